From an optimization exercise on the open Yosys and OpenROAD flow, aimed at small area; shortcuts taken in it are not production practice.
In this exercise RTL edits were held to simulation tests only and were not proved equivalent to the original.
Order is by start time. A run may have started before the one above it ended, and the first run may already hold edits.
The series may have gaps, and a smaller design here may also do less where the tests do not look.
Power is estimated from default activity; no workload was simulated. The flow treats the clock pin as an ideal source, which a real chip does not have.

==> design/flow/design.v <==
`timescale 1ns/1ps
module spi_eeprom_slave #(
  parameter int AW      = 7,
  parameter int PAGE_AW = 4
) (
  input  logic clk,
  input  logic rst,
  input  logic sck,
  input  logic csn,
  input  logic mosi,
  output logic miso,
  output logic miso_oe,
  output logic wel
);
  typedef enum logic [2:0] {
    IDLE    = 3'd0,
    CMD     = 3'd1,
    ADDR    = 3'd2,
    RD_DATA = 3'd3,
    WR_DATA = 3'd4,
    STATUS  = 3'd5,
    IGNORE  = 3'd6
  } state_t;
  localparam logic [1:0] WOP_NONE  = 2'd0;
  localparam logic [1:0] WOP_SET   = 2'd1;
  localparam logic [1:0] WOP_CLEAR = 2'd2;
  logic [2:0]    sck_q;
  logic [1:0]    csn_q;
  logic [1:0]    mosi_q;
  state_t        state_q;
  logic [2:0]    bit_cnt_q;
  logic [6:0]    shift_q;
  logic [7:0]    tx_q;
  logic [AW-1:0] addr_q;
  logic          rd_q;
  logic          miso_q;
  logic          miso_oe_q;
  logic          wel_q;
  logic [1:0]    wen_op_q;
  logic          extra_q;
  logic          wrote_q;
  logic          wr_pend_q;
  logic [7:0]    wr_data_q;
  logic [7:0]    mem_q [0:(1<<AW)-1];
  logic          sck_rise;
  logic          sck_fall;
  logic          csn_s;
  logic          mosi_s;
  logic          last_bit;
  logic [7:0]    rx_byte;
  logic [7:0]    status_byte;
  logic [AW-1:0] addr_inc;
  logic [AW-1:0] addr_page_inc;
  assign sck_rise      = sck_q[1] & ~sck_q[2];
  assign sck_fall      = ~sck_q[1] & sck_q[2];
  assign csn_s         = csn_q[1];
  assign mosi_s        = mosi_q[1];
  assign last_bit      = (bit_cnt_q == 3'd7);
  assign rx_byte       = {shift_q, mosi_s};
  assign status_byte   = {6'b000000, wel_q, 1'b0};
  assign addr_inc      = addr_q + AW'(1);
  assign addr_page_inc = {addr_q[AW-1:PAGE_AW], addr_q[PAGE_AW-1:0] + PAGE_AW'(1)};
  always_ff @(posedge clk) begin
    if (rst) begin
      sck_q  <= 3'b000;
      csn_q  <= 2'b11;
      mosi_q <= 2'b00;
    end else begin
      sck_q  <= {sck_q[1:0], sck};
      csn_q  <= {csn_q[0], csn};
      mosi_q <= {mosi_q[0], mosi};
    end
  end
  always_ff @(posedge clk) begin
    if (rst) begin
      state_q   <= IDLE;
      bit_cnt_q <= 3'd0;
      shift_q   <= 7'd0;
      tx_q      <= 8'd0;
      addr_q    <= '0;
      rd_q      <= 1'b0;
      miso_q    <= 1'b0;
      miso_oe_q <= 1'b0;
      wel_q     <= 1'b0;
      wen_op_q  <= WOP_NONE;
      extra_q   <= 1'b0;
      wrote_q   <= 1'b0;
      wr_pend_q <= 1'b0;
      wr_data_q <= 8'd0;
      for (int i = 0; i < (1 << AW); i++) begin
        mem_q[i] <= 8'hFF;
      end
    end else begin
      wr_pend_q <= 1'b0;
      if (wr_pend_q) begin
        mem_q[addr_q] <= wr_data_q;
        addr_q        <= addr_page_inc;
      end
      if (csn_s) begin
        if (state_q == IGNORE && !extra_q) begin
          case (wen_op_q)
            WOP_SET:   wel_q <= 1'b1;
            WOP_CLEAR: wel_q <= 1'b0;
            default:   wel_q <= wel_q;
          endcase
        end
        if (state_q == WR_DATA && wrote_q) begin
          wel_q <= 1'b0;
        end
        state_q   <= IDLE;
        bit_cnt_q <= 3'd0;
        miso_q    <= 1'b0;
        miso_oe_q <= 1'b0;
      end else begin
        case (state_q)
          IDLE: begin
            state_q   <= CMD;
            bit_cnt_q <= 3'd0;
            extra_q   <= 1'b0;
            wrote_q   <= 1'b0;
            wen_op_q  <= WOP_NONE;
          end
          CMD: begin
            if (sck_rise) begin
              shift_q   <= rx_byte[6:0];
              bit_cnt_q <= bit_cnt_q + 3'd1;
              if (last_bit) begin
                case (rx_byte)
                  8'h06: begin
                    state_q  <= IGNORE;
                    wen_op_q <= WOP_SET;
                  end
                  8'h04: begin
                    state_q  <= IGNORE;
                    wen_op_q <= WOP_CLEAR;
                  end
                  8'h05: begin
                    state_q   <= STATUS;
                    tx_q      <= status_byte;
                    miso_oe_q <= 1'b1;
                  end
                  8'h03: begin
                    state_q <= ADDR;
                    rd_q    <= 1'b1;
                  end
                  8'h02: begin
                    state_q <= wel_q ? ADDR : IGNORE;
                    rd_q    <= 1'b0;
                  end
                  default: state_q <= IGNORE;
                endcase
              end
            end
          end
          ADDR: begin
            if (sck_rise) begin
              shift_q   <= rx_byte[6:0];
              bit_cnt_q <= bit_cnt_q + 3'd1;
              if (last_bit) begin
                addr_q <= rx_byte[AW-1:0];
                if (rd_q) begin
                  state_q   <= RD_DATA;
                  tx_q      <= mem_q[rx_byte[AW-1:0]];
                  miso_oe_q <= 1'b1;
                end else begin
                  state_q <= WR_DATA;
                end
              end
            end
          end
          RD_DATA, STATUS: begin
            if (sck_fall) begin
              miso_q    <= tx_q[7];
              bit_cnt_q <= bit_cnt_q + 3'd1;
              if (!last_bit) begin
                tx_q <= {tx_q[6:0], 1'b0};
              end else if (state_q == RD_DATA) begin
                addr_q <= addr_inc;
                tx_q   <= mem_q[addr_inc];
              end else begin
                tx_q <= status_byte;
              end
            end
          end
          WR_DATA: begin
            if (sck_rise) begin
              shift_q   <= rx_byte[6:0];
              bit_cnt_q <= bit_cnt_q + 3'd1;
              if (last_bit) begin
                wr_pend_q <= 1'b1;
                wr_data_q <= rx_byte;
                wrote_q   <= 1'b1;
              end
            end
          end
          IGNORE: begin
            if (sck_rise) begin
              extra_q <= 1'b1;
            end
          end
          default: state_q <= IDLE;
        endcase
      end
    end
  end
  assign miso    = miso_q;
  assign miso_oe = miso_oe_q;
  assign wel     = wel_q;
endmodule
==> design/flow/run.sh <==
#!/bin/bash
# synth_recipe.tcl (not shown) runs the flow's synth.tcl, then flattens the netlist and writes it again
# the make line also repeats each setting of config.mk as NAME=value (left out here)
make -C /OpenROAD-flow-scripts/flow DESIGN_CONFIG=/design/flow/config.mk WORK_HOME=/design/flow/orfs CLKGATE_MAP_FILE= SYNTH_SCRIPT=/design/flow/synth_recipe.tcl finish
==> design/flow/config.mk <==
export PLATFORM = sky130hd
export DESIGN_NAME = spi_eeprom_slave
export DESIGN_NICKNAME = spi_eeprom_slave
export VERILOG_FILES = /design/flow/design.v
export SDC_FILE = /design/flow/constraint.sdc
export NUM_CORES = 4
export LEC_CHECK = 0
export CAP_MARGIN = 20
export CORE_MARGIN = 2
export CORE_UTILIZATION = 40
export SLEW_MARGIN = 20
==> design/flow/constraint.sdc <==
create_clock -name core_clock -period 8.0 [get_ports {clk}]
set_input_delay 1.6000 -clock core_clock [delete_from_list [all_inputs] [get_ports {clk}]]
set_output_delay 1.6000 -clock core_clock [all_outputs]
set_load 0.01 [all_outputs]
==> results of run 1 <==
==> metal layers <==
| layer | routed length (µm) | vias to the layer above | GRT usage (%) |
|---|---|---|---|
| met5 | 73 | - | 0 |
| met4 | 9220 | 8 | 11.1 |
| met3 | 21700 | 388 | 5.85 |
| met2 | 88100 | 2358 | 38.5 |
| met1 | 79300 | 20400 | 37.0 |
| li1 | - | 16000 | - |
==> worst max-delay path: stages (launching register included) <==
cell and delay [ns]:
sky130_fd_sc_hd__dfxtp_4 0.95, sky130_fd_sc_hd__and3_1 0.89, sky130_fd_sc_hd__xnor2_2 0.54, sky130_fd_sc_hd__buf_4 0.48, sky130_fd_sc_hd__and3_1 0.23, sky130_fd_sc_hd__a311oi_1 0.46
sky130_fd_sc_hd__a311oi_1 0.28, sky130_fd_sc_hd__a311o_1 0.46, sky130_fd_sc_hd__a21o_1 0.19, sky130_fd_sc_hd__a211oi_1 0.23
==> synthesized netlist by cell type, types with 6 or more instances <==
cell and instances:
sky130_fd_sc_hd__dfxtp_1 52, sky130_fd_sc_hd__buf_4 36, sky130_fd_sc_hd__nor2b_1 23, sky130_fd_sc_hd__buf_2 85, sky130_fd_sc_hd__nand2_1 338, sky130_fd_sc_hd__a311oi_1 28
sky130_fd_sc_hd__inv_1 11, sky130_fd_sc_hd__mux2i_1 105, sky130_fd_sc_hd__nand4_1 17, sky130_fd_sc_hd__mux4_2 536, sky130_fd_sc_hd__nor3_1 35, sky130_fd_sc_hd__a21oi_1 49
sky130_fd_sc_hd__mux2_2 8, sky130_fd_sc_hd__o21ai_0 23, sky130_fd_sc_hd__nand2b_1 99, sky130_fd_sc_hd__clkbuf_1 287, sky130_fd_sc_hd__o22ai_1 7, sky130_fd_sc_hd__nor4_1 8
sky130_fd_sc_hd__xnor2_1 6, sky130_fd_sc_hd__a211oi_1 16, sky130_fd_sc_hd__buf_1 18, sky130_fd_sc_hd__buf_6 18, sky130_fd_sc_hd__a22oi_1 27, sky130_fd_sc_hd__o21bai_1 49
sky130_fd_sc_hd__nor2_1 92, sky130_fd_sc_hd__or3_1 485, sky130_fd_sc_hd__nand3_1 89, sky130_fd_sc_hd__a31oi_1 16, sky130_fd_sc_hd__edfxtp_1 1024, sky130_fd_sc_hd__o211ai_1 8
sky130_fd_sc_hd__and2_1 9, sky130_fd_sc_hd__a32oi_1 6, sky130_fd_sc_hd__a21o_1 14, sky130_fd_sc_hd__and3_1 25, sky130_fd_sc_hd__or2_2 530
==> final timing paths <==
path,from,to,slack [ns],cells after the start
max,addr_q[0],tx_q[5],3.17,9
min,csn_q[0],csn_q[1],0.41,1
max reg2reg,addr_q[0],tx_q[5],3.17,9
min reg2reg,csn_q[0],csn_q[1],0.41,1
==> registers in the layout, summed over array words and instances, names as in the netlist <==
name and cells:
state_q 3, tx_q 8, wel_q 1, wr_pend_q 1, extra_q 1, miso_q 1
rd_q 1, miso_oe_q 1, wen_op_q 2, sck_q 3, shift_q 7, mosi_q 2
mem_q 1024, wrote_q 1, addr_q 7, csn_q 2, wr_data_q 8, bit_cnt_q 3
==> cell usage in the layout, fill, tap and decap left out, drive strengths merged, types with 7 or more instances in the layout <==
master,count
o22ai,7
nor2b,23
a211oi,16
nor4,9
nor2,93
mux4,536
mux2i,105
bufinv,14
or2,532
or3,485
a21oi,49
buf,89
nand3,90
nand2b,99
o21ai,28
a311oi,28
and2,9
and3,25
dfxtp,52
nor3,36
o21bai,49
clkbuf,127
inv,20
a31oi,16
nand2,338
nand4,17
edfxtp,1024
clkinv,58
a21o,14
o211ai,10
a22oi,27
xnor2,7
mux2,8
==> through the flow <==
step	power (mW)	area [µm²]	util (%)
final	11.8	64300	43.6
after CTS	11.8	64300	43.6
after global placement	6.49	60600	41.1
after floorplan	6.41	59300	-
after global routing	12.0	64300	43.6
after detailed placement	6.49	60700	41.1
==> final cells by class <==
cell class	instances	area, µm²
inverters	14	52.6
fillers	13100	83100
well taps	1930	2410
flip-flops and latches	1076	31800
clock buffers	127	2880
repair buffers	95	873
clock inverters	83	798
diodes	2	5.00
multi-input cells	2723	25500
==> cell families (layout without fill, tap and decap cells) <==
logic type / count (synthesis) / after routing / synth area share, %
buffers and inverters: 462 / 319 / 3.64
other: 0 / 2 / 0
and+or+nand+nor: 1777 / 1777 / 16.8
AOI/OAI and AO/OA: 282 / 282 / 3.40
xor gates and xnor gates: 12 / 12 / 0.190
DFF: 1076 / 1076 / 53.6
muxes: 649 / 649 / 22.3
adders and majority gates: 3 / 3 / 0.0633
==> report_power, final <==
| group | switching (mW) | internal, mW |
|---|---|---|
| combinational | 0.172 | 0.0435 |
| clock | 2.36 | 3.03 |
| sequential | 0.0111 | 6.15 |
==> impl_metrics.json, run 1 <==
{
  "grt_setup_unrepaired": "false",
  "num-nets-final": 4031,
  "p_per_area_nw_per_um2": 183,
  "portBuffers": 7,
  "post-place-ws_ns": 3.10,
  "clkSlewWorstSetupHoldPaths_ns": 0.07,
  "async_reset_ff_share_pct": 0,
  "final_min_period_over_clock_period_pct": 60.4,
  "synthFlopType": "sky130_fd_sc_hd__edfxtp_1",
  "routabilityCongestion": 0.961,
  "cts-root-to-sink-buffers": 3,
  "initial_utilization_pct": 40.2,
  "post-route-drc-count": 0,
  "antenna_left": 0,
  "final-instance-count-excl-fill": 6050,
  "fmax_achieved_mhz": 207,
  "antenna_found_initial": 8,
  "crit_type": "register to register",
  "synthDominantCellAreaShare_pct": 51.9,
  "synth_largest_area_cell": "sky130_fd_sc_hd__edfxtp_1",
  "post_synthesis_cell_count": 4261,
  "hold_buffers": 0,
  "yosys_register_bits": 1076,
  "cts_setup_buffers": 0,
  "syn_area_per_cell_um2": 13.9,
  "post_route_clock_skew_ns": 0.0437,
  "fp.coreArea_um2": 147000,
  "die_area_um2": 151000,
  "worst_ir_drop_vdd_v": 0.000157,
  "tritoncts": "done",
  "hold_viol": 0,
  "detail_route.wirelength_um": 198000,
  "dieWidth_um": 389,
  "grtUsageTotal_pct": 26.0,
  "finalSetupViolCount": 0,
  "cts_num_sinks": 1076,
  "dp_cells": 5838,
  "cts_resized": 0,
  "route.detailed.wl_per_inst_um": 32.8,
  "seq_area_frac_synth_pct": 53.6,
  "fin_worst_hold_slack_ns": 0.408,
  "cts_inserted_buffers": 113,
  "critPathArrivalTime_ns": 5.52,
  "synthesis.yosys.warnings": 1,
  "first_pass_iters": 6,
  "finalSetupTns_ns": 0,
  "critical_path_peak_fanout": 41,
  "drv_slew": 0,
  "grt_pass1_wl_um": 285000,
  "htreeDepth": 3,
  "syn_area_um2": 59300,
  "floorplan.rows": 141,
  "relative_slew_slack_pct": 15.5,
  "grt_overflow": 0,
  "worstSkewPairLatency_ns": 0.78,
  "drv.max_cap_violation_count": 0,
  "synth-edff-count": 1024,
  "yosys-top-cells-area": "sky130_fd_sc_hd__edfxtp_1, sky130_fd_sc_hd__mux4_2, sky130_fd_sc_hd__or2_2, sky130_fd_sc_hd__or3_1, sky130_fd_sc_hd__nand2_1",
  "grt_max_degree": 89,
  "hold_path_class": "register to register",
  "worst_slew_pin_slew_ns": 1.26,
  "critPathRequiredTime_ns": 8.69,
  "synthesis.nets": 4269,
  "ctsRootBufferMaster": "sky130_fd_sc_hd__clkbuf_16",
  "fin_crit_ns": 4.83,
  "start_kind": "register",
  "area_delta_synth_final_pct": 8.57,
  "ioPinCount": 8,
  "vias_per_cell": 6.48,
  "p_leak_nw": 15.1,
  "drt_iter0_markers": 5684,
  "vias_after_detailed_routing": 39200,
  "fp.dieH_um": 389,
  "fraction_of_final_layout_cells_with_drive_strength_greater_than_1_pct": 33.4,
  "end_kind": "register",
  "status": "timing/DRC/antenna clean",
  "post-dp-hpwl_um": 125000,
  "synth.distinct_cells": 75,
  "layout_setup_ws_ns": 3.17,
  "number_of_global_route_vias_before_repair": 37700
}
==> run 2, diff against run 1 <==
==> design/flow/design.v (replaced) <==
`timescale 1ns/1ps
module spi_eeprom_slave #(
  parameter int AW      = 7,
  parameter int PAGE_AW = 4
) (
  input  logic clk,
  input  logic rst,
  input  logic sck,
  input  logic csn,
  input  logic mosi,
  output logic miso,
  output logic miso_oe,
  output logic wel
);
  localparam int NL = 64;    
  localparam int LW = 16;    
  typedef enum logic [3:0] {
    IDLE   = 4'd0,
    CMD    = 4'd1,
    ADDR_R = 4'd2,
    ADDR_W = 4'd3,
    WR0    = 4'd4,    
    WR1    = 4'd5,    
    IGN    = 4'd6,
    IGN_S  = 4'd7,    
    IGN_C  = 4'd8,    
    RD     = 4'd12,
    ST     = 4'd13
  } state_t;
  logic [2:0]    sck_q;
  logic [1:0]    csn_q;
  logic [1:0]    mosi_q;
  state_t        state_q;
  logic [2:0]    bit_cnt_q;
  logic [6:0]    shift_q;
  logic [AW-1:0] addr_q;
  logic          miso_q;
  logic          wel_q;
  logic [3:0]    phase_q;
  logic          fill_q;
  logic          wv_q;
  logic [7:0]    wbuf_q;
  logic [LW-1:0] loop_q [NL];
  logic          sck_rise;
  logic          sck_fall;
  logic          csn_s;
  logic          mosi_s;
  logic          last_bit;
  logic [7:0]    rx_byte;
  logic          out_state;
  logic          byte_done;
  logic [3:0]    enter;
  logic          wbit;
  logic          wr_half;
  logic [3:0]    rd_pos;
  logic          rd_bit;
  assign sck_rise  = sck_q[1] & ~sck_q[2];
  assign sck_fall  = ~sck_q[1] & sck_q[2];
  assign csn_s     = csn_q[1];
  assign mosi_s    = mosi_q[1];
  assign last_bit  = (bit_cnt_q == 3'd7);
  assign rx_byte   = {shift_q, mosi_s};
  assign out_state = (state_q == RD) || (state_q == ST);
  assign byte_done = !csn_s && (state_q == WR0 || state_q == WR1) && sck_rise && last_bit;
  always_ff @(posedge clk) begin
    if (rst) begin
      csn_q <= 2'b11;
    end else begin
      csn_q <= {csn_q[0], csn};
    end
    sck_q  <= {sck_q[1:0], sck};
    mosi_q <= {mosi_q[0], mosi};
  end
  always_ff @(posedge clk) begin
    if (sck_rise) shift_q <= rx_byte[6:0];
  end
  always_ff @(posedge clk) begin
    if (rst) begin
      phase_q <= 4'd0;
      fill_q  <= 1'b1;
    end else begin
      phase_q <= phase_q + 4'd1;
      if (phase_q == 4'd15) fill_q <= 1'b0;
    end
  end
  always_ff @(posedge clk) begin
    if (rst) begin
      wv_q <= 1'b0;
    end else if (byte_done) begin
      wv_q <= 1'b1;
    end else if (!csn_s && (state_q == ADDR_R || state_q == ADDR_W) && sck_rise) begin
      wv_q <= 1'b0;
    end
    if (byte_done) wbuf_q <= rx_byte;
  end
  assign enter   = ~phase_q;
  assign wr_half = (enter[3] == addr_q[0]);
  assign wbit    = fill_q | wbuf_q[enter[2:0]];
  always_ff @(posedge clk) begin
    for (int l = 0; l < NL; l++) begin
      loop_q[l][LW-1:1] <= loop_q[l][LW-2:0];
      if (fill_q || (wv_q && wr_half && addr_q[AW-1:1] == 6'(l))) loop_q[l][0] <= wbit;
      else loop_q[l][0] <= loop_q[l][LW-1];
    end
  end
  assign rd_pos = {addr_q[0], ~bit_cnt_q} + phase_q;
  assign rd_bit = loop_q[addr_q[AW-1:1]][rd_pos];
  always_ff @(posedge clk) begin
    if (rst) begin
      state_q <= IDLE;
      miso_q  <= 1'b0;
      wel_q   <= 1'b0;
    end else if (csn_s) begin
      if (state_q == IGN_S) wel_q <= 1'b1;
      if (state_q == IGN_C || state_q == WR1) wel_q <= 1'b0;
      state_q <= IDLE;
      miso_q  <= 1'b0;
    end else begin
      case (state_q)
        IDLE: state_q <= CMD;
        CMD: begin
          if (sck_rise && last_bit) begin
            case (rx_byte)
              8'h06:   state_q <= IGN_S;
              8'h04:   state_q <= IGN_C;
              8'h05:   state_q <= ST;
              8'h03:   state_q <= ADDR_R;
              8'h02:   state_q <= wel_q ? ADDR_W : IGN;
              default: state_q <= IGN;
            endcase
          end
        end
        ADDR_R: if (sck_rise && last_bit) state_q <= RD;
        ADDR_W: if (sck_rise && last_bit) state_q <= WR0;
        WR0:    if (sck_rise && last_bit) state_q <= WR1;
        IGN_S, IGN_C: if (sck_rise) state_q <= IGN;
        RD: if (sck_fall) miso_q <= rd_bit;
        ST: if (sck_fall) miso_q <= wel_q && (bit_cnt_q == 3'd6);
        default: ;
      endcase
    end
  end
  always_ff @(posedge clk) begin
    if (csn_s || state_q == IDLE) begin
      bit_cnt_q <= 3'd0;
    end else if (out_state ? sck_fall : sck_rise) begin
      bit_cnt_q <= bit_cnt_q + 3'd1;
    end
  end
  always_ff @(posedge clk) begin
    if (!csn_s && (state_q == ADDR_R || state_q == ADDR_W) && sck_rise) begin
      addr_q <= rx_byte[AW-1:0];
    end else if (byte_done && wv_q) begin
      addr_q <= {addr_q[AW-1:PAGE_AW], addr_q[PAGE_AW-1:0] + PAGE_AW'(1)};
    end else if (!csn_s && state_q == RD && sck_fall && last_bit) begin
      addr_q <= addr_q + AW'(1);
    end
  end
  assign miso    = miso_q;
  assign miso_oe = out_state;
  assign wel     = wel_q;
endmodule
==> run 2 against run 1 <==
Against the previous run:
- via count down 40%
- highest routed layer unchanged
- fmax grew 0.66%
- synthesized cell count fell by 42%
==> impl_metrics.json, run 2 <==
{
  "status": "timing/DRC/antenna clean",
  "dieWidth_um": 280,
  "die_area_um2": 78200,
  "yosys.area_share.adder_pct": 0.395,
  "filler_cell_count": 6765,
  "number_of_global_route_vias_before_repair": 22600,
  "critical_path_peak_fanout": 19,
  "yosys-top-cells-area": "sky130_fd_sc_hd__dfxtp_1, sky130_fd_sc_hd__a22oi_1, sky130_fd_sc_hd__edfxtp_1, sky130_fd_sc_hd__o21ai_0, sky130_fd_sc_hd__nand4_1",
  "area_delta_synth_final_pct": 17.1,
  "drv.max_cap_violation_count": 0,
  "yosys_register_bits": 1068,
  "post_synthesis_cell_count": 2455,
  "grt_max_degree": 65,
  "critPathArrivalTime_ns": 5.34,
  "synthesis.nets": 2469,
  "route.detailed.wl_per_inst_um": 40.1,
  "r2r_slack_ns": 3.20,
  "synthDominantCellAreaShare_pct": 68.9,
  "top_register": "loop_q",
  "finalSetupTns_ns": 0,
  "cts_num_sinks": 1068,
  "cts_resized": 0,
  "htreeDepth": 3,
  "synth_largest_area_cell": "sky130_fd_sc_hd__dfxtp_1",
  "async_reset_ff_share_pct": 0,
  "crit_path_top_delay_cell": "sky130_fd_sc_hd__edfxtp_1",
  "crit_type": "register to register",
  "cell_chain_of_the_critical_path": "nand2b_1 > nor3_2 > buf_4 > a2111oi_0 > and3_1 > nand4_1 > or4_1 > a211o_1 > a31oi_1 > a31oi_1",
  "detail_route.wirelength_um": 144000,
  "seq_area_frac_synth_pct": 71.0,
  "dp_cells": 3394,
  "grt_pass1_wl_um": 192000,
  "critPathRequiredTime_ns": 8.54,
  "portBuffers": 7,
  "leading_post_synthesis_cells_by_instance_count": "sky130_fd_sc_hd__dfxtp_1, sky130_fd_sc_hd__a22oi_1, sky130_fd_sc_hd__o21ai_0",
  "final_min_period_over_clock_period_pct": 60.0,
  "fin_worst_hold_slack_ns": 0.323,
  "cts_inserted_buffers": 102,
  "drv_slew": 0,
  "fin_crit_ns": 4.80,
  "path_common_cell": "sky130_fd_sc_hd__a31oi_1",
  "hold_viol": 0,
  "synth_comb_area_leader": "compound AO/OA/AOI/OAI gates",
  "share_of_the_core_filled_with_cells_pct": 47.1,
  "end_kind": "register",
  "synth.mux.area_fraction_pct": 1.13,
  "critical_path.top_delay_family": "simple AND/OR/NAND/NOR gates",
  "routabilityCongestion": 1.03,
  "cpPeakStageDelay_ns": 0.88,
  "fp.dieH_um": 280,
  "antenna_found_initial": 9,
  "drt_iter0_markers": 3789,
  "post-dp-hpwl_um": 105000,
  "fp.coreArea_um2": 75600,
  "worst-path-buf-inv": 1,
  "hold_buffers": 0,
  "final-instance-count-excl-fill": 3595,
  "synth_compound_gate_area_share_pct": 15.9,
  "synth.distinct_cells": 72,
  "fmax_achieved_mhz": 208,
  "grt_overflow": 0,
  "share_of_synthesized_cell_area_in_and_or_nand_and_nor_gates_pct": 9.05,
  "clkSlewWorstSetupHoldPaths_ns": 0.07,
  "post_route_clock_skew_ns": 0.0493,
  "ctsRootBufferMaster": "sky130_fd_sc_hd__clkbuf_16",
  "ioPinCount": 8,
  "grt_setup_unrepaired": "false",
  "most_frequent_cells_in_the_layout": "sky130_fd_sc_hd__dfxtp_1, sky130_fd_sc_hd__a22oi_1, sky130_fd_sc_hd__o21ai_0",
  "tritoncts": "done",
  "worst_slew_pin_slew_ns": 1.27,
  "post-route-drc-count": 0,
  "syn_area_per_cell_um2": 12.4,
  "layout_top_registers": "loop_q: 1024 flops, wbuf_q: 8 flops",
  "synth_xor_xnor_area_share_pct": 0.346,
  "fraction_of_final_layout_cells_with_drive_strength_greater_than_1_pct": 13.8,
  "synth-edff-count": 22,
  "worstSkewPairLatency_ns": 0.69,
  "relative_slew_slack_pct": 14.9,
  "most_common_cell_after_layout_fill_and_taps_aside": "sky130_fd_sc_hd__dfxtp_1",
  "synthesis.yosys.warnings": 2,
  "antenna_left": 0,
  "max_ffs_per_register": 1024,
  "syn_area_um2": 30400,
  "synthFlopType": "sky130_fd_sc_hd__dfxtp_1",
  "num-nets-final": 2534,
  "vias_per_cell": 6.51,
  "cts-root-to-sink-buffers": 3,
  "grtUsageTotal_pct": 36.3,
  "floorplan.rows": 101,
  "vias_after_detailed_routing": 23400,
  "cts_setup_buffers": 0,
  "hold_path_class": "register to register",
  "start_kind": "register",
  "initial_utilization_pct": 40.2,
  "first_pass_iters": 6,
  "finalSetupViolCount": 0,
  "synth_most_common_cell": "sky130_fd_sc_hd__dfxtp_1"
}
[run 2: final timing paths]
path | start | to | cells past startpoint
max reg2reg | addr_q[4] | miso_q | 10
min reg2reg | loop_q[11][3] | loop_q[11][4] | 0
min | loop_q[11][3] | loop_q[11][4] | 0
max | addr_q[4] | miso_q | 10
[run 2: layout make-up]
| class | count | area [µm²] | share of cell area, % |
|---|---|---|---|
| Tap cell | 978 | 1220 | 3.44 |
| Sequential cell | 1068 | 21600 | 60.7 |
| Inverter | 7 | 26.3 | 0.0738 |
| Timing Repair Buffer | 102 | 783 | 2.20 |
| Multi-Input combinational cell | 1239 | 8460 | 23.8 |
| Clock buffer | 133 | 2850 | 8.00 |
| Clock inverter | 59 | 633 | 1.78 |
| Antenna cell | 9 | 22.5 | 0.0633 |
[run 2: cells by family after synthesis]
group,count (synthesis)
muxes,30
adders and majority gates,9
and+or+nand+nor,510
xor gates and xnor gates,12
DFF,1068
buffers and inverters,148
AOI/OAI and AO/OA,678
[run 2: metrics by stage]
stage	setup slack, ns	cell area, µm²
floorplan	5.26	30400
global placement	3.36	32100
detailed placement	3.47	32100
CTS	3.45	35600
global route	3.22	35600
finish	3.20	35600
[run 2: worst reg2reg max path: stages (launching register included)]
cell,delay (ns)
sky130_fd_sc_hd__edfxtp_1,0.88
sky130_fd_sc_hd__nand2b_1,0.90
sky130_fd_sc_hd__nor3_2,0.12
sky130_fd_sc_hd__buf_4,0.28
sky130_fd_sc_hd__a2111oi_0,0.71
sky130_fd_sc_hd__and3_1,0.27
sky130_fd_sc_hd__nand4_1,0.09
sky130_fd_sc_hd__or4_1,0.60
sky130_fd_sc_hd__a211o_1,0.39
sky130_fd_sc_hd__a31oi_1,0.31
sky130_fd_sc_hd__a31oi_1,0.12
[run 2: routing by layer]
metal	up-vias	GRT usage (%)	share of wire, %
li1	9284	-	-
met1	11500	47.4	39
met2	2060	50.4	40
met3	575	12.2	13
met4	6	24.8	8.0
met5	-	0	0.030
Power of run 2 is not shown: the default activity estimate is doubtful for this run.
==> run 3, diff against run 2 <==
--- a/design/flow/design.v
+++ b/design/flow/design.v
@@ -29,29 +29,40 @@
   } state_t;
-  logic [2:0]    sck_q;
-  logic [1:0]    csn_q;
-  logic [1:0]    mosi_q;
-  state_t        state_q;
-  logic [2:0]    bit_cnt_q;
-  logic [6:0]    shift_q;
-  logic [AW-1:0] addr_q;
-  logic          miso_q;
-  logic          wel_q;
-  logic [3:0]    phase_q;
-  logic          fill_q;
-  logic          wv_q;
-  logic [7:0]    wbuf_q;
-  logic [LW-1:0] loop_q [NL];
-  logic          sck_rise;
-  logic          sck_fall;
-  logic          csn_s;
-  logic          mosi_s;
-  logic          last_bit;
-  logic [7:0]    rx_byte;
-  logic          out_state;
-  logic          byte_done;
-  logic [3:0]    enter;
-  logic          wbit;
-  logic          wr_half;
-  logic [3:0]    rd_pos;
-  logic          rd_bit;
+  logic [2:0]      sck_q;
+  logic [1:0]      csn_q;
+  logic [1:0]      mosi_q;
+  state_t          state_q;
+  logic [2:0]      bit_cnt_q;
+  logic [6:0]      shift_q;
+  logic [AW-1:0]   addr_q;
+  logic            miso_q;
+  logic            wel_q;
+  logic [3:0]      phase_q;
+  logic            fill_q;
+  logic            wv_q;
+  logic [7:0]      wbuf_q;
+  logic            near_q;
+  logic [LW-1:0]   loop_q [NL];
+  logic            sck_rise;
+  logic            sck_fall;
+  logic            csn_s;
+  logic            mosi_s;
+  logic            last_bit;
+  logic [7:0]      rx_byte;
+  logic            out_state;
+  logic            byte_done;
+  logic [3:0]      enter;
+  logic            wbit;
+  logic            wr_half;
+  logic            wr_on;
+  logic            wr_one;
+  logic            wr_zero;
+  logic [AW-1:0]   rd_addr;
+  logic [7:0]      pre_hi_n;
+  logic [7:0]      pre_lo_n;
+  logic [NL-1:0]   loop_sel;
+  logic [NL-1:0]   loop_d0;
+  logic [LW/2-1:0] tap_col;
+  logic [3:0]      rd_pos;
+  logic            tap_bit;
+  logic            rd_bit;
   assign sck_rise  = sck_q[1] & ~sck_q[2];
@@ -90,3 +101,3 @@
       wv_q <= 1'b1;
-    end else if (!csn_s && (state_q == ADDR_R || state_q == ADDR_W) && sck_rise) begin
+    end else if (!csn_s && state_q == CMD && sck_rise && last_bit) begin
       wv_q <= 1'b0;
@@ -98,11 +109,33 @@
   assign wbit    = fill_q | wbuf_q[enter[2:0]];
+  assign rd_addr = (state_q == ADDR_R) ? rx_byte[AW-1:0] : addr_q;
+  always_comb begin
+    for (int i = 0; i < 8; i++) begin
+      pre_hi_n[i] = !(fill_q || rd_addr[AW-1:4] == 3'(i));
+      pre_lo_n[i] = !(fill_q || rd_addr[3:1] == 3'(i));
+    end
+  end
+  assign wr_on   = fill_q || (wv_q && wr_half);
+  assign wr_one  = wr_on && wbit;
+  assign wr_zero = wr_on && !wbit;
+  for (genvar l = 0; l < NL; l++) begin : g_loop
+    spi_eeprom_nor2 u_sel (.a(pre_hi_n[l/8]), .b(pre_lo_n[l%8]), .y(loop_sel[l]));
+    spi_eeprom_loop_in u_in (.sel(loop_sel[l]), .one(wr_one), .zero(wr_zero),
+                             .q(loop_q[l][LW-1]), .d(loop_d0[l]));
+  end
   always_ff @(posedge clk) begin
     for (int l = 0; l < NL; l++) begin
-      loop_q[l][LW-1:1] <= loop_q[l][LW-2:0];
-      if (fill_q || (wv_q && wr_half && addr_q[AW-1:1] == 6'(l))) loop_q[l][0] <= wbit;
-      else loop_q[l][0] <= loop_q[l][LW-1];
-    end
-  end
-  assign rd_pos = {addr_q[0], ~bit_cnt_q} + phase_q;
-  assign rd_bit = loop_q[addr_q[AW-1:1]][rd_pos];
+      loop_q[l] <= {loop_q[l][LW-2:0], loop_d0[l]};
+    end
+  end
+  for (genvar t = 0; t < LW / 2; t++) begin : g_tap
+    logic [NL-1:0] col_in;
+    for (genvar l = 0; l < NL; l++) begin : g_in
+      assign col_in[l] = loop_q[l][2*t];
+    end
+    spi_eeprom_col u_col (.d(col_in), .sel(loop_sel), .y(tap_col[t]));
+  end
+  assign rd_pos  = {rd_addr[0], (state_q == ADDR_R) ? 3'd7 : ~bit_cnt_q} + phase_q;
+  assign tap_bit = tap_col[rd_pos[3:1]];
+  always_ff @(posedge clk) near_q <= tap_bit;
+  assign rd_bit = rd_pos[0] ? near_q : tap_bit;
   always_ff @(posedge clk) begin
@@ -162 +195,69 @@
 endmodule
+module spi_eeprom_nor2 (
+  input  logic a,
+  input  logic b,
+  output logic y
+);
+  assign y = ~(a | b);
+endmodule
+module spi_eeprom_loop_in (
+  input  logic sel,
+  input  logic one,
+  input  logic zero,
+  input  logic q,
+  output logic d
+);
+  assign d = (sel & one) | (q & ~(sel & zero));
+endmodule
+module spi_eeprom_aoi222 (
+  input  logic [2:0] d,
+  input  logic [2:0] s,
+  output logic       y
+);
+  assign y = ~((d[0] & s[0]) | (d[1] & s[1]) | (d[2] & s[2]));
+endmodule
+module spi_eeprom_nand2b (
+  input  logic d,
+  input  logic s,
+  output logic y
+);
+  assign y = ~(d & s);
+endmodule
+module spi_eeprom_nand4 (
+  input  logic [3:0] a,
+  output logic       y
+);
+  assign y = ~&a;
+endmodule
+module spi_eeprom_nand2 (
+  input  logic [1:0] a,
+  output logic       y
+);
+  assign y = ~&a;
+endmodule
+module spi_eeprom_nor3 (
+  input  logic [2:0] a,
+  output logic       y
+);
+  assign y = ~|a;
+endmodule
+module spi_eeprom_col (
+  input  logic [63:0] d,
+  input  logic [63:0] sel,
+  output logic        y
+);
+  logic [21:0] g;    
+  logic [5:0]  h;    
+  logic [1:0]  k;    
+  for (genvar i = 0; i < 21; i++) begin : g_aoi
+    spi_eeprom_aoi222 u (.d(d[3*i +: 3]), .s(sel[3*i +: 3]), .y(g[i]));
+  end
+  spi_eeprom_nand2b u_last (.d(d[63]), .s(sel[63]), .y(g[21]));
+  for (genvar i = 0; i < 5; i++) begin : g_n4
+    spi_eeprom_nand4 u (.a(g[4*i +: 4]), .y(h[i]));
+  end
+  spi_eeprom_nand2 u_n2 (.a(g[21:20]), .y(h[5]));
+  spi_eeprom_nor3 u_o0 (.a(h[2:0]), .y(k[0]));
+  spi_eeprom_nor3 u_o1 (.a(h[5:3]), .y(k[1]));
+  spi_eeprom_nand2 u_out (.a(k), .y(y));
+endmodule
--- a/design/flow/config.mk
+++ b/design/flow/config.mk
@@ -10,2 +10,7 @@
 export CORE_UTILIZATION = 40
+export CTS_BUF_LIST = sky130_fd_sc_hd__clkbuf_16
+export CTS_CLUSTER_DIAMETER = 80
+export CTS_CLUSTER_SIZE = 30
 export SLEW_MARGIN = 20
+export SYNTH_HIERARCHICAL = 1
+export SYNTH_MINIMUM_KEEP_SIZE = 0
==> run 3 against run 2 <==
Against the previous run:
- design area fell by 19%
- global-route usage fell by 21 points
- via count fell by 41%
- register-to-register slack got worse by 0.81 ns
- final cell count fell by 26%
- sequential cell count rose by 1
- critical path type unchanged
- die area fell by 13%
- core utilization fell by 3.2 points
- synthesized area fell by 13%
- fmax fell by 14%
- critical path depth rose by 3
- clock skew fell by 0.025 ns
- highest routed layer is now met4
==> impl_metrics.json, run 3 <==
{
  "start_kind": "register",
  "synthDominantCellAreaShare_pct": 79.7,
  "critical_path.reg2reg.endpoint": "miso_q",
  "vias_after_detailed_routing": 13700,
  "insertedDiodeCount": 0,
  "synthesis.yosys.warnings": 9,
  "whs_path_depth": 0,
  "finalSetupTns_ns": 0,
  "crit_path_top_delay_cell": "sky130_fd_sc_hd__a21oi_1",
  "first_pass_iters": 12,
  "routed_length_on_met3_um": 2940,
  "hold_viol": 0,
  "share_of_synthesized_cell_area_in_and_or_nand_and_nor_gates_pct": 5.83,
  "critical_path_peak_fanout": 21,
  "final_min_period_over_clock_period_pct": 70.1,
  "detail_route.wirelength_um": 53200,
  "grt_max_degree": 59,
  "fin_worst_hold_slack_ns": 0.323,
  "drt-met1-wl_um": 24600,
  "top_register": "loop_q",
  "fin_crit_ns": 5.60,
  "end_kind": "register",
  "cpPeakStageDelay_ns": 0.91,
  "most_frequent_cells_in_the_layout": "sky130_fd_sc_hd__dfxtp_1, sky130_fd_sc_hd__a222oi_1, sky130_fd_sc_hd__nand2_1",
  "area_delta_synth_final_pct": 9.07,
  "number_of_global_route_vias_before_repair": 13500,
  "post-dp-hpwl_um": 35900,
  "grtUsageTotal_pct": 15.7,
  "antenna_found_initial": 0,
  "crit_type": "register to register",
  "dieWidth_um": 260,
  "htreeDepth": 2,
  "clkSlewWorstSetupHoldPaths_ns": 0.11,
  "grt_setup_unrepaired": "false",
  "top_layer": "met4",
  "reg2reg_from": "state_q[1]",
  "cts_setup_buffers": 0,
  "synth_xor_xnor_area_share_pct": 0.452,
  "drv.max_cap_violation_count": 0,
  "layout_top_registers": "loop_q: 1024 flops, wbuf_q: 8 flops",
  "critical_path.startpoint": "state_q[1]",
  "tritoncts": "done",
  "final-instance-count-excl-fill": 2654,
  "met2WireLength_um": 24200,
  "synthFlopType": "sky130_fd_sc_hd__dfxtp_1",
  "die_area_um2": 67900,
  "syn_area_per_cell_um2": 15.2,
  "synth_compound_gate_area_share_pct": 10.0,
  "cell_chain_of_the_critical_path": "nor4b_4 > or3_1 > o31ai_1 > a21oi_1 > nor2_1 > a222oi_1 > nand4_1 > nor3_2 > nand2_1 > mux4_2 > nor4bb_1 > mux2i_1 > o21a_1",
  "synth-edff-count": 22,
  "yosys-top-cells-area": "sky130_fd_sc_hd__dfxtp_1, sky130_fd_sc_hd__a222oi_1, sky130_fd_sc_hd__edfxtp_1, sky130_fd_sc_hd__a22o_1, sky130_fd_sc_hd__nand2_1",
  "initial_utilization_pct": 40.2,
  "drt_iter0_markers": 1797,
  "routabilityCongestion": 0.820,
  "post-route-drc-count": 0,
  "most_common_cell_after_layout_fill_and_taps_aside": "sky130_fd_sc_hd__dfxtp_1",
  "synth_most_common_cell": "sky130_fd_sc_hd__dfxtp_1",
  "post_synthesis_cell_count": 1733,
  "cp-endpoint": "miso_q",
  "num-nets-final": 1796,
  "hold_buffers": 0,
  "syn_area_um2": 26300,
  "yosys_register_bits": 1069,
  "cts_resized": 0,
  "dp_cells": 2602,
  "grt_pass1_wl_um": 81400,
  "floorplan.rows": 94,
  "cts-root-to-sink-buffers": 3,
  "vias_per_cell": 5.16,
  "r2r_slack_ns": 2.40,
  "synth.mux.area_fraction_pct": 0.656,
  "synth.distinct_cells": 56,
  "finalSetupViolCount": 0,
  "max_ffs_per_register": 1024,
  "synthesis.nets": 1747,
  "async_reset_ff_share_pct": 0,
  "grt_overflow": 0,
  "fraction_of_final_layout_cells_with_drive_strength_greater_than_1_pct": 5.31,
  "fp.dieH_um": 260,
  "route.detailed.wl_per_inst_um": 20.0,
  "seq_area_frac_synth_pct": 82.2,
  "drv_slew": 0,
  "yosys.area_share.adder_pct": 0.456,
  "portBuffers": 7,
  "status": "timing/DRC/antenna clean",
  "relative_slew_slack_pct": 23.6,
  "worst_r2r_path_depth": 13,
  "cts_inserted_buffers": 42,
  "fp.coreArea_um2": 65400,
  "synth_largest_area_cell": "sky130_fd_sc_hd__dfxtp_1",
  "fmax_achieved_mhz": 178,
  "cts_num_sinks": 1069,
  "worstSkewPairLatency_ns": 0.61,
  "hold_path_class": "register to register",
  "synth_comb_area_leader": "compound AO/OA/AOI/OAI gates",
  "critPathRequiredTime_ns": 8.50,
  "antenna_left": 0,
  "post_route_clock_skew_ns": 0.0248,
  "leading_post_synthesis_cells_by_instance_count": "sky130_fd_sc_hd__dfxtp_1, sky130_fd_sc_hd__a222oi_1, sky130_fd_sc_hd__nand2_1",
  "ioPinCount": 8,
  "worst_slew_pin_slew_ns": 1.15,
  "critPathArrivalTime_ns": 6.11,
  "ctsRootBufferMaster": "sky130_fd_sc_hd__clkbuf_16"
}
run 3: cell count changes after synthesis, moves of 18 or more:
cell | previous run | this run
sky130_fd_sc_hd__a21oi_1 | 53 | 25
sky130_fd_sc_hd__a221oi_1 | 36 | 1
sky130_fd_sc_hd__a222oi_1 | 2 | 168
sky130_fd_sc_hd__a22o_1 | 46 | 64
sky130_fd_sc_hd__a22oi_1 | 358 | 1
sky130_fd_sc_hd__and3_1 | 23 | 1
sky130_fd_sc_hd__buf_2 | 30 | 9
sky130_fd_sc_hd__clkbuf_1 | 93 | 5
sky130_fd_sc_hd__nand3_1 | 28 | 8
sky130_fd_sc_hd__nand4_1 | 74 | 41
sky130_fd_sc_hd__nor3_1 | 66 | 1
sky130_fd_sc_hd__nor4_1 | 28 | 1
sky130_fd_sc_hd__o21ai_0 | 122 | 17
run 3: layer usage:
metal,track usage (%),vias to the layer above
li1,-,6432
met4,4.94,0
met2,24.9,395
met3,2.17,71
met1,22.2,6796
met5,0,-
run 3: how the worst min path moves through the flow:
stage                   start              to  slack [ns]
3_5_place_dp    loop_q[27][1]   loop_q[27][2]        0.31
2_1_floorplan    loop_q[0][9]   loop_q[0][10]        0.31
5_1_grt         loop_q[5][13]   loop_q[5][14]        0.33
3_3_place_gp        mosi_q[0]       mosi_q[1]        0.31
4_1_cts         loop_q[5][13]   loop_q[5][14]        0.32
6_report       loop_q[61][11]  loop_q[61][12]        0.32
run 3: kinds of logic after synthesis:
| logic type | after synthesis |
|---|---|
| simple gates | 309 |
| flops | 1069 |
| fa+ha+maj | 9 |
| xor+xnor | 12 |
| mux | 12 |
| buf+inv | 25 |
| compound gates | 297 |
run 3: final cells by class:
class,instances,area (µm²)
clock buffer,45,1130
clock inverter,7,63.8
fill,5815,36700
inverter,11,41.3
multi-input combinational,639,4610
sequential,1069,21600
tap,864,1080
timing repair buffer,19,160
run 3: modules after synthesis, one instance, submodules excluded, a selection:
| module | cell area, µm² | cells inside | flip-flops and latches |
|---|---|---|---|
| spi_eeprom_nor3 | 10.0 | 1 | 0 |
| spi_eeprom_nor2 | 3.75 | 1 | 0 |
| spi_eeprom_loop_in | 12.5 | 2 | 0 |
| spi_eeprom_nand4 | 6.26 | 1 | 0 |
| spi_eeprom_slave | 23100 | 1293 | 1069 |
| spi_eeprom_nand2b | 3.75 | 1 | 0 |
| spi_eeprom_aoi222 | 10.0 | 1 | 0 |
| spi_eeprom_nand2 | 3.75 | 1 | 0 |
run 3: worst max-delay path, delay by kind of cell, from the launching register on:
family	cells	cell delay (ns)
DFF	1	0.73
AOI/OAI and AO/OA	4	1.78
muxes	2	0.59
and+or+nand+nor	7	2.40
run 3: per-stage QoR:
step                      worst slack (ns)  util (%)  cell area [µm²]
final                                 2.40      43.9            28700
after global routing                  2.31      43.9            28700
after CTS                             2.65      43.9            28700
after detailed placement              2.67      42.1            27500
after global placement                2.45      42.1            27500
after floorplan                       2.94         -            26300
Power of run 3 is not shown: the default activity estimate is doubtful for this run.
==> run 4, diff against run 3 <==
--- a/design/flow/config.mk
+++ b/design/flow/config.mk
@@ -11,4 +11,4 @@
 export CTS_BUF_LIST = sky130_fd_sc_hd__clkbuf_16
-export CTS_CLUSTER_DIAMETER = 80
-export CTS_CLUSTER_SIZE = 30
+export CTS_CLUSTER_DIAMETER = 70
+export CTS_CLUSTER_SIZE = 26
 export SLEW_MARGIN = 20
==> run 4 against run 3 <==
Against the previous run:
- core utilization rose by 0.17 points
- non-clock buffer count did not move
- design area rose by 0.38%
- fmax rose by 2.8%
- highest routed layer unchanged
- synthesized area did not move
- via count rose by 0.25%
- sequential cell count did not move
- worst hold slack barely moved
- still clean
- final cell count rose by 0.30%
- setup slack improved by 0.15 ns
==> impl_metrics.json, run 4 <==
{
  "hold_path_class": "register to register",
  "grt_overflow": 0,
  "routabilityCongestion": 0.820,
  "first_pass_iters": 12,
  "grtUsageTotal_pct": 15.7,
  "relative_slew_slack_pct": 31.8,
  "crit_type": "register to register",
  "vias_after_detailed_routing": 13700,
  "leading_post_synthesis_cells_by_instance_count": "sky130_fd_sc_hd__dfxtp_1, sky130_fd_sc_hd__a222oi_1, sky130_fd_sc_hd__nand2_1",
  "tritoncts": "done",
  "ctsRootBufferMaster": "sky130_fd_sc_hd__clkbuf_16",
  "critical_path_peak_fanout": 21,
  "syn_area_per_cell_um2": 15.2,
  "end_kind": "register",
  "worstSkewPairLatency_ns": 0.61,
  "start_kind": "register",
  "drv.max_cap_violation_count": 0,
  "num-nets-final": 1802,
  "hold_viol": 0,
  "async_reset_ff_share_pct": 0,
  "clkSlewWorstSetupHoldPaths_ns": 0.09,
  "cts_num_sinks": 1069,
  "die_area_um2": 67900,
  "yosys-top-cells-area": "sky130_fd_sc_hd__dfxtp_1, sky130_fd_sc_hd__a222oi_1, sky130_fd_sc_hd__edfxtp_1, sky130_fd_sc_hd__a22o_1, sky130_fd_sc_hd__nand2_1",
  "area_delta_synth_final_pct": 9.49,
  "htreeDepth": 2,
  "critPathRequiredTime_ns": 8.50,
  "gr-usage-met3_pct": 2.67,
  "fp.dieH_um": 260,
  "post_synthesis_cell_count": 1733,
  "cts_inserted_buffers": 48,
  "yosys_register_bits": 1069,
  "top_register": "loop_q",
  "post-route-drc-count": 0,
  "synth_most_common_cell": "sky130_fd_sc_hd__dfxtp_1",
  "synthFlopType": "sky130_fd_sc_hd__dfxtp_1",
  "seq_area_frac_synth_pct": 82.2,
  "detail_route.wirelength_um": 53200,
  "drv_slew": 0,
  "antenna_found_initial": 0,
  "layout_top_registers": "loop_q: 1024 flops, wbuf_q: 8 flops",
  "worst_slew_pin_slew_ns": 1.02,
  "route.detailed.wl_per_inst_um": 20.0,
  "multi_input_logic_area_um2": 4610,
  "cts_setup_buffers": 0,
  "final_min_period_over_clock_period_pct": 68.2,
  "synthesis.nets": 1747,
  "post-dp-hpwl_um": 35900,
  "vias_per_cell": 5.16,
  "most_frequent_cells_in_the_layout": "sky130_fd_sc_hd__dfxtp_1, sky130_fd_sc_hd__a222oi_1, sky130_fd_sc_hd__nand2_1",
  "syn_area_um2": 26300,
  "filler_cell_count": 5810,
  "fin_crit_ns": 5.45,
  "floorplan.rows": 94,
  "cts-root-to-sink-buffers": 3,
  "status": "timing/DRC/antenna clean",
  "drt_iter0_markers": 1806,
  "synthesis.yosys.warnings": 9,
  "ioPinCount": 8,
  "most_common_cell_after_layout_fill_and_taps_aside": "sky130_fd_sc_hd__dfxtp_1",
  "cts_resized": 0,
  "dieWidth_um": 260,
  "post_route_clock_skew_ns": 0.0288,
  "initial_utilization_pct": 40.2,
  "hold_buffers": 0,
  "insertedDiodeCount": 0,
  "critPathArrivalTime_ns": 5.96,
  "fmax_achieved_mhz": 183,
  "portBuffers": 7,
  "grt.busiest_layer": "met2",
  "synth-edff-count": 22,
  "finalSetupTns_ns": 0,
  "grt_setup_unrepaired": "false",
  "gr-usage-met2_pct": 24.6,
  "fp.coreArea_um2": 65400,
  "fraction_of_final_layout_cells_with_drive_strength_greater_than_1_pct": 5.56,
  "grt_max_degree": 59,
  "max_ffs_per_register": 1024,
  "number_of_global_route_vias_before_repair": 13500,
  "layout.area.seq_um2": 21600,
  "synth.distinct_cells": 56,
  "grt_pass1_wl_um": 81200,
  "antenna_left": 0,
  "synth_largest_area_cell": "sky130_fd_sc_hd__dfxtp_1",
  "synthDominantCellAreaShare_pct": 79.7,
  "gr-usage-met1_pct": 21.9,
  "finalSetupViolCount": 0
}
[run 4: cell counts after synthesis]
No cell type changed its count.
[run 4: final timing paths]
kind,slack [ns],start,depth (start not counted),to
max,2.55,state_q[1],13,miso_q
max reg2reg,2.55,state_q[1],13,miso_q
min reg2reg,0.32,loop_q[16][5],0,loop_q[16][6]
min,0.32,loop_q[16][5],0,loop_q[16][6]
[run 4: routing by layer]
| layer | share of wire (%) | vias up |
|---|---|---|
| met2 | 45 | 419 |
| met3 | 6.1 | 93 |
| met1 | 46 | 6779 |
| met4 | 3.2 | 0 |
| li1 | - | 6437 |
| met5 | 0 | - |
[run 4: through the flow]
step                      cell area [µm²]  utilization [%]  worst slack (ns)  hold slack, ns  std cells
final                               28800             44.1              2.55           0.323       2662
after floorplan                     26300                -              2.94           0.310       1733
after CTS                           28800             44.1              2.65           0.328       2662
after global placement              27500             42.1              2.45           0.310       2602
after global routing                28800             44.1              2.34           0.331       2662
after detailed placement            27500             42.1              2.67           0.312       2602
[run 4: layout make-up]
cell class / instances / area share [%]
inverters: 11 / 0.143
well taps: 864 / 3.75
flip-flops and latches: 1069 / 75.0
clock inverters: 11 / 0.252
clock buffers: 49 / 4.26
repair buffers: 19 / 0.556
multi-input cells: 639 / 16.0
[run 4: modules after synthesis (local to each module, per instance), excerpt]
module | times used | flops+latches
spi_eeprom_loop_in | 64 | 0
spi_eeprom_aoi222 | 168 | 0
spi_eeprom_slave | 1 | 1069
spi_eeprom_nand4 | 40 | 0
spi_eeprom_nand2 | 16 | 0
spi_eeprom_nor2 | 64 | 0
spi_eeprom_nor3 | 16 | 0
spi_eeprom_nand2b | 8 | 0
[run 4: critical path, cell delays in order, from the launching register on]
cell and delay (ns):
sky130_fd_sc_hd__dfxtp_1 0.72, sky130_fd_sc_hd__nor4b_4 0.69, sky130_fd_sc_hd__or3_1 0.19, sky130_fd_sc_hd__o31ai_1 0.08, sky130_fd_sc_hd__a21oi_1 0.80, sky130_fd_sc_hd__nor2_1 0.43
sky130_fd_sc_hd__a222oi_1 0.66, sky130_fd_sc_hd__nand4_1 0.36, sky130_fd_sc_hd__nor3_2 0.31, sky130_fd_sc_hd__nand2_1 0.08, sky130_fd_sc_hd__mux4_2 0.47, sky130_fd_sc_hd__nor4bb_1 0.29
sky130_fd_sc_hd__mux2i_1 0.12, sky130_fd_sc_hd__o21a_1 0.11
[run 4: kinds of logic (layout without fill, tap and decap cells)]
kind of cell	after synthesis	in the layout	synth area share, %
AO/OA/AOI/OAI	297	297	10.0
XOR/XNOR	12	12	0.452
adder cells (fa/ha/maj)	9	9	0.456
buffers and inverters	25	90	0.399
flip-flops	1069	1069	82.2
multiplexers	12	12	0.656
AND/OR/NAND/NOR	309	309	5.83
Power of run 4 is not shown: the default activity estimate is doubtful for this run.
==> run 5, diff against run 4 <==
--- a/design/flow/design.v
+++ b/design/flow/design.v
@@ -17,13 +17,13 @@
   typedef enum logic [3:0] {
-    IDLE   = 4'd0,
-    CMD    = 4'd1,
+    IDLE   = 4'd15,
+    CMD    = 4'd0,
     ADDR_R = 4'd2,
     ADDR_W = 4'd3,
-    WR0    = 4'd4,    
-    WR1    = 4'd5,    
-    IGN    = 4'd6,
-    IGN_S  = 4'd7,    
-    IGN_C  = 4'd8,    
-    RD     = 4'd12,
-    ST     = 4'd13
+    WR0    = 4'd6,    
+    WR1    = 4'd7,    
+    IGN    = 4'd1,
+    IGN_S  = 4'd5,    
+    IGN_C  = 4'd9,    
+    RD     = 4'd8,
+    ST     = 4'd12
   } state_t;
@@ -237,3 +237,3 @@
 endmodule
-module spi_eeprom_nor3 (
+module spi_eeprom_nand3 (
   input  logic [2:0] a,
@@ -241,3 +241,3 @@
 );
-  assign y = ~|a;
+  assign y = ~&a;
 endmodule
@@ -250,3 +250,3 @@
   logic [5:0]  h;    
-  logic [1:0]  k;    
+  logic [2:0]  k;    
   for (genvar i = 0; i < 21; i++) begin : g_aoi
@@ -259,5 +259,6 @@
   spi_eeprom_nand2 u_n2 (.a(g[21:20]), .y(h[5]));
-  spi_eeprom_nor3 u_o0 (.a(h[2:0]), .y(k[0]));
-  spi_eeprom_nor3 u_o1 (.a(h[5:3]), .y(k[1]));
-  spi_eeprom_nand2 u_out (.a(k), .y(y));
-endmodule
+  for (genvar i = 0; i < 3; i++) begin : g_o2
+    spi_eeprom_nor2 u (.a(h[2*i]), .b(h[2*i+1]), .y(k[i]));
+  end
+  spi_eeprom_nand3 u_out (.a(k), .y(y));
+endmodule
--- a/design/flow/config.mk
+++ b/design/flow/config.mk
@@ -11,4 +11,4 @@
 export CTS_BUF_LIST = sky130_fd_sc_hd__clkbuf_16
-export CTS_CLUSTER_DIAMETER = 70
-export CTS_CLUSTER_SIZE = 26
+export CTS_CLUSTER_DIAMETER = 80
+export CTS_CLUSTER_SIZE = 30
 export SLEW_MARGIN = 20
==> run 5 against run 4 <==
Against the previous run:
- largest cell class unchanged
- first-iteration DRC count fell by 9.7%
- synthesized cell count fell by 0.75%
- design area fell by 0.77%
- via count fell by 1.6%
- routed wire length fell by 1.2%
- sequential cell count did not move
==> impl_metrics.json, run 5 <==
{
  "cts_resized": 0,
  "synth-edff-count": 22,
  "most_common_cell_after_layout_fill_and_taps_aside": "sky130_fd_sc_hd__dfxtp_1",
  "antenna_found_initial": 0,
  "fp.coreArea_um2": 64600,
  "synthFlopType": "sky130_fd_sc_hd__dfxtp_1",
  "antenna_left": 0,
  "reg2reg_from": "state_q[2]",
  "ctsRootBufferMaster": "sky130_fd_sc_hd__clkbuf_16",
  "worst_slew_pin_slew_ns": 1.06,
  "synthesis.yosys.warnings": 9,
  "path_common_cell": "sky130_fd_sc_hd__nor2_1",
  "whs_path_depth": 0,
  "worstSkewPairLatency_ns": 0.62,
  "end_kind": "register",
  "grtUsageTotal_pct": 15.4,
  "route.detailed.wl_per_inst_um": 20.0,
  "fmax_achieved_mhz": 197,
  "worst_r2r_path_depth": 12,
  "cts-root-to-sink-buffers": 3,
  "detail_route.wirelength_um": 52600,
  "synth.distinct_cells": 47,
  "drt_iter0_markers": 1630,
  "syn_area_per_cell_um2": 15.2,
  "max_ffs_per_register": 1024,
  "syn_area_um2": 26100,
  "insertedDiodeCount": 0,
  "post_synthesis_cell_count": 1720,
  "grt_max_degree": 65,
  "final_min_period_over_clock_period_pct": 63.4,
  "drv.max_cap_violation_count": 0,
  "filler_cell_count": 5685,
  "hold_buffers": 0,
  "clkSlewWorstSetupHoldPaths_ns": 0.11,
  "fraction_of_final_layout_cells_with_drive_strength_greater_than_1_pct": 4.49,
  "yosys-top-cells-area": "sky130_fd_sc_hd__dfxtp_1, sky130_fd_sc_hd__a222oi_1, sky130_fd_sc_hd__edfxtp_1, sky130_fd_sc_hd__a22o_1, sky130_fd_sc_hd__nor2_1",
  "crit_type": "register to register",
  "finalSetupTns_ns": 0,
  "portBuffers": 7,
  "ioPinCount": 8,
  "async_reset_ff_share_pct": 0,
  "hold_path_class": "register to register",
  "post-dp-hpwl_um": 35400,
  "synth_largest_area_cell": "sky130_fd_sc_hd__dfxtp_1",
  "critical_path.reg2reg.endpoint": "miso_q",
  "post_route_clock_skew_ns": 0.0409,
  "timing.hold.worst.start": "loop_q[10][13]",
  "area_delta_synth_final_pct": 9.38,
  "hold_viol": 0,
  "grt_overflow": 0,
  "drv_slew": 0,
  "hold_end": "loop_q[10][14]",
  "start_kind": "register",
  "floorplan.rows": 93,
  "fin_crit_ns": 5.07,
  "cts_setup_buffers": 0,
  "critPathArrivalTime_ns": 5.60,
  "post-route-drc-count": 0,
  "seq_area_frac_synth_pct": 82.7,
  "most_frequent_cells_in_the_layout": "sky130_fd_sc_hd__dfxtp_1, sky130_fd_sc_hd__a222oi_1, sky130_fd_sc_hd__nor2_1",
  "leading_post_synthesis_cells_by_instance_count": "sky130_fd_sc_hd__dfxtp_1, sky130_fd_sc_hd__a222oi_1, sky130_fd_sc_hd__nor2_1",
  "grt_setup_unrepaired": "false",
  "cts_num_sinks": 1069,
  "status": "timing/DRC/antenna clean",
  "critPathRequiredTime_ns": 8.52,
  "synthesis.nets": 1734,
  "layout_top_registers": "loop_q: 1024 flops, wbuf_q: 8 flops",
  "fp.dieH_um": 260,
  "cts_inserted_buffers": 43,
  "cell_chain_of_the_critical_path": "nor4b_4 > buf_4 > mux2i_1 > a21oi_2 > nor2_1 > a222oi_1 > nand4_1 > nor2_1 > nand3_1 > mux4_2 > mux2_2 > o21a_1",
  "htreeDepth": 2,
  "top_register": "loop_q",
  "vias_per_cell": 5.13,
  "first_pass_iters": 10,
  "layout.area.seq_um2": 21600,
  "vias_after_detailed_routing": 13500,
  "r2r_slack_ns": 2.93,
  "multi_input_logic_area_um2": 4450,
  "crit_path_top_delay_cell": "sky130_fd_sc_hd__a222oi_1",
  "routabilityCongestion": 0.865,
  "initial_utilization_pct": 40.5,
  "cpPeakStageDelay_ns": 0.82,
  "num-nets-final": 1784,
  "yosys_register_bits": 1069,
  "grt_pass1_wl_um": 79800,
  "relative_slew_slack_pct": 29.3,
  "finalSetupViolCount": 0,
  "critical_path_peak_fanout": 25,
  "dieWidth_um": 260,
  "synthDominantCellAreaShare_pct": 80.2,
  "number_of_global_route_vias_before_repair": 13100,
  "synth_most_common_cell": "sky130_fd_sc_hd__dfxtp_1",
  "die_area_um2": 67400,
  "tritoncts": "done"
}
run 5: cell count changes after synthesis, moves of 4 or more:
cell,previous run,this run
sky130_fd_sc_hd__or3_1,4,0
sky130_fd_sc_hd__buf_2,9,1
sky130_fd_sc_hd__xor2_1,5,9
sky130_fd_sc_hd__nand3_1,8,22
sky130_fd_sc_hd__clkbuf_1,5,10
sky130_fd_sc_hd__nand2_1,119,96
sky130_fd_sc_hd__nor3_2,16,0
sky130_fd_sc_hd__nor2_1,82,107
sky130_fd_sc_hd__o21ai_0,17,13
run 5: layout make-up:
cell class              instances  area share, %
well taps                     855           3.74
repair buffers                 18          0.534
clock buffers                  45           3.94
multi-input cells             629           15.6
clock inverters                10          0.486
flip-flops and latches       1069           75.6
inverters                       9          0.118
run 5: per-stage QoR:
| stage | hold WS (ns) | setup WS (ns) | area (µm²) | util [%] | cells |
|---|---|---|---|---|---|
| floorplan | 0.310 | 2.94 | 26100 | - | 1720 |
| global placement | 0.310 | 3.06 | 27300 | 42.3 | 2580 |
| detailed placement | 0.312 | 3.02 | 27300 | 42.3 | 2580 |
| CTS | 0.308 | 3.00 | 28600 | 44.3 | 2635 |
| global route | 0.309 | 2.70 | 28600 | 44.3 | 2635 |
| finish | 0.312 | 2.93 | 28600 | 44.3 | 2635 |
run 5: how the worst max path moves through the flow:
stage,from,endpoint,slack (ns),cells past startpoint
after global placement,state_q[2],miso_q,3.06,13
after detailed placement,state_q[2],miso_q,3.02,13
after global routing,state_q[2],miso_q,2.70,13
after floorplan,phase_q[0],loop_q[0][0],2.94,5
final,state_q[2],miso_q,2.93,12
after CTS,state_q[2],miso_q,3.00,13
run 5: cells by family after synthesis:
family / count (synthesis) / synth area share, %
XOR/XNOR: 16 / 0.536
AND/OR/NAND/NOR: 295 / 5.11
AO/OA/AOI/OAI: 293 / 9.99
flip-flops: 1069 / 82.7
adder cells (fa/ha/maj): 10 / 0.498
buffers and inverters: 22 / 0.364
multiplexers: 15 / 0.785
run 5: worst max-delay path, delay by kind of cell, from the launching register on:
family                 cells  cell delay, ns
buffers and inverters      1            0.31
flip-flops                 1            0.54
AO/OA/AOI/OAI              3            1.80
AND/OR/NAND/NOR            5            1.34
multiplexers               3            0.97
run 5: per-layer routing:
layer / track usage (%) / share of wire (%)
met5: 0 / 0
met4: 4.57 / 2.3
met3: 2.58 / 5.6
met2: 23.5 / 44
met1: 22.4 / 48
run 5: Yosys stat by module, one instance, submodules excluded, excerpt:
module	copies in the design	cells inside	area [µm²]
spi_eeprom_aoi222	168	1	10.0
spi_eeprom_nand3	8	1	5.00
spi_eeprom_nand2b	8	1	3.75
spi_eeprom_loop_in	64	2	12.5
spi_eeprom_nand2	8	1	3.75
spi_eeprom_slave	1	1272	23000
spi_eeprom_nand4	40	1	6.26
spi_eeprom_nor2	88	1	3.75
Power of run 5 is not shown: the default activity estimate is doubtful for this run.
==> run 6, diff against run 5 <==
==> design/flow/flow/run.sh (new file) <==
#!/bin/bash
# The standard layout (standard.sh), with clock tree synthesis told not to add dummy
# loads for balancing: clkbuf_16 buffers, sink clusters of at most 30 flip-flops within
# 80 um. Everything else, synthesis included, is the standard flow.
set -euo pipefail
export CTS_ARGS="-sink_clustering_enable -repair_clock_nets -buf_list sky130_fd_sc_hd__clkbuf_16 -sink_clustering_size 30 -sink_clustering_max_diameter 80 -dont_use_dummy_load"
bash standard.sh finish > standard_flow.log 2>&1
==> design/flow/standard.sh (new file) <==
#!/bin/bash
# synth_recipe.tcl (not shown) runs the flow's synth.tcl, then flattens the netlist and writes it again
# the make line also repeats each setting of config.mk as NAME=value (left out here)
make -C /OpenROAD-flow-scripts/flow DESIGN_CONFIG=/design/flow/config.mk WORK_HOME=/design/flow/orfs CLKGATE_MAP_FILE= SYNTH_SCRIPT=/design/flow/synth_recipe.tcl "${@:-finish}"
removed: design/flow/run.sh
==> run 6 against run 5 <==
Against the previous run:
- still clean on timing, DRC and antenna
- worst hold slack worse by 0.058 ns
- first-iteration DRC count up 2.4%
- sequential share of layout area up 0.50 points
- synthesized area unchanged
- via count up 0.30%
- final cell count down 0.46%
- synthesized cell count unchanged
- design area down 0.66%
- register-to-register slack about the same
- setup slack better by 0.012 ns
- die area unchanged
==> impl_metrics.json, run 6 <==
{
  "first_pass_iters": 10,
  "share_of_synthesized_cell_area_in_and_or_nand_and_nor_gates_pct": 5.11,
  "antenna_found_initial": 0,
  "fin_worst_hold_slack_ns": 0.254,
  "cts-root-to-sink-buffers": 3,
  "worst_slew_pin_slew_ns": 1.04,
  "crit_cells": 12,
  "cts_resized": 0,
  "ctsRootBufferMaster": "sky130_fd_sc_hd__clkbuf_16",
  "drt_iter0_markers": 1669,
  "worst_r2r_path_depth": 12,
  "ioPinCount": 8,
  "critical_path_peak_fanout": 25,
  "num-nets-final": 1784,
  "vias_after_detailed_routing": 13600,
  "layout_top_registers": "loop_q: 1024 flops, wbuf_q: 8 flops",
  "insertedDiodeCount": 0,
  "drv_slew": 0,
  "hold_path_class": "register to register",
  "yosys-top-cells-area": "sky130_fd_sc_hd__dfxtp_1, sky130_fd_sc_hd__a222oi_1, sky130_fd_sc_hd__edfxtp_1, sky130_fd_sc_hd__a22o_1, sky130_fd_sc_hd__nor2_1",
  "synth_xor_xnor_area_share_pct": 0.536,
  "initial_utilization_pct": 40.5,
  "filler_cell_count": 5704,
  "synth_compound_gate_area_share_pct": 9.99,
  "grt_setup_unrepaired": "false",
  "critPathRequiredTime_ns": 8.52,
  "fraction_of_final_layout_cells_with_drive_strength_greater_than_1_pct": 4.02,
  "leading_post_synthesis_cells_by_instance_count": "sky130_fd_sc_hd__dfxtp_1, sky130_fd_sc_hd__a222oi_1, sky130_fd_sc_hd__nor2_1",
  "fin_crit_ns": 5.06,
  "synthesis.yosys.warnings": 9,
  "synth.distinct_cells": 47,
  "hold_buffers": 0,
  "grt_pass1_wl_um": 79800,
  "worst-path-buf-inv": 1,
  "synth_most_common_cell": "sky130_fd_sc_hd__dfxtp_1",
  "critical_path.reg2reg.endpoint": "miso_q",
  "fmax_achieved_mhz": 197,
  "drv.max_cap_violation_count": 0,
  "routabilityCongestion": 0.865,
  "htreeDepth": 2,
  "post_route_clock_skew_ns": 0.100,
  "cts_inserted_buffers": 43,
  "start_kind": "register",
  "vias_per_cell": 5.17,
  "area_delta_synth_final_pct": 8.65,
  "fp.coreArea_um2": 64600,
  "layout.area.seq_um2": 21600,
  "synth_largest_area_cell": "sky130_fd_sc_hd__dfxtp_1",
  "number_of_global_route_vias_before_repair": 13100,
  "die_area_um2": 67400,
  "relative_slew_slack_pct": 30.8,
  "synthFlopType": "sky130_fd_sc_hd__dfxtp_1",
  "placed_area_um2": 27300,
  "r2r_slack_ns": 2.94,
  "yosys.area_share.adder_pct": 0.498,
  "multi_input_logic_area_um2": 4450,
  "portBuffers": 7,
  "post_layout_inst_area_um2": 28400,
  "most_common_cell_after_layout_fill_and_taps_aside": "sky130_fd_sc_hd__dfxtp_1",
  "cts_setup_buffers": 0,
  "synth_comb_area_leader": "compound AO/OA/AOI/OAI gates",
  "worstSkewPairLatency_ns": 0.61,
  "top_register": "loop_q",
  "most_frequent_cells_in_the_layout": "sky130_fd_sc_hd__dfxtp_1, sky130_fd_sc_hd__a222oi_1, sky130_fd_sc_hd__nor2_1",
  "end_kind": "register",
  "seq_area_frac_synth_pct": 82.7,
  "cpPeakStageDelay_ns": 0.80,
  "syn_area_per_cell_um2": 15.2,
  "dieWidth_um": 260,
  "synth.mux.area_fraction_pct": 0.785,
  "final-instance-count-excl-fill": 2623,
  "grt_overflow": 0,
  "finalSetupViolCount": 0,
  "final_min_period_over_clock_period_pct": 63.3,
  "critPathArrivalTime_ns": 5.59,
  "tritoncts": "done",
  "path_common_cell": "sky130_fd_sc_hd__nor2_1",
  "fp.dieH_um": 260,
  "route.detailed.wl_per_inst_um": 20.1,
  "grtUsageTotal_pct": 15.4,
  "hold_viol": 0,
  "grt_max_degree": 65,
  "antenna_left": 0,
  "finalSetupTns_ns": 0,
  "dp_cells": 2580,
  "whs_path_depth": 0,
  "max_ffs_per_register": 1024,
  "hold_end": "loop_q[36][3]",
  "crit_type": "register to register",
  "yosys_register_bits": 1069,
  "synth-edff-count": 22,
  "post_synthesis_cell_count": 1720,
  "cts_num_sinks": 1069,
  "detail_route.wirelength_um": 52600,
  "synthDominantCellAreaShare_pct": 80.2,
  "cell_chain_of_the_critical_path": "nor4b_4 > buf_4 > mux2i_1 > a21oi_2 > nor2_1 > a222oi_1 > nand4_1 > nor2_1 > nand3_1 > mux4_2 > mux2_2 > o21a_1",
  "crit_path_top_delay_cell": "sky130_fd_sc_hd__a21oi_2",
  "synthesis.nets": 1734,
  "post-dp-hpwl_um": 35400,
  "critical_path.top_delay_family": "compound AO/OA/AOI/OAI gates",
  "async_reset_ff_share_pct": 0,
  "status": "timing/DRC/antenna clean",
  "timing.hold.worst.start": "loop_q[36][2]",
  "syn_area_um2": 26100,
  "clkSlewWorstSetupHoldPaths_ns": 0.11,
  "floorplan.rows": 93,
  "reg2reg_from": "state_q[2]",
  "post-route-drc-count": 0
}
==> run 6: kinds of logic (layout without fill, tap and decap cells) <==
logic type,count (synthesis),count (layout)
xor gates and xnor gates,16,16
adders and majority gates,10,10
DFF,1069,1069
muxes,15,15
and+or+nand+nor,295,295
AOI/OAI and AO/OA,293,293
buffers and inverters,22,70
==> run 6: worst max-delay path by stage <==
stage                           from            to  slack (ns)
after floorplan           phase_q[0]  loop_q[0][0]        2.94
after global placement    state_q[2]        miso_q        3.06
after detailed placement  state_q[2]        miso_q        3.02
after CTS                 state_q[2]        miso_q        3.01
after global routing      state_q[2]        miso_q        2.70
final                     state_q[2]        miso_q        2.94
==> run 6: metrics by stage <==
stage	setup slack [ns]	util, %
detailed placement	3.02	42.3
floorplan	2.94	-
finish	2.94	44.0
global route	2.70	44.0
global placement	3.06	42.3
CTS	3.01	44.0
==> run 6: final cells by class <==
type / count / share of cell area (%)
clock buffer: 43 / 3.79
inverter: 9 / 0.119
multi-input combinational: 629 / 15.7
sequential: 1069 / 76.1
tap: 855 / 3.77
timing repair buffer: 18 / 0.537
==> run 6: layer usage <==
metal	global-route usage (%)	vias up	wire, µm
met5	0	-	0
met4	4.77	0	1360
met3	2.57	87	2990
met2	23.5	398	23200
met1	22.4	6714	25100
li1	-	6353	-
==> run 6: Yosys stat by module, one instance, submodules excluded, a selection <==
| module | flip-flops and latches | cells inside |
|---|---|---|
| spi_eeprom_slave | 1069 | 1272 |
| spi_eeprom_nor2 | 0 | 1 |
| spi_eeprom_aoi222 | 0 | 1 |
| spi_eeprom_nand2b | 0 | 1 |
| spi_eeprom_nand2 | 0 | 1 |
| spi_eeprom_nand3 | 0 | 1 |
| spi_eeprom_loop_in | 0 | 2 |
| spi_eeprom_nand4 | 0 | 1 |
Power of run 6 is not shown: the default activity estimate is doubtful for this run.
==> run 7, diff against run 6 <==
==> design/flow/flow/run.sh (replaced) <==
#!/bin/bash
# The standard layout (standard.sh), with clock tree synthesis told not to add dummy
# loads for balancing: clkbuf_16 buffers, sink clusters of at most 32 flip-flops within
# 90 um. Everything else, synthesis included, is the standard flow.
set -euo pipefail
export CTS_ARGS="-sink_clustering_enable -repair_clock_nets -buf_list sky130_fd_sc_hd__clkbuf_16 -sink_clustering_size 32 -sink_clustering_max_diameter 90 -dont_use_dummy_load"
bash standard.sh finish > standard_flow.log 2>&1
==> run 7 against run 6 <==
Against the previous run:
- still clean on timing, DRC and antenna
- register-to-register slack barely moved
- design area decreased by 0.35%
- count of clock-buffer cells in the layout down 4
- core utilization shrank 0.15 points
- global-route usage shrank 0.074 points
- first-iteration DRC count shrank 9.6%
- setup slack worse by 0.014 ns
- sequential cell count stayed put
- clock skew shrank 0.057 ns
- routed wire length down 0.39%
- highest routed layer is now met5
==> impl_metrics.json, run 7 <==
{
  "worst-path-buf-inv": 1,
  "htreeDepth": 2,
  "grtUsageTotal_pct": 15.3,
  "portBuffers": 7,
  "syn_area_um2": 26100,
  "max_ffs_per_register": 1024,
  "final-instance-count-excl-fill": 2619,
  "initial_utilization_pct": 40.5,
  "post_route_clock_skew_ns": 0.0437,
  "critical_path.top_delay_family": "compound AO/OA/AOI/OAI gates",
  "most_frequent_cells_in_the_layout": "sky130_fd_sc_hd__dfxtp_1, sky130_fd_sc_hd__a222oi_1, sky130_fd_sc_hd__nor2_1",
  "yosys-top-cells-area": "sky130_fd_sc_hd__dfxtp_1, sky130_fd_sc_hd__a222oi_1, sky130_fd_sc_hd__edfxtp_1, sky130_fd_sc_hd__a22o_1, sky130_fd_sc_hd__nor2_1",
  "crit_path_top_delay_cell": "sky130_fd_sc_hd__a222oi_1",
  "drt_iter0_markers": 1509,
  "antenna_left": 0,
  "relative_slew_slack_pct": 28.9,
  "vias_per_cell": 5.13,
  "die_area_um2": 67400,
  "layout_top_registers": "loop_q: 1024 flops, wbuf_q: 8 flops",
  "leading_post_synthesis_cells_by_instance_count": "sky130_fd_sc_hd__dfxtp_1, sky130_fd_sc_hd__a222oi_1, sky130_fd_sc_hd__nor2_1",
  "synth.distinct_cells": 47,
  "dp_cells": 2580,
  "detail_route.wirelength_um": 52400,
  "antenna_found_initial": 1,
  "critPathArrivalTime_ns": 5.57,
  "fp.coreArea_um2": 64600,
  "post-dp-hpwl_um": 35400,
  "end_kind": "register",
  "grt_pass1_wl_um": 79400,
  "area_delta_synth_final_pct": 8.27,
  "critical_path_peak_fanout": 25,
  "synthFlopType": "sky130_fd_sc_hd__dfxtp_1",
  "num-nets-final": 1780,
  "synth-edff-count": 22,
  "critPathRequiredTime_ns": 8.49,
  "crit_type": "register to register",
  "filler_cell_count": 5723,
  "ctsRootBufferMaster": "sky130_fd_sc_hd__clkbuf_16",
  "clkSlewWorstSetupHoldPaths_ns": 0.12,
  "floorplan.rows": 93,
  "fraction_of_final_layout_cells_with_drive_strength_greater_than_1_pct": 3.80,
  "cts-root-to-sink-buffers": 3,
  "routabilityCongestion": 0.865,
  "drv_slew": 0,
  "worstSkewPairLatency_ns": 0.59,
  "path_common_cell": "sky130_fd_sc_hd__nor2_1",
  "insertedDiodeCount": 0,
  "post_synthesis_cell_count": 1720,
  "post-route-drc-count": 0,
  "route.detailed.wl_per_inst_um": 20.0,
  "synthDominantCellAreaShare_pct": 80.2,
  "finalSetupTns_ns": 0,
  "multi_input_logic_area_um2": 4450,
  "synth_most_common_cell": "sky130_fd_sc_hd__dfxtp_1",
  "drv.max_cap_violation_count": 0,
  "grt_max_degree": 65,
  "hold_viol": 0,
  "worst_slew_pin_slew_ns": 1.07,
  "first_pass_iters": 10,
  "fin_crit_ns": 5.08,
  "final_min_period_over_clock_period_pct": 63.5,
  "cpPeakStageDelay_ns": 0.85,
  "cts_inserted_buffers": 39,
  "cts_num_sinks": 1069,
  "ioPinCount": 8,
  "synth_largest_area_cell": "sky130_fd_sc_hd__dfxtp_1",
  "cts_setup_buffers": 0,
  "start_kind": "register",
  "synthesis.yosys.warnings": 9,
  "tritoncts": "done",
  "async_reset_ff_share_pct": 0,
  "cell_chain_of_the_critical_path": "nor4b_4 > buf_4 > mux2i_1 > a21oi_2 > nor2_1 > a222oi_1 > nand4_1 > nor2_1 > nand3_1 > mux4_2 > mux2_2 > o21a_1",
  "hold_path_class": "register to register",
  "syn_area_per_cell_um2": 15.2,
  "cts_resized": 0,
  "most_common_cell_after_layout_fill_and_taps_aside": "sky130_fd_sc_hd__dfxtp_1",
  "layout.area.seq_um2": 21600,
  "top_register": "loop_q",
  "status": "timing/DRC/antenna clean",
  "vias_after_detailed_routing": 13400,
  "grt_overflow": 0,
  "dieWidth_um": 260,
  "grt_setup_unrepaired": "false",
  "seq_area_frac_synth_pct": 82.7,
  "finalSetupViolCount": 0,
  "fmax_achieved_mhz": 197,
  "yosys_register_bits": 1069,
  "fp.dieH_um": 260,
  "synthesis.nets": 1734,
  "number_of_global_route_vias_before_repair": 13000,
  "hold_buffers": 0
}
==> run 7: cell type report <==
type                       count  area share [%]
clock buffer                  39            3.45
inverter                       9           0.119
multi-input combinational    629            15.7
sequential                  1069            76.4
tap                          855            3.78
timing repair buffer          18           0.539
==> run 7: cells by family after synthesis <==
group | Yosys count | synth area share, %
buf+inv | 22 | 0.364
flops | 1069 | 82.7
fa+ha+maj | 10 | 0.498
compound gates | 293 | 9.99
simple gates | 295 | 5.11
mux | 15 | 0.785
xor+xnor | 16 | 0.536
==> run 7: per-module statistics from Yosys (local to each module, per instance), excerpt <==
module | cells | times used | area [µm²]
spi_eeprom_aoi222 | 1 | 168 | 10.0
spi_eeprom_loop_in | 2 | 64 | 12.5
spi_eeprom_nand2 | 1 | 8 | 3.75
spi_eeprom_nand2b | 1 | 8 | 3.75
spi_eeprom_nand3 | 1 | 8 | 5.00
spi_eeprom_nand4 | 1 | 40 | 6.26
spi_eeprom_nor2 | 1 | 88 | 3.75
spi_eeprom_slave | 1272 | 1 | 23000
==> run 7: stage by stage <==
step / setup WS, ns / hold WS (ns) / util, % / cell area [µm²]
global route: 2.67 / 0.296 / 43.8 / 28300
CTS: 3.00 / 0.303 / 43.8 / 28300
floorplan: 2.94 / 0.310 / - / 26100
detailed placement: 3.02 / 0.312 / 42.3 / 27300
finish: 2.92 / 0.300 / 43.8 / 28300
global placement: 3.06 / 0.310 / 42.3 / 27300
==> run 7: routing by layer <==
layer / GRT usage, % / vias to the layer above / routed length (µm)
met5: 0 / - / 10
met4: 4.42 / 2 / 1210
met3: 2.59 / 80 / 3040
met2: 23.5 / 354 / 23000
met1: 22.3 / 6655 / 25200
li1: - / 6340 / -
==> run 7: worst paths after layout <==
| path | start | end | slack (ns) | cells after the start |
|---|---|---|---|---|
| worst max register to register | state_q[2] | miso_q | 2.92 | 12 |
| worst min-delay path | loop_q[36][2] | loop_q[36][3] | 0.30 | 0 |
| worst min register to register | loop_q[36][2] | loop_q[36][3] | 0.30 | 0 |
| worst max-delay path | state_q[2] | miso_q | 2.92 | 12 |
Power of run 7 is not shown: the default activity estimate is doubtful for this run.
==> run 8, diff against run 7 <==
==> design/flow/flow/run.sh (replaced) <==
#!/bin/bash
# The standard layout (standard.sh) with two changes:
#  - clock tree synthesis adds no dummy loads for balancing and uses clkbuf_16 buffers
#    on sink clusters of at most 32 flip-flops within 90 um;
#  - the buffer that global placement puts on every input and output port is buf_1.
# Everything else, synthesis included, is the standard flow.
set -euo pipefail
export CTS_ARGS="-sink_clustering_enable -repair_clock_nets -buf_list sky130_fd_sc_hd__clkbuf_16 -sink_clustering_size 32 -sink_clustering_max_diameter 90 -dont_use_dummy_load"
export BUFFER_PORTS_ARGS="-buffer_cell sky130_fd_sc_hd__buf_1"
bash standard.sh finish > standard_flow.log 2>&1
==> run 8 against run 7 <==
Against the previous run:
- final cell count is essentially flat
- design area shrank 0.15%
- clock skew grew 0.023 ns
- routed wire length shrank 0.18%
- critical endpoint unchanged
- highest routed layer is now met4
==> impl_metrics.json, run 8 <==
{
  "critPathRequiredTime_ns": 8.52,
  "area_delta_synth_final_pct": 8.10,
  "seq_area_frac_synth_pct": 82.7,
  "end_kind": "register",
  "hold_viol": 0,
  "grt_overflow": 0,
  "fp.coreArea_um2": 64600,
  "grtUsageTotal_pct": 15.3,
  "layout.area.seq_um2": 21600,
  "die_area_um2": 67400,
  "async_reset_ff_share_pct": 0,
  "antenna_left": 0,
  "drv_slew": 0,
  "initial_utilization_pct": 40.5,
  "fraction_of_final_layout_cells_with_drive_strength_greater_than_1_pct": 3.92,
  "post-route-drc-count": 0,
  "crit_type": "register to register",
  "fmax_achieved_mhz": 200,
  "most_frequent_cells_in_the_layout": "sky130_fd_sc_hd__dfxtp_1, sky130_fd_sc_hd__a222oi_1, sky130_fd_sc_hd__nor2_1",
  "cts_resized": 0,
  "filler_cell_count": 5787,
  "cts_inserted_buffers": 39,
  "cts_setup_buffers": 0,
  "fin_worst_hold_slack_ns": 0.296,
  "critical_path.reg2reg.endpoint": "miso_q",
  "antenna_found_initial": 0,
  "ioPinCount": 8,
  "first_pass_iters": 13,
  "dieWidth_um": 260,
  "drt_iter0_markers": 1754,
  "post_route_clock_skew_ns": 0.0666,
  "grt_setup_unrepaired": "false",
  "whs_path_depth": 0,
  "critPathArrivalTime_ns": 5.53,
  "finalSetupViolCount": 0,
  "reg2reg_from": "state_q[2]",
  "leading_post_synthesis_cells_by_instance_count": "sky130_fd_sc_hd__dfxtp_1, sky130_fd_sc_hd__a222oi_1, sky130_fd_sc_hd__nor2_1",
  "multi_input_logic_area_um2": 4460,
  "synthesis.yosys.warnings": 9,
  "hold_buffers": 0,
  "routabilityCongestion": 0.833,
  "worst_slew_pin_slew_ns": 1.07,
  "fin_crit_ns": 5.01,
  "clkSlewWorstSetupHoldPaths_ns": 0.11,
  "synth_most_common_cell": "sky130_fd_sc_hd__dfxtp_1",
  "vias_after_detailed_routing": 13600,
  "htreeDepth": 2,
  "worst_r2r_path_depth": 12,
  "final_min_period_over_clock_period_pct": 62.6,
  "hold_end": "loop_q[36][4]",
  "tritoncts": "done",
  "most_common_cell_after_layout_fill_and_taps_aside": "sky130_fd_sc_hd__dfxtp_1",
  "vias_per_cell": 5.18,
  "cts-root-to-sink-buffers": 3,
  "synthDominantCellAreaShare_pct": 80.2,
  "post_layout_inst_area_um2": 28300,
  "number_of_global_route_vias_before_repair": 13300,
  "portBuffers": 7,
  "detail_route.wirelength_um": 52300,
  "synth_largest_area_cell": "sky130_fd_sc_hd__dfxtp_1",
  "synth-edff-count": 22,
  "floorplan.rows": 93,
  "post_synthesis_cell_count": 1720,
  "synthesis.nets": 1734,
  "layout_top_registers": "loop_q: 1024 flops, wbuf_q: 8 flops",
  "relative_slew_slack_pct": 28.4,
  "drv.max_cap_violation_count": 0,
  "synth.distinct_cells": 47,
  "r2r_slack_ns": 2.99,
  "start_kind": "register",
  "worstSkewPairLatency_ns": 0.61,
  "route.detailed.wl_per_inst_um": 20.0,
  "yosys-top-cells-area": "sky130_fd_sc_hd__dfxtp_1, sky130_fd_sc_hd__a222oi_1, sky130_fd_sc_hd__edfxtp_1, sky130_fd_sc_hd__a22o_1, sky130_fd_sc_hd__nor2_1",
  "insertedDiodeCount": 0,
  "cts_num_sinks": 1069,
  "post-dp-hpwl_um": 35300,
  "status": "timing/DRC/antenna clean",
  "finalSetupTns_ns": 0,
  "ctsRootBufferMaster": "sky130_fd_sc_hd__clkbuf_16",
  "grt_pass1_wl_um": 79900,
  "hold_path_class": "register to register",
  "syn_area_um2": 26100,
  "timing.hold.worst.start": "loop_q[36][3]",
  "dp_cells": 2578,
  "fp.dieH_um": 260,
  "placed_area_um2": 27300,
  "num-nets-final": 1778,
  "syn_area_per_cell_um2": 15.2,
  "final-instance-count-excl-fill": 2617,
  "top_register": "loop_q",
  "synthFlopType": "sky130_fd_sc_hd__dfxtp_1",
  "critical_path_peak_fanout": 25,
  "max_ffs_per_register": 1024,
  "yosys_register_bits": 1069,
  "grt_max_degree": 65
}
-- run 8: cell families (layout without fill, tap and decap cells) --
family | count (synthesis) | after routing | share of synthesized area (%)
multiplexers | 15 | 15 | 0.785
flip-flops | 1069 | 1069 | 82.7
buffers and inverters | 22 | 64 | 0.364
XOR/XNOR | 16 | 16 | 0.536
AND/OR/NAND/NOR | 295 | 295 | 5.11
AO/OA/AOI/OAI | 293 | 293 | 9.99
adder cells (fa/ha/maj) | 10 | 10 | 0.498
-- run 8: layout make-up --
class | count | share of cell area [%]
Sequential cell | 1069 | 76.5
Multi-Input combinational cell | 629 | 15.8
Tap cell | 855 | 3.79
Clock buffer | 39 | 3.45
Timing Repair Buffer | 16 | 0.332
Inverter | 9 | 0.120
-- run 8: worst max-delay path: stages (launching register included) --
cell and delay [ns]:
sky130_fd_sc_hd__dfxtp_1 0.54, sky130_fd_sc_hd__nor4b_4 0.29, sky130_fd_sc_hd__buf_4 0.29, sky130_fd_sc_hd__mux2i_1 0.22, sky130_fd_sc_hd__a21oi_2 0.86, sky130_fd_sc_hd__nor2_1 0.48, sky130_fd_sc_hd__a222oi_1 0.74, sky130_fd_sc_hd__nand4_1 0.19
sky130_fd_sc_hd__nor2_1 0.24, sky130_fd_sc_hd__nand3_1 0.11, sky130_fd_sc_hd__mux4_2 0.46, sky130_fd_sc_hd__mux2_2 0.29, sky130_fd_sc_hd__o21a_1 0.19
-- run 8: per-module statistics from Yosys, one instance, submodules excluded, excerpt --
| module | cells inside | copies in the design | area, µm² | flops+latches |
|---|---|---|---|---|
| spi_eeprom_aoi222 | 1 | 168 | 10.0 | 0 |
| spi_eeprom_loop_in | 2 | 64 | 12.5 | 0 |
| spi_eeprom_nand2 | 1 | 8 | 3.75 | 0 |
| spi_eeprom_nand2b | 1 | 8 | 3.75 | 0 |
| spi_eeprom_nand3 | 1 | 8 | 5.00 | 0 |
| spi_eeprom_nand4 | 1 | 40 | 6.26 | 0 |
| spi_eeprom_nor2 | 1 | 88 | 3.75 | 0 |
| spi_eeprom_slave | 1272 | 1 | 23000 | 1069 |
-- run 8: worst max path at each step --
stage / from / endpoint / slack [ns]
2_1_floorplan: phase_q[0] / loop_q[0][0] / 2.94
3_3_place_gp: state_q[2] / miso_q / 2.59
3_5_place_dp: state_q[2] / miso_q / 3.08
4_1_cts: state_q[2] / miso_q / 3.07
5_1_grt: state_q[2] / miso_q / 2.74
6_report: state_q[2] / miso_q / 2.99
-- run 8: through the flow --
step	setup slack [ns]	utilization, %
CTS	3.07	43.8
detailed placement	3.08	42.2
floorplan	2.94	-
global placement	2.59	42.2
finish	2.99	43.8
global route	2.74	43.8
-- run 8: per-layer routing --
layer / part of all wire, % / global-route usage, % / vias up
met5: 0 / 0 / -
met4: 2.7 / 4.96 / 0
met3: 6.8 / 3.42 / 83
met2: 43 / 23.0 / 422
met1: 47 / 22.0 / 6711
li1: - / - / 6338
Power of run 8 is not shown: the default activity estimate is doubtful for this run.
==> run 9, diff against run 8 <==
--- a/design/flow/design.v
+++ b/design/flow/design.v
@@ -109,3 +109,3 @@
   assign wbit    = fill_q | wbuf_q[enter[2:0]];
-  assign rd_addr = (state_q == ADDR_R) ? rx_byte[AW-1:0] : addr_q;
+  assign rd_addr = {addr_q[AW-1:1], (state_q == ADDR_R) ? mosi_s : addr_q[0]};
   always_comb begin
@@ -184,3 +184,4 @@
     if (!csn_s && (state_q == ADDR_R || state_q == ADDR_W) && sck_rise) begin
-      addr_q <= rx_byte[AW-1:0];
+      if (last_bit) addr_q[0] <= mosi_s;
+      else addr_q[AW-1:1] <= {addr_q[AW-2:1], mosi_s};
     end else if (byte_done && wv_q) begin
==> run 9 against run 8 <==
Against the previous run:
- still clean
- synthesized area down 0.41%
- sequential cell count unchanged
- core utilization about the same
- sequential share of layout area up 0.20 points
- clock skew up 0.024 ns
- design area down 0.26%
- routed wire length down 1.1%
- critical endpoint unchanged
- largest cell class unchanged
==> impl_metrics.json, run 9 <==
{
  "grtUsageTotal_pct": 15.3,
  "hold_buffers": 0,
  "synth.distinct_cells": 55,
  "synthesis.nets": 1714,
  "timing.hold.worst.start": "loop_q[21][3]",
  "hold_path_class": "register to register",
  "post_synthesis_cell_count": 1700,
  "syn_area_per_cell_um2": 15.3,
  "fmax_achieved_mhz": 229,
  "fraction_of_final_layout_cells_with_drive_strength_greater_than_1_pct": 3.79,
  "status": "timing/DRC/antenna clean",
  "async_reset_ff_share_pct": 0,
  "end_kind": "register",
  "post-dp-hpwl_um": 34400,
  "area_delta_synth_final_pct": 8.27,
  "start_kind": "register",
  "synth_most_common_cell": "sky130_fd_sc_hd__dfxtp_1",
  "max_ffs_per_register": 1024,
  "critical_path.reg2reg.endpoint": "miso_q",
  "vias_after_detailed_routing": 13300,
  "r2r_slack_ns": 3.64,
  "synthDominantCellAreaShare_pct": 80.5,
  "grt_pass1_wl_um": 79300,
  "yosys-top-cells-area": "sky130_fd_sc_hd__dfxtp_1, sky130_fd_sc_hd__a222oi_1, sky130_fd_sc_hd__edfxtp_1, sky130_fd_sc_hd__a22o_1, sky130_fd_sc_hd__nor2_1",
  "vias_per_cell": 5.14,
  "grt_setup_unrepaired": "false",
  "clkSlewWorstSetupHoldPaths_ns": 0.12,
  "syn_area_um2": 26000,
  "seq_area_frac_synth_pct": 83.1,
  "dieWidth_um": 259,
  "finalSetupViolCount": 0,
  "critPathRequiredTime_ns": 8.52,
  "top_register": "loop_q",
  "path_common_cell": "sky130_fd_sc_hd__nor2_1",
  "finalSetupTns_ns": 0,
  "cts_num_sinks": 1069,
  "cpPeakStageDelay_ns": 0.78,
  "critical_path_peak_fanout": 10,
  "relative_slew_slack_pct": 34.8,
  "synthFlopType": "sky130_fd_sc_hd__dfxtp_1",
  "crit_path_top_delay_cell": "sky130_fd_sc_hd__a31oi_2",
  "drv.max_cap_violation_count": 0,
  "filler_cell_count": 5647,
  "detail_route.wirelength_um": 51800,
  "initial_utilization_pct": 40.5,
  "most_common_cell_after_layout_fill_and_taps_aside": "sky130_fd_sc_hd__dfxtp_1",
  "cts_resized": 0,
  "hold_viol": 0,
  "grt_max_degree": 65,
  "route.detailed.wl_per_inst_um": 19.9,
  "tritoncts": "done",
  "post-route-drc-count": 0,
  "num-nets-final": 1756,
  "cts_setup_buffers": 0,
  "synth_largest_area_cell": "sky130_fd_sc_hd__dfxtp_1",
  "worst_r2r_path_depth": 10,
  "first_pass_iters": 15,
  "fp.coreArea_um2": 64300,
  "ioPinCount": 8,
  "fin_crit_ns": 4.36,
  "cts-root-to-sink-buffers": 3,
  "insertedDiodeCount": 0,
  "hold_end": "loop_q[21][4]",
  "synthesis.yosys.warnings": 9,
  "antenna_left": 0,
  "routabilityCongestion": 0.883,
  "placed_area_um2": 27200,
  "whs_path_depth": 0,
  "antenna_found_initial": 0,
  "crit_type": "register to register",
  "synth-edff-count": 22,
  "fp.dieH_um": 259,
  "grt_overflow": 0,
  "htreeDepth": 2,
  "worst_slew_pin_slew_ns": 0.974,
  "multi_input_logic_area_um2": 4350,
  "most_frequent_cells_in_the_layout": "sky130_fd_sc_hd__dfxtp_1, sky130_fd_sc_hd__a222oi_1, sky130_fd_sc_hd__nor2_1",
  "drv_slew": 0,
  "cell_chain_of_the_critical_path": "inv_1 > a31oi_2 > nor2_1 > a222oi_1 > nand4_1 > nor2_1 > nand3_1 > mux4_2 > mux2_4 > o211a_1",
  "yosys_register_bits": 1069,
  "portBuffers": 7,
  "ctsRootBufferMaster": "sky130_fd_sc_hd__clkbuf_16",
  "drt_iter0_markers": 1701,
  "cts_inserted_buffers": 40,
  "floorplan.rows": 93,
  "leading_post_synthesis_cells_by_instance_count": "sky130_fd_sc_hd__dfxtp_1, sky130_fd_sc_hd__a222oi_1, sky130_fd_sc_hd__nor2_1",
  "worstSkewPairLatency_ns": 0.63,
  "post_layout_inst_area_um2": 28200,
  "reg2reg_from": "addr_q[2]",
  "number_of_global_route_vias_before_repair": 13000,
  "final_min_period_over_clock_period_pct": 54.5,
  "layout_top_registers": "loop_q: 1024 flops, wbuf_q: 8 flops",
  "post_route_clock_skew_ns": 0.0908,
  "critPathArrivalTime_ns": 4.88,
  "layout.area.seq_um2": 21600,
  "die_area_um2": 67100
}
run 9: layout make-up:
class                   instances  area share [%]
flip-flops and latches       1069            76.7
well taps                     855            3.80
multi-input cells             603            15.4
inverters                      12           0.160
clock buffers                  40            3.55
repair buffers                 16           0.333
run 9: per-layer routing:
| layer | vias up | global-route usage (%) | share of wire, % |
|---|---|---|---|
| li1 | 6281 | - | - |
| met1 | 6604 | 22.5 | 48 |
| met2 | 375 | 23.1 | 44 |
| met3 | 79 | 2.76 | 5.6 |
| met4 | 0 | 4.37 | 2.2 |
| met5 | - | 0 | 0 |
run 9: per-module statistics from Yosys (local to each module, per instance), excerpt:
module              area, µm²  flops+latches
spi_eeprom_nand3         5.00              0
spi_eeprom_aoi222        10.0              0
spi_eeprom_nand2         3.75              0
spi_eeprom_nand2b        3.75              0
spi_eeprom_nor2          3.75              0
spi_eeprom_nand4         6.26              0
spi_eeprom_slave        22900           1069
spi_eeprom_loop_in       12.5              0
run 9: logic make-up (layout without fill, tap and decap cells):
group	Yosys count	count (layout)	share of synthesized area (%)
flops	1069	1069	83.1
simple gates	289	289	5.06
compound gates	283	283	9.93
buf+inv	28	68	0.428
xor+xnor	12	12	0.457
fa+ha+maj	10	10	0.500
mux	9	9	0.562
run 9: how the worst max path moves through the flow:
stage	startpoint	end	slack [ns]	depth (start not counted)
after global routing	addr_q[4]	miso_q	3.47	10
final	addr_q[2]	miso_q	3.64	10
after floorplan	phase_q[0]	loop_q[0][0]	2.94	5
after detailed placement	addr_q[4]	miso_q	3.70	10
after CTS	addr_q[4]	miso_q	3.70	10
after global placement	addr_q[2]	miso_q	3.75	10
run 9: through the flow:
| step | cells | util [%] | hold slack [ns] | setup slack (ns) |
|---|---|---|---|---|
| finish | 2595 | 43.8 | 0.256 | 3.64 |
| global route | 2595 | 43.8 | 0.261 | 3.47 |
| CTS | 2595 | 43.8 | 0.257 | 3.70 |
| detailed placement | 2555 | 42.2 | 0.312 | 3.70 |
| global placement | 2555 | 42.2 | 0.310 | 3.75 |
| floorplan | 1700 | - | 0.310 | 2.94 |
run 9: worst max-delay path: cells and delay by family, from the launching register on:
kind	cells	cell delay [ns]
buffers and inverters	1	0.17
multiplexers	2	0.78
AO/OA/AOI/OAI	3	1.68
AND/OR/NAND/NOR	4	1.03
flip-flops	1	0.60
Power of run 9 is not shown: the default activity estimate is doubtful for this run.

==> re-timing with driven ports <==
No port has a modelled driver above. Below, the same layouts with a new extraction and two added sets of constraints. Step 1 (the two cells are an assumption about what drives the block):
set clk [get_ports {clk}]
set_driving_cell -lib_cell sky130_fd_sc_hd__clkbuf_16 $clk
set_driving_cell -lib_cell sky130_fd_sc_hd__buf_2 [delete_from_list [all_inputs] $clk]
Step 2 adds t to the input delays and takes it off the output delays; t is the mean of the earliest and latest rising clock arrival at the registers after step 1. Input paths then give back, and output paths get back, about the clock's delay inside the block. Slacks: ideal ports / drivers / drivers and shift; pairs: ideal ports / drivers.
| run | shift t [ns] | setup WS [ns] | worst slew at a driven data input, ns |
|---|---|---|---|
| run 1 | 0.841 | 3.172 / 3.172 / 3.040 | 0.06 |
| run 2 | 0.732 | 3.203 / 3.203 / 3.203 | 0.06 |
| run 3 | 0.656 | 2.395 / 2.395 / 2.395 | 0.07 |
| run 4 | 0.657 | 2.546 / 2.546 / 2.546 | 0.07 |
| run 5 | 0.655 | 2.925 / 2.925 / 2.925 | 0.04 |
| run 6 | 0.630 | 2.937 / 2.937 / 2.937 | 0.05 |
| run 7 | 0.629 | 2.922 / 2.922 / 2.922 | 0.05 |
| run 8 | 0.637 | 2.988 / 2.988 / 2.988 | 0.03 |
| run 9 | 0.645 | 3.636 / 3.636 / 3.636 | 0.03 |
After both steps setup and hold are still met in every run listed. For run 1, which loses most, drivers alone change the setup slack by 0.000 ns; drivers and shift together by -0.132 ns.
